This design comes from an exercise in tuning for small area on the open sky130 flow, not from production work.
In this exercise RTL edits were held to simulation tests only and were not proved equivalent to the original.
Runs are listed by start time; runs that overlapped did not see each other's results, and the first one shown may already differ from the original design.
Not every run is shown, and edits may drop behaviour that the tests do not exercise.

==> design.v <==
package motion_pkg;
    typedef struct packed {
        logic [3-1:0] addr;
        logic [32-1:0] data;
    } reg_write_t;
    typedef struct packed {
        logic [1:0] axis;   
        logic       dir;
    } step_cmd_t;
    typedef struct packed {
        logic step;
        logic dir;
    } axis_drive_t;
    typedef struct packed {
        logic [32-1:0] pre_n;
        logic [32-1:0] pulse_n;
        logic [32-1:0] post_n;
    } step_timing_t;
    typedef struct packed {
        logic       invert_dir;
        logic [1:0] axis_sel;
        logic       enable;
    } motor_cfg_t;
    typedef struct packed {
        logic abort_enabled;
        logic abort_polarity;
    } endstop_opt_t;
endpackage
`timescale 1ns/1ps
module reg_bank (
    input  logic                                            clk,
    input  logic                                            rst_n,
    input  logic                                            reg_wr_valid,
    input  motion_pkg::reg_write_t                          reg_wr,
    output motion_pkg::step_timing_t                        timing,
    output logic [4*4-1:0]                     motor_cfg,     
    output logic [2*4-1:0]                   endstop_opt,   
    output logic                                            unlock
);
    always_ff @(posedge clk) begin
        if (!rst_n) begin
            timing      <= '0;
            motor_cfg   <= '0;
            endstop_opt <= '0;
            unlock      <= 1'b0;
        end else begin
            unlock <= 1'b0;   
            if (reg_wr_valid) begin
                case (reg_wr.addr)
                    3'd0: begin
                        timing.pre_n <= reg_wr.data;
                    end
                    3'd1: begin
                        timing.pulse_n <= reg_wr.data;
                    end
                    3'd2: begin
                        timing.post_n <= reg_wr.data;
                    end
                    3'd3: begin
                        motor_cfg <= reg_wr.data[$bits(motor_cfg)-1:0];
                    end
                    3'd4: begin
                        endstop_opt <= reg_wr.data[$bits(endstop_opt)-1:0];
                    end
                    3'd5: begin
                        unlock <= 1'b1;   
                    end
                    default: begin
                    end
                endcase
            end
        end
    end
endmodule
`timescale 1ns/1ps
module step_pulse_gen (
    input  logic                     clk,
    input  logic                     rst_n,
    input  logic                     start,
    input  logic                     start_dir,
    input  motion_pkg::step_timing_t timing,
    input  logic                     abort,
    output logic                     idle,
    output motion_pkg::axis_drive_t  drive
);
    typedef enum logic [1:0] {
        ST_IDLE,
        ST_PRE,
        ST_PULSE,
        ST_POST
    } state_t;
    state_t                    state;
    logic [32-1:0] cnt;
    localparam logic [32-1:0] CNT_ONE = 1;
    function automatic logic [32-1:0] at_least_one(
        input logic [32-1:0] n
    );
        at_least_one = (n == '0) ? CNT_ONE : n;
    endfunction
    assign idle = (state == ST_IDLE) || abort;
    always_ff @(posedge clk) begin
        if (!rst_n) begin
            state <= ST_IDLE;
            cnt   <= '0;
            drive <= '0;
        end else begin
            case (state)
                ST_IDLE: begin
                    if (start && !abort) begin
                        drive.dir <= start_dir;
                        cnt       <= at_least_one(timing.pre_n);
                        state     <= ST_PRE;
                    end
                end
                ST_PRE: begin
                    cnt <= cnt - 1'b1;
                    if (cnt == CNT_ONE) begin
                        drive.step <= 1'b1;
                        cnt        <= at_least_one(timing.pulse_n);
                        state      <= ST_PULSE;
                    end
                end
                ST_PULSE: begin
                    cnt <= cnt - 1'b1;
                    if (cnt == CNT_ONE) begin
                        drive.step <= 1'b0;
                        cnt        <= at_least_one(timing.post_n);
                        state      <= ST_POST;
                    end
                end
                default: begin   
                    cnt <= cnt - 1'b1;
                    if (cnt == CNT_ONE)
                        state <= ST_IDLE;
                end
            endcase
        end
    end
endmodule
`timescale 1ns/1ps
module endstop_guard (
    input  logic                                            clk,
    input  logic                                            rst_n,
    input  logic [4-1:0]                     endstop,
    input  logic [2*4-1:0]                   opt,    
    input  logic                                            unlock,
    output logic [4-1:0]                     endstop_state,
    output logic                                            abort
);
    logic [2-1:0][4-1:0] sync;
    logic [4-1:0]                          hit_vec;
    logic                                                 hit;
    always_ff @(posedge clk) begin
        if (!rst_n) begin
            sync <= '0;
        end else begin
            sync[0] <= endstop;
            for (int s = 1; s < 2; s++)
                sync[s] <= sync[s-1];
        end
    end
    assign endstop_state = sync[2-1];
    always_comb begin
        for (int i = 0; i < 4; i++) begin
            hit_vec[i] = opt[2*i+1] &&
                         (endstop_state[i] == opt[2*i]);
        end
    end
    assign hit = |hit_vec;
    always_ff @(posedge clk) begin
        if (!rst_n)
            abort <= 1'b0;
        else if (hit)
            abort <= 1'b1;
        else if (unlock)
            abort <= 1'b0;
    end
endmodule
`timescale 1ns/1ps
module motor_router (
    input  logic                                         clk,
    input  logic                                         rst_n,
    input  logic [2*3-1:0]                    axis,   
    input  logic [4*4-1:0]                  cfg,    
    output logic [4-1:0]                    motor_step,
    output logic [4-1:0]                    motor_dir,
    output logic [4-1:0]                    motor_enable
);
    always_ff @(posedge clk) begin
        if (!rst_n) begin
            motor_step   <= '0;
            motor_dir    <= '0;
            motor_enable <= '1;   
        end else begin
            for (int m = 0; m < 4; m++) begin
                motor_enable[m] <= ~cfg[4*m];   
                if (cfg[4*m+1 +: 2] < 3) begin
                    motor_step[m] <= axis[2*cfg[4*m+1 +: 2]+1];
                    motor_dir[m]  <= axis[2*cfg[4*m+1 +: 2]] ^ cfg[4*m+3];
                end else begin
                    motor_step[m] <= 1'b0;
                    motor_dir[m]  <= cfg[4*m+3];
                end
            end
        end
    end
endmodule
`timescale 1ns/1ps
module motion_top (
    input  logic                        clk,
    input  logic                        rst_n,
    input  logic                        reg_wr_valid,
    input  motion_pkg::reg_write_t      reg_wr,
    input  logic                        cmd_valid,
    input  motion_pkg::step_cmd_t       cmd,
    output logic                        cmd_ready,
    input  logic [4-1:0] endstop,
    output logic [4-1:0]   motor_step,
    output logic [4-1:0]   motor_dir,
    output logic [4-1:0]   motor_enable,
    output logic [4-1:0] endstop_state,
    output logic                        abort
);
    motion_pkg::step_timing_t                        timing;
    logic [4*4-1:0]                     motor_cfg;     
    logic [2*4-1:0]                   endstop_opt;   
    logic [2*3-1:0]                       axis_drive;    
    logic                                            unlock;
    logic [3-1:0]                         axis_idle;
    logic [3:0]                           ready_sel;
    logic                                            cmd_fire;
    reg_bank u_reg_bank (
        .clk          (clk),
        .rst_n        (rst_n),
        .reg_wr_valid (reg_wr_valid),
        .reg_wr       (reg_wr),
        .timing       (timing),
        .motor_cfg    (motor_cfg),
        .endstop_opt  (endstop_opt),
        .unlock       (unlock)
    );
    assign ready_sel = {1'b1, axis_idle};
    assign cmd_ready = ready_sel[cmd.axis];
    assign cmd_fire  = cmd_valid && cmd_ready;
    for (genvar a = 0; a < 3; a++) begin : g_axis
        step_pulse_gen u_gen (
            .clk       (clk),
            .rst_n     (rst_n),
            .start     (cmd_fire && (cmd.axis == a)),
            .start_dir (cmd.dir),
            .timing    (timing),
            .abort     (abort),
            .idle      (axis_idle[a]),
            .drive     (axis_drive[2*a +: 2])
        );
    end
    endstop_guard u_guard (
        .clk           (clk),
        .rst_n         (rst_n),
        .endstop       (endstop),
        .opt           (endstop_opt),
        .unlock        (unlock),
        .endstop_state (endstop_state),
        .abort         (abort)
    );
    motor_router u_router (
        .clk          (clk),
        .rst_n        (rst_n),
        .axis         (axis_drive),
        .cfg          (motor_cfg),
        .motor_step   (motor_step),
        .motor_dir    (motor_dir),
        .motor_enable (motor_enable)
    );
endmodule
==> run.sh <==
#!/bin/bash
# synth_recipe.tcl (not shown) runs the flow's synth.tcl, then flattens the netlist and writes it again
# the make line also repeats each setting of config.mk as NAME=value (left out here)
make -C /OpenROAD-flow-scripts/flow DESIGN_CONFIG=/design/flow/config.mk WORK_HOME=/design/flow/orfs CLKGATE_MAP_FILE= SYNTH_SCRIPT=/design/flow/synth_recipe.tcl finish
==> config.mk <==
export PLATFORM = sky130hd
export DESIGN_NAME = motion_top
export DESIGN_NICKNAME = motion_top
export VERILOG_FILES = /design/flow/design.v
export SDC_FILE = /design/flow/constraint.sdc
export NUM_CORES = 4
export LEC_CHECK = 0
export CAP_MARGIN = 20
export CORE_MARGIN = 2
export CORE_UTILIZATION = 40
export SLEW_MARGIN = 20
==> constraint.sdc <==
create_clock -name core_clock -period 5.0 [get_ports {clk}]
set_input_delay 1.0000 -clock core_clock [delete_from_list [all_inputs] [get_ports {clk}]]
set_output_delay 1.0000 -clock core_clock [all_outputs]
set_load 0.01 [all_outputs]
==> flow_summary.yaml, run 1 <==
sta:
  slew_headroom_pct: 31.6
  maxSlewViolCount: 0
  finalSetupTns_ps: 0
  clock.fmax_mhz: 274
  finalWorstSetupSlack_ps: 1350
  fin_crit_sh_pct: 73.0
  skew_ps: 22.2
  period_minus_slack_ps: 3650
  hold_violations: 0
  rsz0062_at_grt: "no"
  tightestPinTransition_ps: 1020
  setup_viol: 0
critical_path:
  path_delay_family: "buffers and inverters"
  cp_num_buf_inv: 3
  crit_fanout: 25
  setup.worst_path.class: "reg -> out"
  cp.arrival_ps: 2650
  cpPeakStageDelay_ps: 550
  start_kind: "flip-flop"
  cp-end-kind: "output port"
  cpMaxStageDelayCell: "clkdlybuf4s50_1"
  cp_data_required_time_ps: 4000
  cp_cell_sequence: "inv_1 -> ha_1 -> buf_4 -> nor2b_1 -> a211oi_1 -> o21bai_1 -> clkdlybuf4s50_1"
clock_network:
  clkTransAtPathRegs_ps: 60
  cts_buffers: 30
  cts_tree: "done"
  cts_root_buffer: "clkbuf_16"
  postCtsHoldBufs: 0
  cts_buffer_depth: 3
  postCtsSetupRepairBufs: 0
  h-tree-depth: 1
  clock-sinks: 250
  cts_resized: 0
  clk_latency_ps: 570
placed_design:
  dpl.cell_count: 2201
  dp_hpwl_um: 34000
  dpl-instance-area_um2: 14200
  portBuffers: 63
  preCtsSetupSlack_ps: 1030
  gp_congestion: 0.933
final_layout:
  layout_common_cells: "nand2_1 (327), a21oi_1 (271), dfxtp_1 (250)"
  design_area_um2: 15300
  syn2layout_area_growth_pct: 14.3
  diodes: 0
  instances_no_fill: 2258
  final_common_cell: "nand2_1"
  n_fill_cell: 3365
  final_nets: 1850
  layout-drive-gt1-share_pct: 6.24
grt:
  grt.busiest_layer: "met2"
  grt-ovfl-total: 0
  grt_max_degree: 106
  grtUsageMet2_pct: 42.3
  track_usage_pct: 27.5
  grt_pass1_wl_um: 76600
  grtUsageMet1_pct: 38.5
  grt_pass1_vias: 12800
  met3_usage_pct: 4.58
  antenna_found_initial: 2
detailed_routing:
  initialDrtViolationCount: 1701
  first_pass_iters: 5
  vias_per_cell: 6.18
  drtAntennaViolNets: 0
  route.detailed.drc: 0
  via_count: 14000
  wirelength_um: 50100
  post_drt_wl_per_cell_um: 22.2
synth:
  synth_top_area_cell: "dfxtp_1"
  synth_edf_count: 0
  synth_area_leaders: "dfxtp_1 (37%), a21oi_1 (10%), nand2_1 (9.2%), o21ai_0 (4.0%), a22oi_1 (3.6%)"
  postSynthCellCount: 1795
  synth.ff_latch_count: 250
  yosys.area.top_type_share_pct: 37.4
  synth_warnings: 4
  async_flop_share_pct: 0
  yosysSeqAreaShare_pct: 37.4
  ys.flop_type: "dfxtp_1"
  ys_types: 83
  synth.cell_area_um2: 13400
  avgSynthCellArea_um2: 7.46
  syn_nets: 1859
floorplan:
  dieHeight_um: 187
  dieArea_um2: 35000
  core_area_um2: 33300
  boundaryPins: 64
  start_util_pct: 40.2
  die_x_um: 187
  rows: 67
run_status:
  status: "finished clean"
flow_run:
  maxCapViolations: 0
min_path:
  hold_class: "reg -> reg"
## synthesized netlist by cell type (30+ instances only)
cell type and count:
nor4_1 49, o21ai_1 30, dfxtp_1 250, inv_1 31
clkbuf_1 102, o22ai_1 32, nor3_1 51, a21oi_1 272
nor2_1 106, a22oi_1 65, nand2_1 327, o21ai_0 106
## stage by stage
stage	util, %	hold WS, ps
after global routing	46.0	397
final	46.0	383
after global placement	42.8	369
after detailed placement	42.8	370
after CTS	45.9	384
after floorplan	-	358
## routing by layer
| metal | wire (um) | vias up | share of wire (%) |
|---|---|---|---|
| li1 | - | 6503 | - |
| met5 | 13 | - | 0.026 |
| met2 | 22000 | 675 | 44 |
| met3 | 4710 | 118 | 9.4 |
| met4 | 1850 | 2 | 3.7 |
| met1 | 21500 | 6652 | 43 |
## cell families (layout without fill, tap and decap cells)
group           after synthesis  in the layout  synth area share, %
xor+xnor                     15             15                0.981
compound gates              647            647                 29.4
buf+inv                     170            185                 5.45
fa+ha+maj                    18             18                 1.68
mux                          18             18                 1.35
simple gates                677            677                 23.8
flops                       250            250                 37.4
## flip-flops by register name (all words and copies together) (netlist names)
register,count
u_reg_bank.unlock,1
u_guard.abort,1
u_router.motor_enable,4
g_axis.u_gen.drive,6
u_reg_bank.motor_cfg,16
u_reg_bank.timing,96
u_reg_bank.endstop_opt,8
u_router.motor_dir,4
u_router.motor_step,4
u_guard.sync,8
g_axis.u_gen.state,6
g_axis.u_gen.cnt,96
## final timing paths
path	from	endpoint	slack, ps	depth (start not counted)
worst max-delay path	g_axis[0].u_gen.state[0]	cmd_ready	1350	7
worst min-delay path	u_reg_bank.motor_cfg[0]	u_router.motor_enable[0]	380	1
worst max register to register	g_axis[0].u_gen.cnt[0]	g_axis[0].u_gen.cnt[8]	1580	8
worst min register to register	u_reg_bank.motor_cfg[0]	u_router.motor_enable[0]	380	1
## layout make-up
class	instances	area (um2)	share of cell area, %
multi-input combinational	1375	7670	50.1
tap	448	561	3.66
clock inverter	14	195	1.28
inverter	33	129	0.842
sequential	250	5000	32.7
clock buffer	42	866	5.66
timing repair buffer	96	877	5.73
## worst reg2reg max path, stage by stage, from the launching register on
cell and delay [ps]:
dfxtp_1 490, ha_1 220, or3b_2 490, nor4_4 270, and4_1 380, o21a_2 580, nor2_1 330, and4b_1 290
a311o_1 260
Power of run 1 is not shown: the default activity estimate is doubtful for this run.
==> run 2: changes to the inputs <==
==> design.v (replaced) <==
package motion_pkg;
    typedef struct packed {
        logic [3-1:0] addr;
        logic [32-1:0] data;
    } reg_write_t;
    typedef struct packed {
        logic [1:0] axis;   
        logic       dir;
    } step_cmd_t;
    typedef struct packed {
        logic step;
        logic dir;
    } axis_drive_t;
    typedef struct packed {
        logic [32-1:0] pre_n;
        logic [32-1:0] pulse_n;
        logic [32-1:0] post_n;
    } step_timing_t;
    typedef struct packed {
        logic       invert_dir;
        logic [1:0] axis_sel;
        logic       enable;
    } motor_cfg_t;
    typedef struct packed {
        logic abort_enabled;
        logic abort_polarity;
    } endstop_opt_t;
endpackage
`timescale 1ns/1ps
module motion_top (
    input  logic                        clk,
    input  logic                        rst_n,
    input  logic                        reg_wr_valid,
    input  motion_pkg::reg_write_t      reg_wr,
    input  logic                        cmd_valid,
    input  motion_pkg::step_cmd_t       cmd,
    output logic                        cmd_ready,
    input  logic [4-1:0] endstop,
    output logic [4-1:0]   motor_step,
    output logic [4-1:0]   motor_dir,
    output logic [4-1:0]   motor_enable,
    output logic [4-1:0] endstop_state,
    output logic                        abort
);
    logic [31:0] wdata;
    logic [31:0] pre_n, pulse_n, post_n;
    logic [15:0] motor_cfg;
    logic [7:0]  endstop_opt;
    logic        unlock;
    logic [7:0]  wsel;
    assign wdata = reg_wr.data & {32{rst_n}};
    always_comb begin
        wsel = '0;
        wsel[reg_wr.addr] = reg_wr_valid;
    end
    always_ff @(posedge clk) begin
        if (!rst_n || wsel[0]) pre_n       <= wdata;
        if (!rst_n || wsel[1]) pulse_n     <= wdata;
        if (!rst_n || wsel[2]) post_n      <= wdata;
        if (!rst_n || wsel[3]) motor_cfg   <= wdata[15:0];
        if (!rst_n || wsel[4]) endstop_opt <= wdata[7:0];
        unlock <= rst_n && wsel[5];
    end
    localparam logic [1:0] ST_IDLE = 2'd0, ST_PRE = 2'd1, ST_PULSE = 2'd2, ST_POST = 2'd3;
    logic [1:0]  state [3];
    logic [31:0] cnt   [3];
    logic [2:0]  ax_dir;
    logic [2:0]  ax_step;
    logic [2:0]  ax_idle;
    for (genvar a = 0; a < 3; a++) begin : g_axis
        logic        done;
        logic        start;
        logic [31:0] dec;
        logic [32:0] z;
        assign done       = ~|cnt[a][31:1];
        assign ax_idle[a] = (state[a] == ST_IDLE);
        assign ax_step[a] = (state[a] == ST_PULSE);
        assign start      = cmd_valid && (cmd.axis == a) && !abort;
        assign z[0] = 1'b1;
        for (genvar i = 0; i < 32; i++) begin : g_dec
            assign z[i+1] = z[i] & ~cnt[a][i];
            assign dec[i] = cnt[a][i] ^ z[i];
        end
        always_ff @(posedge clk) begin
            if (state[a] == ST_IDLE)
                cnt[a] <= pre_n;
            else if (done && state[a] == ST_PRE)
                cnt[a] <= pulse_n;
            else if (done && state[a] == ST_PULSE)
                cnt[a] <= post_n;
            else
                cnt[a] <= dec;
        end
        always_ff @(posedge clk) begin
            if (!rst_n)
                state[a] <= ST_IDLE;
            else if (state[a] == ST_IDLE) begin
                if (start)
                    state[a] <= ST_PRE;
            end else if (done)
                state[a] <= state[a] + 2'd1;
        end
        always_ff @(posedge clk) begin
            if (!rst_n || (start && ax_idle[a]))
                ax_dir[a] <= cmd.dir && rst_n;
        end
    end
    assign cmd_ready = (cmd.axis == 2'd3) || ax_idle[cmd.axis] || abort;
    logic [3:0] sync0, sync1;
    logic [3:0] hit_vec;
    always_ff @(posedge clk) begin
        sync0 <= endstop & {4{rst_n}};
        sync1 <= sync0 & {4{rst_n}};
    end
    assign endstop_state = sync1;
    for (genvar i = 0; i < 4; i++) begin : g_hit
        assign hit_vec[i] = endstop_opt[2*i+1] && (sync1[i] == endstop_opt[2*i]);
    end
    always_ff @(posedge clk) begin
        if (!rst_n)
            abort <= 1'b0;
        else if (|hit_vec)
            abort <= 1'b1;
        else if (unlock)
            abort <= 1'b0;
    end
    logic [3:0] ax_step4, ax_dir4;
    assign ax_step4 = {1'b0, ax_step};
    assign ax_dir4  = {1'b0, ax_dir};
    for (genvar m = 0; m < 4; m++) begin : g_motor
        always_ff @(posedge clk) begin
            motor_enable[m] <= !(rst_n && motor_cfg[4*m]);
            motor_step[m]   <= rst_n && ax_step4[motor_cfg[4*m+1 +: 2]];
            motor_dir[m]    <= rst_n && (ax_dir4[motor_cfg[4*m+1 +: 2]] ^ motor_cfg[4*m+3]);
        end
    end
endmodule
==> run 2 against run 1 <==
  * Now fails the layout checks on negative setup slack
  * First-iteration DRC count is 62% lower
  * Register-to-register slack worse by 2100 ps
  * Global-route usage is 6.2 points lower
  * Wire length is 34% lower
  * Critical endpoint is now cnt[0][31]
  * Critical path type is now reg -> reg
  * Core utilization is 5.5 points higher
  * Clock skew hardly changed
==> flow_summary.yaml, run 2 <==
detailed_routing:
  first_pass_iters: 8
  wirelength_um: 33200
  initialDrtViolationCount: 641
  route.detailed.drc: 0
  post_drt_wl_per_cell_um: 20.5
  vias_per_cell: 5.46
  drtAntennaViolNets: 0
  via_count: 8852
sta:
  fin_crit_sh_pct: 110
  setup_viol: 12
  slew_headroom_pct: 27.3
  finalWorstSetupSlack_ps: -523
  hold_violations: 0
  skew_ps: 21.8
  clock.fmax_mhz: 181
  rsz0062_at_grt: "yes"
  period_minus_slack_ps: 5520
  maxSlewViolCount: 0
  tightestPinTransition_ps: 1090
run_status:
  status: "complete, but fails checks"
  failed_checks: "negative setup slack"
final_layout:
  n_fill_cell: 2601
  design_area_um2: 15400
  syn2layout_area_growth_pct: 26.0
  diodes: 0
  largest_reg_flops: 96
  final-seq-area_um2: 6180
  top_register: "cnt"
  layout_common_cells: "inv_1 (128), edfxtp_1 (123), dfxtp_1 (118)"
  layout-drive-gt1-share_pct: 18.7
  final_common_cell: "inv_1"
  final_nets: 1355
  multi_input_area_um2: 6470
synth:
  synthTopCellsByCount: "inv_1 (134), dfxtp_1 (124), edfxtp_1 (123)"
  synth-compound-area-share_pct: 13.5
  avgSynthCellArea_um2: 10.6
  synth.cell_area_um2: 12200
  ys.flop_type: "dfxtp_1"
  synth_mux_area_share_pct: 3.37
  ys_types: 48
  yosysSeqAreaShare_pct: 50.6
  synth_adder_area_share_pct: 10.3
  synth-xor-area-share_pct: 0.861
  synth_warnings: 3
  synth_top_area_cell: "edfxtp_1"
  yosys.area.top_type_share_pct: 30.3
  yosysMostFrequentCell: "inv_1"
  async_flop_share_pct: 0
  synth_area_leaders: "edfxtp_1 (30%), dfxtp_1 (20%), ha_1 (10%), inv_1 (4.1%), a221oi_2 (3.7%)"
  synth_comb_area_leader: "simple AND/OR/NAND/NOR gates"
  synth.ff_latch_count: 247
  syn_nets: 1300
  synth-simple-area-share_pct: 15.0
  postSynthCellCount: 1154
  synth_edf_count: 123
placed_design:
  gp_congestion: 0.800
  dpl-instance-area_um2: 14500
  dp_hpwl_um: 22700
  portBuffers: 63
min_path:
  whs_path_depth: 1
  hold_class: "reg -> reg"
grt:
  grt_pass1_wl_um: 52000
  grt_max_degree: 41
  track_usage_pct: 21.3
  grt_pass1_vias: 9030
  antenna_found_initial: 0
  grt-ovfl-total: 0
critical_path:
  cp-end-kind: "flip-flop"
  cpPeakStageDelay_ps: 340
  start_kind: "flip-flop"
  cp.arrival_ps: 5960
  critical_path.most_common_cell: "ha_4"
  cp_num_buf_inv: 1
  crit_fanout: 2
  setup.worst_path.class: "reg -> reg"
  cpMaxStageDelayCell: "dfxtp_2"
  cp_data_required_time_ps: 5430
  path_depth: 33
  r2r_cells: 33
  path_delay_family: "adder cells"
floorplan:
  boundaryPins: 64
  start_util_pct: 40.9
  core_area_um2: 29900
  dieArea_um2: 31900
  die_x_um: 179
  rows: 63
  dieHeight_um: 179
clock_network:
  cts_tree: "done"
  clk_latency_ps: 560
  cts_buffers: 27
  cts_buffer_depth: 3
  clock-sinks: 247
  h-tree-depth: 1
  clkTransAtPathRegs_ps: 60
  cts_root_buffer: "clkbuf_16"
flow_run:
  maxCapViolations: 0
## run 2: cell types whose count changed after synthesis, sizes merged, moves of 45 or more
cell and delta:
inv +102, ha +82, dfxtp -126, o21ai -67, nor3 -45, a21oi -269, nand2 -250, edfxtp +123
a22oi -66, a221oi +59, clkbuf -54
## run 2: cell type report
class / count / share of cell area, %
Timing Repair Buffer: 92 / 5.48
Multi-Input combinational cell: 706 / 42.1
Clock inverter: 15 / 0.984
Sequential cell: 247 / 40.2
Inverter: 135 / 3.29
Tap cell: 390 / 3.17
Clock buffer: 35 / 4.78
## run 2: cells by family (layout without fill, tap and decap cells)
| logic type | count (synthesis) | in the layout |
|---|---|---|
| adders and majority gates | 100 | 100 |
| DFF | 247 | 247 |
| AOI/OAI and AO/OA | 196 | 196 |
| buffers and inverters | 201 | 277 |
| muxes | 41 | 41 |
| xor gates and xnor gates | 12 | 12 |
| and+or+nand+nor | 357 | 357 |
## run 2: repair_timing
action                                  CTS  global route
pin swaps                                 4             1
setup buffers                             0             1
gates resized for setup                   1             0
endpoints found under the setup margin   13            15
hold buffers                              0             0
## run 2: worst paths after layout
check	slack (ps)	endpoint	start
max	-520	cnt[0][31]	cnt[0][1]
min	410	motor_enable[2]	motor_cfg[8]
max reg2reg	-520	cnt[0][31]	cnt[0][1]
min reg2reg	410	motor_enable[2]	motor_cfg[8]
## run 2: routing by layer
metal / GRT usage, % / share of wire [%]
met5: 0 / 0
met4: 6.50 / 3.0
met3: 2.82 / 4.6
met2: 35.8 / 47
met1: 28.6 / 46
## run 2: stage by stage
stage / worst slack (ps) / hold WS (ps) / instances / utilization, % / setup TNS (ps)
floorplan: -309 / 391 / 1154 / - / -1830
global placement: -436 / 395 / 1569 / 48.4 / -2810
detailed placement: -478 / 396 / 1569 / 48.4 / -3490
CTS: -532 / 414 / 1619 / 51.4 / -3710
global route: -672 / 427 / 1620 / 51.5 / -5510
finish: -523 / 407 / 1620 / 51.5 / -3490
Power of run 2 is not shown: the default activity estimate is doubtful for this run.
==> run 3: changes to the inputs <==
--- a/design.v
+++ b/design.v
@@ -42,8 +42,8 @@
     output logic [4-1:0] endstop_state,
     output logic                        abort
 );
-    logic [31:0] wdata;
-    logic [31:0] pre_n, pulse_n, post_n;
+    logic [32-1:0] wdata;
+    logic [32-1:0] pre_n, pulse_n, post_n;
     logic [15:0] motor_cfg;
     logic [7:0]  endstop_opt;
     logic        unlock;
@@ -63,34 +63,31 @@
     end
     localparam logic [1:0] ST_IDLE = 2'd0, ST_PRE = 2'd1, ST_PULSE = 2'd2, ST_POST = 2'd3;
     logic [1:0]  state [3];
-    logic [31:0] cnt   [3];
+    logic [32-1:0] cnt   [3];
     logic [2:0]  ax_dir;
     logic [2:0]  ax_step;
     logic [2:0]  ax_idle;
     for (genvar a = 0; a < 3; a++) begin : g_axis
         logic        done;
         logic        start;
-        logic [31:0] dec;
+        logic [32-1:0] dec;
         logic [32:0] z;
-        assign done       = ~|cnt[a][31:1];
+        assign done       = ~|cnt[a][32-1:1];
         assign ax_idle[a] = (state[a] == ST_IDLE);
         assign ax_step[a] = (state[a] == ST_PULSE);
         assign start      = cmd_valid && (cmd.axis == a) && !abort;
+        logic s_i, s_a, s_b, s_d;
+        assign s_i = (state[a] == ST_IDLE);
+        assign s_a = done && (state[a] == ST_PRE);
+        assign s_b = done && (state[a] == ST_PULSE);
+        assign s_d = !(s_i || s_a || s_b);
         assign z[0] = 1'b1;
         for (genvar i = 0; i < 32; i++) begin : g_dec
-            assign z[i+1] = z[i] & ~cnt[a][i];
+            assign z[i+1] = ~(|cnt[a][i:0]);
             assign dec[i] = cnt[a][i] ^ z[i];
         end
-        always_ff @(posedge clk) begin
-            if (state[a] == ST_IDLE)
-                cnt[a] <= pre_n;
-            else if (done && state[a] == ST_PRE)
-                cnt[a] <= pulse_n;
-            else if (done && state[a] == ST_PULSE)
-                cnt[a] <= post_n;
-            else
-                cnt[a] <= dec;
-        end
+        always_ff @(posedge clk)
+            cnt[a] <= (pre_n & {32{s_i}}) | (pulse_n & {32{s_a}}) | (post_n & {32{s_b}}) | (dec & {32{s_d}});
         always_ff @(posedge clk) begin
             if (!rst_n)
                 state[a] <= ST_IDLE;
--- a/config.mk
+++ b/config.mk
@@ -7,5 +7,6 @@
 export LEC_CHECK = 0
 export CAP_MARGIN = 20
 export CORE_MARGIN = 2
-export CORE_UTILIZATION = 40
+export CORE_UTILIZATION = 60
+export CTS_BUF_LIST = sky130_fd_sc_hd__clkbuf_4 sky130_fd_sc_hd__clkbuf_8
 export SLEW_MARGIN = 20
==> run 3 against run 2 <==
  * The run now finishes clean
  * Register-to-register slack better by 2100 ps
  * First-iteration DRC count is 34% higher
  * Critical endpoint is now cmd_ready
  * Global-route usage is 8.7 points higher
  * Highest routed layer unchanged
  * Worst setup slack better by 1900 ps
  * Critical path type is now in -> out
  * Non-clock buffer count is 9 lower
  * Count of clock-buffer cells in the layout is 25 higher
  * Via count is 3.5% lower
  * Maximum frequency is 53% higher
  * Wire length is 12% lower
  * Cell count is 17% lower
  * Cell area is 16% lower
==> flow_summary.yaml, run 3 <==
critical_path:
  cpMaxStageDelayCell: "clkdlybuf4s50_1"
  setup.worst_path.class: "in -> out"
  cp.arrival_ps: 2620
  cp-end-kind: "output port"
  path_delay_family: "buffers and inverters"
  critical_path.most_common_cell: "clkdlybuf4s50_1"
  cp_data_required_time_ps: 4000
  start_kind: "primary input"
  crit_fanout: 5
  cp_num_buf_inv: 2
  cpPeakStageDelay_ps: 530
  cp_cell_sequence: "clkdlybuf4s50_1 -> nor2b_1 -> a211oi_1 -> a21oi_1 -> or2_2 -> clkdlybuf4s50_1"
clock_network:
  postCtsHoldBufs: 0
  clkTransAtPathRegs_ps: 60
  cts_root_buffer: "clkbuf_8"
  h-tree-depth: 2
  cts_resized: 0
  clock-sinks: 247
  cts_tree: "done"
  postCtsSetupRepairBufs: 0
  clk_latency_ps: 550
  cts_buffer_depth: 3
  cts_buffers: 41
sta:
  maxSlewViolCount: 0
  clock.fmax_mhz: 276
  holdWs_ps: 407
  skew_ps: 30.4
  finalSetupTns_ps: 0
  tightestPinTransition_ps: 1040
  fin_crit_sh_pct: 72.4
  setup_viol: 0
  period_minus_slack_ps: 3620
  rsz0062_at_grt: "no"
  hold_violations: 0
  slew_headroom_pct: 30.7
synth:
  ys.flop_type: "dfxtp_1"
  synth.cell_area_um2: 11200
  synth_edf_count: 123
  ys_types: 51
  postSynthCellCount: 1021
  syn_nets: 1092
  synthTopCellsByCount: "dfxtp_1 (124), edfxtp_1 (123), nand2_1 (115)"
  synth_area_leaders: "edfxtp_1 (33%), dfxtp_1 (22%), a22oi_1 (6.1%), o221ai_1 (4.9%), xnor2_1 (4.5%)"
  async_flop_share_pct: 0
  yosysSeqAreaShare_pct: 54.9
  synth_warnings: 3
  synth.ff_latch_count: 247
  avgSynthCellArea_um2: 11.0
  synth_top_area_cell: "edfxtp_1"
  yosysMostFrequentCell: "dfxtp_1"
  yosys.area.top_type_share_pct: 32.9
final_layout:
  utilization_pct: 69.6
  final_nets: 1148
  syn2layout_area_growth_pct: 14.6
  n_fill_cell: 1449
  top_register: "cnt"
  largest_reg_flops: 96
  final_common_cell: "dfxtp_1"
  instances_no_fill: 1344
  layout-drive-gt1-share_pct: 10.3
  diodes: 0
  layout_common_cells: "dfxtp_1 (124), edfxtp_1 (123), nand2_1 (115)"
detailed_routing:
  wirelength_um: 29300
  first_pass_iters: 5
  via_count: 8542
  route.detailed.drc: 0
  vias_per_cell: 6.36
  drtAntennaViolNets: 0
  initialDrtViolationCount: 860
  post_drt_wl_per_cell_um: 21.8
placed_design:
  portBuffers: 63
  dp_hpwl_um: 18000
  gp_congestion: 0.824
  dpl.cell_count: 1268
floorplan:
  die_x_um: 141
  core_area_um2: 18500
  dieArea_um2: 19800
  rows: 50
  boundaryPins: 64
  start_util_pct: 60.7
  dieHeight_um: 141
run_status:
  status: "finished clean"
grt:
  grt_pass1_wl_um: 46000
  grt_max_degree: 44
  antenna_found_initial: 0
  grt-ovfl-total: 0
  grt_pass1_vias: 8398
  track_usage_pct: 30.0
flow_run:
  maxCapViolations: 0
min_path:
  hold_class: "reg -> reg"
## run 3: cell types whose count changed in the layout (fill, tap and decap cells not counted), sizes merged, moves of 37 or more
cell / delta
xnor2: +47
a22oi: +91
o21ai: -52
o221ai: +68
inv: -104
nand2: +37
nor2: -73
ha: -75
a221oi: -63
## run 3: worst paths after layout
| kind | startpoint | to | slack (ps) | cells past startpoint |
|---|---|---|---|---|
| worst min register to register | motor_cfg[4] | motor_enable[1] | 410 | 1 |
| worst min-delay path | motor_cfg[4] | motor_enable[1] | 410 | 1 |
| worst max register to register | cnt[0][16] | cnt[0][29] | 1530 | 6 |
| worst max-delay path | cmd[2] | cmd_ready | 1380 | 6 |
## run 3: per-layer routing
layer	global-route usage [%]	vias up	part of all wire, %
li1	-	3997	-
met1	42.2	4130	45
met2	46.7	362	45
met3	6.25	53	7.6
met4	10.4	0	2.4
met5	0	-	0
## run 3: layout make-up
| type | count | area (um2) | area share (%) |
|---|---|---|---|
| clock buffer | 60 | 738 | 5.73 |
| clock inverter | 16 | 76.3 | 0.592 |
| inverter | 31 | 116 | 0.903 |
| multi-input combinational | 673 | 4710 | 36.6 |
| sequential | 247 | 6180 | 47.9 |
| tap | 234 | 293 | 2.27 |
| timing repair buffer | 83 | 776 | 6.02 |
## run 3: kinds of logic (layout without fill, tap and decap cells)
kind of cell | count (synthesis) | in the layout | synth area share [%]
and+or+nand+nor | 325 | 325 | 14.9
buffers and inverters | 101 | 190 | 3.71
DFF | 247 | 247 | 54.9
muxes | 10 | 10 | 0.890
adders and majority gates | 25 | 25 | 2.78
xor gates and xnor gates | 70 | 70 | 5.45
AOI/OAI and AO/OA | 243 | 243 | 17.3
## run 3: metrics by stage
| stage | setup slack [ps] | area, um2 |
|---|---|---|
| after floorplan | 522 | 11200 |
| after global placement | 1440 | 12100 |
| after detailed placement | 1400 | 12100 |
| after CTS | 1390 | 12900 |
| after global routing | 1330 | 12900 |
| final | 1380 | 12900 |
## run 3: worst reg2reg max path, cell delays in order, from the launching register on
cell,delay [ps]
dfxtp_1,310
nor4_1,740
nand4_1,720
nor4_4,960
buf_4,410
a22oi_1,110
o211ai_1,130
Power of run 3 is not shown: the default activity estimate is doubtful for this run.
==> run 4: changes to the inputs <==
--- a/config.mk
+++ b/config.mk
@@ -7,6 +7,5 @@
 export LEC_CHECK = 0
 export CAP_MARGIN = 20
 export CORE_MARGIN = 2
-export CORE_UTILIZATION = 60
-export CTS_BUF_LIST = sky130_fd_sc_hd__clkbuf_4 sky130_fd_sc_hd__clkbuf_8
+export CORE_UTILIZATION = 40
 export SLEW_MARGIN = 20
==> run 4 against run 3 <==
  * Core utilization decreased by 22 points
  * Critical path depth decreased by 1
  * Maximum frequency decreased by 4.1%
  * Synthesized cell count unchanged
  * Sequential share of layout area decreased by 0.98 points
  * Highest routed layer unchanged
==> flow_summary.yaml, run 4 <==
sta:
  holdWs_ps: 405
  finalSetupTns_ps: 0
  rsz0062_at_grt: "no"
  skew_ps: 9.29
  hold_violations: 0
  period_minus_slack_ps: 3770
  tightestPinTransition_ps: 1000
  clock.fmax_mhz: 265
  finalWorstSetupSlack_ps: 1230
  slew_headroom_pct: 33.0
  fin_crit_sh_pct: 75.5
  setup_viol: 0
  maxSlewViolCount: 0
final_layout:
  layout_common_cells: "dfxtp_1 (124), edfxtp_1 (123), nand2_1 (115)"
  layout-drive-gt1-share_pct: 8.04
  largest_reg_flops: 96
  final_nets: 1133
  top_register: "cnt"
  syn2layout_area_growth_pct: 17.0
  final_common_cell: "dfxtp_1"
floorplan:
  boundaryPins: 64
  rows: 61
  dieHeight_um: 172
  dieArea_um2: 29500
  die_x_um: 172
  start_util_pct: 40.6
  core_area_um2: 27700
clock_network:
  clk_latency_ps: 530
  h-tree-depth: 1
  clock-sinks: 247
  clkTransAtPathRegs_ps: 60
  cts_resized: 0
  postCtsSetupRepairBufs: 0
  cts_buffer_depth: 3
  postCtsHoldBufs: 0
  cts_tree: "done"
  cts_buffers: 26
  cts_root_buffer: "clkbuf_16"
critical_path:
  cp.arrival_ps: 4130
  cp_data_required_time_ps: 5360
  start_kind: "flip-flop"
  cp-end-kind: "flip-flop"
  setup.worst_path.class: "reg -> reg"
  rrSetupSlack_ps: 1230
  crit_fanout: 35
synth:
  syn_nets: 1092
  yosysSeqAreaShare_pct: 54.9
  synth_edf_count: 123
  synthTopCellsByCount: "dfxtp_1 (124), edfxtp_1 (123), nand2_1 (115)"
  ys_types: 51
  synth.ff_latch_count: 247
  synth.cell_area_um2: 11200
  avgSynthCellArea_um2: 11.0
  yosys.area.top_type_share_pct: 32.9
  synth_top_area_cell: "edfxtp_1"
  postSynthCellCount: 1021
  ys.flop_type: "dfxtp_1"
  async_flop_share_pct: 0
  synth_warnings: 3
  synth_area_leaders: "edfxtp_1 (33%), dfxtp_1 (22%), a22oi_1 (6.1%), o221ai_1 (4.9%), xnor2_1 (4.5%)"
  yosysMostFrequentCell: "dfxtp_1"
grt:
  track_usage_pct: 20.0
  grt_pass1_vias: 8062
  grt-ovfl-total: 0
  antenna_found_initial: 0
  grt_max_degree: 45
  grt_pass1_wl_um: 45900
min_path:
  hold_class: "reg -> reg"
placed_design:
  gp_congestion: 0.798
  preCtsSetupSlack_ps: 1280
  dp_hpwl_um: 18800
  portBuffers: 63
detailed_routing:
  initialDrtViolationCount: 690
  via_count: 8296
  first_pass_iters: 5
  wirelength_um: 29200
  post_drt_wl_per_cell_um: 20.0
  route.detailed.drc: 0
  vias_per_cell: 5.68
  drtAntennaViolNets: 0
flow_run:
  maxCapViolations: 0
run_status:
  status: "finished clean"
## run 4: metrics by stage
stage	instance area [um2]	instances	util [%]
after CTS	13200	1460	47.5
after global routing	13200	1460	47.5
after detailed placement	12300	1412	44.2
after global placement	12300	1412	44.2
after floorplan	11200	1021	-
final	13200	1461	47.5
## run 4: cell type report
class                   instances  area (um2)
diodes                          1        2.50
multi-input cells             673        4710
repair buffers                 83         776
inverters                      31         116
well taps                     378         473
clock buffers                  35         778
flip-flops and latches        247        6180
clock inverters                13         123
fillers                      2482       14500
## run 4: logic make-up after synthesis
| family | Yosys count | share of synthesized area [%] |
|---|---|---|
| and+or+nand+nor | 325 | 14.9 |
| DFF | 247 | 54.9 |
| AOI/OAI and AO/OA | 243 | 17.3 |
| buffers and inverters | 101 | 3.71 |
| xor gates and xnor gates | 70 | 5.45 |
| adders and majority gates | 25 | 2.78 |
| muxes | 10 | 0.890 |
## run 4: final timing paths
kind	cells past startpoint	startpoint	to
hold / removal	1	motor_cfg[4]	motor_enable[1]
setup / recovery	5	cnt[2][15]	cnt[2][13]
setup reg to reg	5	cnt[2][15]	cnt[2][13]
hold reg to reg	1	motor_cfg[4]	motor_enable[1]
## run 4: per-layer routing
metal	up-vias	GRT usage (%)	part of all wire (%)
li1	3968	-	-
met1	4005	28.2	45
met2	285	32.8	47
met3	38	2.67	6.3
met4	0	4.50	1.5
met5	-	0	0
## run 4: worst max-delay path, stage by stage (launching register included)
cell      delay, ps
dfxtp_1         330
or4_1           660
or3_1           580
or4_4           870
o21bai_4        890
o221ai_1        260
Power of run 4 is not shown: the default activity estimate is doubtful for this run.
==> run 5: changes to the inputs <==
==> flow/run.sh (new file) <==
#!/bin/bash
# Own layout flow: the standard ORFS flow with
#  - synthesis identical to synth_recipe.tcl except that ABC maps the
#    combinational logic with an area-oriented script (flow/abc_area.script);
#    registers are untouched by ABC, so they keep the standard names and cells
#  - port buffers of the smallest buffer cell
#  - clock tree built from small clock buffers, without dummy loads
set -euo pipefail
W=$PWD
cat > "$W/area_synth.tcl" <<EOS
proc abc {args} {
  set i [lsearch -exact \$args -script]
  if {\$i >= 0} { lset args [expr {\$i+1}] $W/flow/abc_area.script }
  yosys abc {*}\$args
}
source $W/synth_recipe.tcl
EOS
make -C "$FLOW_HOME" DESIGN_CONFIG="$W/config.mk" WORK_HOME="$W/orfs" CLKGATE_MAP_FILE= \
  SYNTH_SCRIPT="$W/area_synth.tcl" synth > "$W/synth.log" 2>&1
export BUFFER_PORTS_ARGS="-buffer_cell sky130_fd_sc_hd__buf_1"
export CTS_ARGS="-sink_clustering_enable -repair_clock_nets -dont_use_dummy_load -sink_clustering_size 16 -sink_clustering_max_diameter 60 -buf_list {sky130_fd_sc_hd__clkbuf_8}"
bash "$W/standard.sh" > "$W/layout.log" 2>&1
==> flow/abc_area.script (new file) <==
&get -n
&st
&syn2
&dch -f
&nf -R 1000 -F 8 -A 4 -a
&put
mfs3 -a
==> standard.sh (new file) <==
#!/bin/bash
# synth_recipe.tcl (not shown) runs the flow's synth.tcl, then flattens the netlist and writes it again
# the make line also repeats each setting of config.mk as NAME=value (left out here)
make -C /OpenROAD-flow-scripts/flow DESIGN_CONFIG=/design/flow/config.mk WORK_HOME=/design/flow/orfs CLKGATE_MAP_FILE= SYNTH_SCRIPT=/design/flow/synth_recipe.tcl "${@:-finish}"
--- a/config.mk
+++ b/config.mk
@@ -7,5 +7,6 @@
 export LEC_CHECK = 0
 export CAP_MARGIN = 20
 export CORE_MARGIN = 2
-export CORE_UTILIZATION = 40
+export CORE_UTILIZATION = 65
+export PLACE_DENSITY = 0.75
 export SLEW_MARGIN = 20
removed: run.sh
==> run 5 against run 4 <==
  * Critical endpoint is now cnt[0][20]
  * Critical path depth rose by 3
  * Hold slack gained 14 ps
  * Non-clock buffer count fell by 4
  * Die area is 43% lower
  * Core utilization increased by 25 points
  * Clock skew is 20 ps higher
  * Wire length fell by 12%
  * Cell area down 15%
  * Flip-flop and latch count did not move
  * Still clean
==> flow_summary.yaml, run 5 <==
synth:
  postSynthCellCount: 863
  synth.cell_area_um2: 10200
  yosys.area.top_type_share_pct: 36.2
  syn_nets: 934
  ys_types: 35
  avgSynthCellArea_um2: 11.8
  async_flop_share_pct: 0
  synth_edf_count: 123
  yosysSeqAreaShare_pct: 60.5
  synth_warnings: 3
  synthTopCellsByCount: "dfxtp_1 (124), edfxtp_1 (123), o21ai_0 (119)"
  synth.ff_latch_count: 247
  synth_area_leaders: "edfxtp_1 (36%), dfxtp_1 (24%), a222oi_1 (8.0%), o21ai_0 (5.8%), xnor2_1 (3.2%)"
  yosysMostFrequentCell: "dfxtp_1"
  synth_top_area_cell: "edfxtp_1"
  ys.flop_type: "dfxtp_1"
final_layout:
  final_nets: 1034
  final_common_cell: "dfxtp_1"
  largest_reg_flops: 96
  syn2layout_area_growth_pct: 9.03
  diodes: 0
  layout-drive-gt1-share_pct: 4.37
  top_register: "cnt"
  layout_common_cells: "dfxtp_1 (124), edfxtp_1 (123), o21ai_0 (117)"
critical_path:
  setup.worst_path.class: "reg -> reg"
  start_kind: "flip-flop"
  cp.arrival_ps: 3900
  cpPeakStageDelay_ps: 630
  cp_data_required_time_ps: 5370
  r2r_cells: 8
  rrSetupSlack_ps: 1480
  cp_num_buf_inv: 2
  crit_fanout: 33
  path_delay_family: "simple AND/OR/NAND/NOR gates"
  critical_path.most_common_cell: "buf_4"
  r2r-start: "cnt[0][17]"
  cp-end-kind: "flip-flop"
  cpMaxStageDelayCell: "nor4_1"
  cp_cell_sequence: "nor4_1 -> nand4_1 -> nor3_1 -> and2_0 -> buf_4 -> or3_1 -> buf_4 -> o21ai_0"
  r2r_end: "cnt[0][20]"
sta:
  hold_violations: 0
  slew_headroom_pct: 31.0
  maxSlewViolCount: 0
  rsz0062_at_grt: "no"
  period_minus_slack_ps: 3520
  finalSetupTns_ps: 0
  setup_viol: 0
  skew_ps: 29.8
  clock.fmax_mhz: 284
  fin_crit_sh_pct: 70.5
  tightestPinTransition_ps: 1030
floorplan:
  start_util_pct: 66.9
  core_area_um2: 15300
  dieArea_um2: 16700
  dieHeight_um: 129
  die_x_um: 129
  rows: 45
  boundaryPins: 64
clock_network:
  clk_latency_ps: 530
  postCtsSetupRepairBufs: 0
  cts_buffer_depth: 3
  cts_tree: "done"
  postCtsHoldBufs: 0
  cts_buffers: 19
  clock-sinks: 247
  cts_resized: 0
  h-tree-depth: 1
  cts_root_buffer: "clkbuf_8"
  clkTransAtPathRegs_ps: 100
detailed_routing:
  wirelength_um: 25700
  drtAntennaViolNets: 0
  via_count: 7848
  initialDrtViolationCount: 1174
  vias_per_cell: 6.70
  route.detailed.drc: 0
  post_drt_wl_per_cell_um: 21.9
  first_pass_iters: 10
grt:
  track_usage_pct: 30.3
  grt_pass1_wl_um: 39300
  grt-ovfl-total: 0
  grt_max_degree: 38
  grt_pass1_vias: 7616
  antenna_found_initial: 0
run_status:
  status: "finished clean"
min_path:
  min_from: "motor_cfg[4]"
  holdPathEnd: "motor_enable[1]"
  whs_path_depth: 1
  hold_class: "reg -> reg"
placed_design:
  gp_congestion: 0.893
  dp_hpwl_um: 16700
  portBuffers: 63
flow_run:
  maxCapViolations: 0
[run 5: cell count changes in the layout (fill, tap and decap cells not counted), sizes merged, moves of 22 or more]
cell / change
nand2: -76
clkinv: +29
clkdlybuf4s50: -62
a22oi: -89
a21oi: +37
buf: +57
o221ai: -68
a222oi: +79
o211ai: -22
o21ai: +102
inv: -31
[run 5: per-stage QoR]
step           area (um2)  hold slack, ps  setup slack [ps]  util, %  std cells
2_1_floorplan       10200             390               658        -        863
5_1_grt             11100             445              1160     73.0       1172
6_report            11100             420              1480     73.0       1172
3_3_place_gp        10900             396              1760     71.2       1153
3_5_place_dp        10900             410              1590     71.2       1153
4_1_cts             11100             425              1560     72.9       1172
[run 5: layout make-up]
type                       instances  area [um2]
tap                              211         264
clock buffer                      19         262
sequential                       247        6180
inverter                          37         139
fill                            1097        4130
multi-input combinational        579        3940
timing repair buffer              79         358
[run 5: cells by family after synthesis]
kind of cell               count (synthesis)  synth area share [%]
DFF                                      247                  60.5
AOI/OAI and AO/OA                        282                  18.9
adders and majority gates                 25                  3.06
buffers and inverters                     37                  1.36
muxes                                      4                 0.392
xor gates and xnor gates                  56                  4.80
and+or+nand+nor                          212                  11.0
[run 5: layer usage]
layer	up-vias	GRT usage (%)	routed length [um]
met3	69	4.42	2370
met1	3761	41.5	10400
met2	445	50.2	12300
met5	-	0	0
li1	3573	-	-
met4	0	10.4	645
[run 5: worst max path at each step]
stage,slack [ps],from,cells past startpoint,endpoint
2_1_floorplan,660,reg_wr[32],5,post_n[0]
3_3_place_gp,1760,cnt[0][24],9,cnt[0][23]
3_5_place_dp,1590,reg_wr[32],6,endstop_opt[3]
4_1_cts,1560,cnt[0][0],16,cnt[0][31]
5_1_grt,1160,cnt[2][2],11,cnt[2][31]
6_report,1480,cnt[0][17],8,cnt[0][20]
[run 5: worst reg2reg max path: cells and delay by family, from the launching register on]
kind | cells | cell delay (ps)
AOI/OAI and AO/OA | 1 | 150
buffers and inverters | 2 | 750
and+or+nand+nor | 5 | 2130
DFF | 1 | 360
Power of run 5 is not shown: the default activity estimate is doubtful for this run.
==> run 6: changes to the inputs <==
==> design.v (replaced) <==
package motion_pkg;
    typedef struct packed {
        logic [3-1:0] addr;
        logic [32-1:0] data;
    } reg_write_t;
    typedef struct packed {
        logic [1:0] axis;   
        logic       dir;
    } step_cmd_t;
    typedef struct packed {
        logic step;
        logic dir;
    } axis_drive_t;
    typedef struct packed {
        logic [32-1:0] pre_n;
        logic [32-1:0] pulse_n;
        logic [32-1:0] post_n;
    } step_timing_t;
    typedef struct packed {
        logic       invert_dir;
        logic [1:0] axis_sel;
        logic       enable;
    } motor_cfg_t;
    typedef struct packed {
        logic abort_enabled;
        logic abort_polarity;
    } endstop_opt_t;
endpackage
`timescale 1ns/1ps
module step_pulse_gen #(
    parameter bit INV = 1'b0
) (
    input  logic pre_b,
    input  logic pulse_b,
    input  logic post_b,
    input  logic cnt_b,
    input  logic low_ones_p,
    input  logic ld_pre,
    input  logic ld_pulse,
    input  logic ld_post,
    input  logic hold,       
    output logic next_b
);
    assign next_b = (pre_b & ld_pre) | (pulse_b & ld_pulse) | (post_b & ld_post) |
                    ((cnt_b ^ low_ones_p ^ INV) & !hold);
endmodule
module step_pulse_bit0 (
    input  logic pre_b,
    input  logic pulse_b,
    input  logic post_b,
    input  logic cnt_b,
    input  logic ld_pre,
    input  logic ld_pulse,
    input  logic ld_post,
    input  logic hold,
    output logic next_b
);
    assign next_b = (pre_b & ld_pre) | (pulse_b & ld_pulse) | (post_b & ld_post) |
                    (!cnt_b & !hold);
endmodule
module step_ones_nand (
    input  logic ones,
    input  logic cnt_b,
    output logic ones_n
);
    assign ones_n = !(ones && cnt_b);
endmodule
module step_ones_nor (
    input  logic ones_n,
    input  logic cnt_b,
    output logic ones
);
    assign ones = !ones_n && cnt_b;
endmodule
module step_zero_chain (
    input  logic [32-1:0] cnt_n,
    output logic                      done
);
    assign done = &cnt_n[32-1:1];
endmodule
`timescale 1ns/1ps
module motion_top (
    input  logic                        clk,
    input  logic                        rst_n,
    input  logic                        reg_wr_valid,
    input  motion_pkg::reg_write_t      reg_wr,
    input  logic                        cmd_valid,
    input  motion_pkg::step_cmd_t       cmd,
    output logic                        cmd_ready,
    input  logic [4-1:0] endstop,
    output logic [4-1:0]   motor_step,
    output logic [4-1:0]   motor_dir,
    output logic [4-1:0]   motor_enable,
    output logic [4-1:0] endstop_state,
    output logic                        abort
);
    logic [32-1:0] wdata_n;
    logic [32-1:0] pre_q, pulse_q, post_q;   
    logic [15:0] cfg_q;                                  
    logic [7:0]  opt_q;                                  
    logic        unlock;
    logic [7:0]  wsel;
    assign wdata_n = ~(reg_wr.data & {32{rst_n}});
    always_comb begin
        wsel = '0;
        wsel[reg_wr.addr] = reg_wr_valid;
    end
    always_ff @(posedge clk) begin
        if (!rst_n || wsel[0]) pre_q   <= wdata_n;
        if (!rst_n || wsel[1]) pulse_q <= wdata_n;
        if (!rst_n || wsel[2]) post_q  <= wdata_n;
        if (!rst_n || wsel[3]) cfg_q   <= wdata_n[15:0];
        if (!rst_n || wsel[4]) opt_q   <= wdata_n[7:0];
        unlock <= rst_n && wsel[5];
    end
    localparam logic [1:0] ST_IDLE = 2'b00, ST_PRE = 2'b01, ST_PULSE = 2'b11, ST_POST = 2'b10;
    logic [1:0]                state [3];
    logic [32-1:0] cnt_q [3];   
    logic [2:0]                ax_dir;
    logic [2:0]                ax_step;
    logic [2:0]                ax_idle;
    for (genvar a = 0; a < 3; a++) begin : g_axis
        logic                      done;
        logic                      start;
        logic                      ld_pre, ld_pulse, ld_post, hold;
        logic [32-1:1] ones;
        logic [32-1:0] cnt_d;
        assign ax_idle[a] = (state[a] == ST_IDLE);
        assign ax_step[a] = (state[a] == ST_PULSE);
        assign start      = cmd_valid && (cmd.axis == a) && !abort;
        assign ld_pre   = (state[a] == ST_IDLE);
        assign ld_pulse = done && (state[a] == ST_PRE);
        assign ld_post  = done && (state[a] == ST_PULSE);
        assign hold     = ld_pre || ld_pulse || ld_post;
        step_zero_chain u_done (
            .cnt_n (cnt_q[a]),
            .done  (done)
        );
        assign ones[1] = cnt_q[a][0];
        for (genvar i = 2; i < 32; i++) begin : g_ones
            if (i % 2 == 0) begin : g_nand
                step_ones_nand u_st (.ones (ones[i-1]), .cnt_b (cnt_q[a][i-1]), .ones_n (ones[i]));
            end else begin : g_nor
                step_ones_nor u_st (.ones_n (ones[i-1]), .cnt_b (cnt_q[a][i-1]), .ones (ones[i]));
            end
        end
        step_pulse_bit0 u_bit0 (
            .pre_b    (pre_q[0]),
            .pulse_b  (pulse_q[0]),
            .post_b   (post_q[0]),
            .cnt_b    (cnt_q[a][0]),
            .ld_pre   (ld_pre),
            .ld_pulse (ld_pulse),
            .ld_post  (ld_post),
            .hold     (hold),
            .next_b   (cnt_d[0])
        );
        for (genvar i = 1; i < 32; i++) begin : g_bit
            step_pulse_gen #(.INV(i % 2 == 0)) u_bit (
                .pre_b      (pre_q[i]),
                .pulse_b    (pulse_q[i]),
                .post_b     (post_q[i]),
                .cnt_b      (cnt_q[a][i]),
                .low_ones_p (ones[i]),
                .ld_pre     (ld_pre),
                .ld_pulse   (ld_pulse),
                .ld_post    (ld_post),
                .hold       (hold),
                .next_b     (cnt_d[i])
            );
        end
        always_ff @(posedge clk)
            cnt_q[a] <= cnt_d;
        always_ff @(posedge clk) begin
            if (!rst_n)
                state[a] <= ST_IDLE;
            else if (state[a] == ST_IDLE) begin
                if (start)
                    state[a] <= ST_PRE;
            end else if (done)
                state[a] <= {state[a][0], !state[a][1]};
        end
        always_ff @(posedge clk) begin
            if (!rst_n || (start && ax_idle[a]))
                ax_dir[a] <= cmd.dir && rst_n;
        end
    end
    assign cmd_ready = (cmd.axis == 2'd3) || ax_idle[cmd.axis] || abort;
    logic [3:0] sync0, sync1;
    logic [3:0] hit_vec;
    always_ff @(posedge clk) begin
        sync0 <= endstop & {4{rst_n}};
        sync1 <= sync0 & {4{rst_n}};
    end
    assign endstop_state = sync1;
    for (genvar i = 0; i < 4; i++) begin : g_hit
        assign hit_vec[i] = !opt_q[2*i+1] && (sync1[i] != opt_q[2*i]);
    end
    always_ff @(posedge clk) begin
        if (!rst_n)
            abort <= 1'b0;
        else if (|hit_vec)
            abort <= 1'b1;
        else if (unlock)
            abort <= 1'b0;
    end
    logic [3:0] ax_step4, ax_dir4;
    assign ax_step4 = {1'b0, ax_step};
    assign ax_dir4  = {1'b0, ax_dir};
    for (genvar m = 0; m < 4; m++) begin : g_motor
        logic [1:0] sel;
        assign sel = ~cfg_q[4*m+1 +: 2];
        always_ff @(posedge clk) begin
            motor_enable[m] <= !rst_n || cfg_q[4*m];
            motor_step[m]   <= rst_n && ax_step4[sel];
            motor_dir[m]    <= rst_n && (ax_dir4[sel] ^ !cfg_q[4*m+3]);
        end
    end
endmodule
==> flow/abc_area.script (replaced) <==
&get -n
&st
&deepsyn -T 20
&dch -f
&nf -R 1000 -F 8 -A 4 -a
&put
mfs3 -a
--- a/config.mk
+++ b/config.mk
@@ -10,3 +10,5 @@
 export CORE_UTILIZATION = 65
 export PLACE_DENSITY = 0.75
 export SLEW_MARGIN = 20
+export SYNTH_HIERARCHICAL = 1
+export SYNTH_MINIMUM_KEEP_SIZE = 0
==> run 6 against run 5 <==
  * Critical path depth grew 24
  * Area after synthesis decreased by 3.4%
  * Cell count is 3.0% lower
  * Register-to-register slack worse by 1200 ps
  * Maximum frequency decreased by 25%
  * Critical path type unchanged
  * Highest routed layer unchanged
  * Critical endpoint is now cnt_q[1][31]
  * Flip-flop and latch count unchanged
  * Core utilization increased by 1.8 points
  * Synthesized cell count decreased by 6.5%
  * Sequential share of layout area down 0.52 points
==> flow_summary.yaml, run 6 <==
run_status:
  status: "finished clean"
critical_path:
  cpMaxStageDelayCell: "dfxtp_2"
  setup.worst_path.class: "reg -> reg"
  critical_path.most_common_cell: "nand2_1"
  cp-end-kind: "flip-flop"
  r2r-start: "cnt_q[1][1]"
  crit_fanout: 3
  cp.arrival_ps: 5030
  cpPeakStageDelay_ps: 360
  r2r_end: "cnt_q[1][31]"
  rrSetupSlack_ps: 320
  start_kind: "flip-flop"
  cp_data_required_time_ps: 5350
  r2r_cells: 32
floorplan:
  rows: 45
  boundaryPins: 64
  start_util_pct: 65.6
  die_x_um: 127
  core_area_um2: 15000
  dieArea_um2: 16200
  dieHeight_um: 127
grt:
  grt_pass1_vias: 7591
  grt-ovfl-total: 0
  grt_pass1_wl_um: 38300
  grt_max_degree: 46
  track_usage_pct: 30.0
  antenna_found_initial: 0
final_layout:
  multi_input_area_um2: 3840
  final_common_cell: "edfxtp_1"
  final-seq-area_um2: 6180
  diodes: 0
  n_fill_cell: 1043
  layout-drive-gt1-share_pct: 14.2
  top_register: "cnt_q"
  largest_reg_flops: 96
  syn2layout_area_growth_pct: 14.0
  final_nets: 998
  layout_common_cells: "edfxtp_1 (123), dfxtp_1 (121), o21ai_0 (109)"
sta:
  setup_viol: 0
  period_minus_slack_ps: 4680
  slew_headroom_pct: 33.7
  maxSlewViolCount: 0
  clock.fmax_mhz: 214
  hold_violations: 0
  skew_ps: 45.6
  finalSetupTns_ps: 0
  finalWorstSetupSlack_ps: 323
  tightestPinTransition_ps: 992
  fin_crit_sh_pct: 93.5
clock_network:
  clkTransAtPathRegs_ps: 100
  cts_buffer_depth: 3
  clk_latency_ps: 540
  h-tree-depth: 1
  cts_buffers: 19
  cts_root_buffer: "clkbuf_8"
  clock-sinks: 247
  cts_tree: "done"
detailed_routing:
  drtAntennaViolNets: 0
  first_pass_iters: 13
  initialDrtViolationCount: 1246
  route.detailed.drc: 0
  vias_per_cell: 6.71
  wirelength_um: 24800
  post_drt_wl_per_cell_um: 21.8
  via_count: 7625
synth:
  synth.ff_latch_count: 247
  yosys.area.top_type_share_pct: 37.4
  syn_nets: 854
  postSynthCellCount: 807
  ys_types: 30
  synth_area_leaders: "edfxtp_1 (37%), dfxtp_1 (25%), a222oi_1 (9.7%), o21ai_0 (5.8%), xnor2_1 (4.4%)"
  synth.cell_area_um2: 9870
  synth_edf_count: 123
  synth_top_area_cell: "edfxtp_1"
  yosysSeqAreaShare_pct: 62.6
  ys.flop_type: "dfxtp_1"
  async_flop_share_pct: 0
  synth_warnings: 11
  avgSynthCellArea_um2: 12.2
  synthTopCellsByCount: "dfxtp_1 (124), edfxtp_1 (123), o21ai_0 (114)"
  yosysMostFrequentCell: "dfxtp_1"
placed_design:
  preCtsSetupSlack_ps: -269
  gp_congestion: 0.856
  portBuffers: 63
  dp_hpwl_um: 15400
flow_run:
  maxCapViolations: 0
min_path:
  hold_class: "reg -> reg"
  min_from: "cfg_q[8]"
  whs_path_depth: 1
  holdPathEnd: "motor_enable[2]"
[run 6: what timing repair did]
action	4_1_cts	5_1_grt
setup buffers	0	11
hold buffers	0	0
resized for setup	14	31
gates cloned	0	0
pin swaps	0	0
setup endpoints to repair	6	13
[run 6: cell type report]
type                       count  area share (%)
multi-input combinational    554            34.1
inverter                       6           0.200
tap                          188            2.09
sequential                   247            55.0
clock buffer                  19            2.33
timing repair buffer         123            6.28
[run 6: how the worst max path moves through the flow]
stage / start / end / slack [ps] / cells past startpoint
2_1_floorplan: cnt_q[0][1] / cnt_q[0][31] / 380 / 32
3_3_place_gp: cnt_q[0][0] / cnt_q[0][31] / -130 / 32
3_5_place_dp: cnt_q[1][0] / cnt_q[1][31] / -270 / 32
4_1_cts: cnt_q[1][1] / cnt_q[1][31] / 2 / 32
5_1_grt: cnt_q[1][1] / cnt_q[1][31] / -70 / 32
6_report: cnt_q[1][1] / cnt_q[1][31] / 320 / 32
[run 6: per-layer routing]
| metal | vias to the layer above | wire (um) | share of wire (%) | GRT usage [%] |
|---|---|---|---|---|
| met2 | 413 | 12000 | 48 | 50.5 |
| met1 | 3677 | 10000 | 40 | 40.5 |
| met5 | - | 0 | 0 | 0 |
| met3 | 65 | 2150 | 8.7 | 4.61 |
| met4 | 0 | 637 | 2.6 | 9.63 |
| li1 | 3470 | - | - | - |
[run 6: worst max-delay path: cells and delay by family, from the launching register on]
| family | cells | cell delay (ps) |
|---|---|---|
| AOI/OAI and AO/OA | 1 | 100 |
| DFF | 1 | 360 |
| xor gates and xnor gates | 1 | 130 |
| and+or+nand+nor | 30 | 3890 |
[run 6: kinds of logic (layout without fill, tap and decap cells)]
| group | Yosys count | count (layout) | share of synthesized area [%] |
|---|---|---|---|
| buffers and inverters | 6 | 148 | 0.228 |
| DFF | 247 | 247 | 62.6 |
| and+or+nand+nor | 219 | 219 | 11.2 |
| AOI/OAI and AO/OA | 239 | 239 | 17.4 |
| xor gates and xnor gates | 95 | 95 | 8.43 |
| adders and majority gates | 1 | 1 | 0.127 |
[run 6: per-stage QoR]
| stage | utilization [%] | cell area, um2 | hold slack, ps | cells |
|---|---|---|---|---|
| floorplan | - | 9870 | 401 | 807 |
| global placement | 71.5 | 10700 | 402 | 1105 |
| detailed placement | 71.7 | 10800 | 407 | 1106 |
| CTS | 73.7 | 11100 | 405 | 1125 |
| global route | 74.8 | 11200 | 428 | 1137 |
| finish | 74.8 | 11200 | 397 | 1137 |
[run 6: per-module statistics from Yosys, one instance, submodules excluded, a selection]
module,flops+latches,copies in the design
step_ones_nand,0,45
step_ones_nor,0,45
step_pulse_bit0,0,3
step_zero_chain,0,3
motion_top,247,1
Power of run 6 is not shown: the default activity estimate is doubtful for this run.
==> run 7: changes to the inputs <==
--- a/design.v
+++ b/design.v
@@ -58,25 +58,46 @@
     assign next_b = (pre_b & ld_pre) | (pulse_b & ld_pulse) | (post_b & ld_post) |
                     (!cnt_b & !hold);
 endmodule
-module step_ones_nand (
-    input  logic ones,
-    input  logic cnt_b,
-    output logic ones_n
-);
-    assign ones_n = !(ones && cnt_b);
-endmodule
-module step_ones_nor (
-    input  logic ones_n,
-    input  logic cnt_b,
-    output logic ones
-);
-    assign ones = !ones_n && cnt_b;
+module step_nand2 (
+    input  logic a,
+    input  logic b,
+    output logic y
+);
+    assign y = !(a && b);
+endmodule
+module step_nor2b (
+    input  logic a_n,
+    input  logic b,
+    output logic y
+);
+    assign y = !a_n && b;
+endmodule
+module step_nor2 (
+    input  logic a,
+    input  logic b,
+    output logic y
+);
+    assign y = !(a || b);
+endmodule
+module step_nand2b (
+    input  logic a_n,
+    input  logic b,
+    output logic y
+);
+    assign y = !(!a_n && b);
+endmodule
+module step_nand4 (
+    input  logic [3:0] a,
+    output logic       y
+);
+    assign y = !(&a);
 endmodule
 module step_zero_chain (
-    input  logic [32-1:0] cnt_n,
-    output logic                      done
-);
-    assign done = &cnt_n[32-1:1];
+    input  logic [3:1] cnt_n,
+    input  logic [7:1] grp_n,    
+    output logic       done
+);
+    assign done = (&cnt_n) && !(|grp_n);
 endmodule
 `timescale 1ns/1ps
 module motion_top (
@@ -132,16 +153,32 @@
         assign ld_pulse = done && (state[a] == ST_PRE);
         assign ld_post  = done && (state[a] == ST_PULSE);
         assign hold     = ld_pre || ld_pulse || ld_post;
+        logic [7:0] grp_n;
+        logic [7:1] low_g;
+        for (genvar k = 0; k < 8; k++) begin : g_grp
+            step_nand4 u_p (.a (cnt_q[a][4*k +: 4]), .y (grp_n[k]));
+        end
+        assign low_g[1] = grp_n[0];
+        for (genvar k = 2; k < 8; k++) begin : g_low
+            if (k % 2 == 0) begin : g_even
+                step_nor2 u_g (.a (low_g[k-1]), .b (grp_n[k-1]), .y (low_g[k]));
+            end else begin : g_odd
+                step_nand2b u_g (.a_n (grp_n[k-1]), .b (low_g[k-1]), .y (low_g[k]));
+            end
+        end
         step_zero_chain u_done (
-            .cnt_n (cnt_q[a]),
+            .cnt_n (cnt_q[a][3:1]),
+            .grp_n (grp_n[7:1]),
             .done  (done)
         );
         assign ones[1] = cnt_q[a][0];
         for (genvar i = 2; i < 32; i++) begin : g_ones
-            if (i % 2 == 0) begin : g_nand
-                step_ones_nand u_st (.ones (ones[i-1]), .cnt_b (cnt_q[a][i-1]), .ones_n (ones[i]));
+            if (i % 4 == 0) begin : g_grp_start
+                assign ones[i] = low_g[i/4];
+            end else if (((i-1) < 4 ? ((i-1) % 2 == 1) : ((((i-1) / 4) % 2 == 0) ^ ((i-1) % 2 == 1)))) begin : g_nand
+                step_nand2 u_st (.a (ones[i-1]), .b (cnt_q[a][i-1]), .y (ones[i]));
             end else begin : g_nor
-                step_ones_nor u_st (.ones_n (ones[i-1]), .cnt_b (cnt_q[a][i-1]), .ones (ones[i]));
+                step_nor2b u_st (.a_n (ones[i-1]), .b (cnt_q[a][i-1]), .y (ones[i]));
             end
         end
         step_pulse_bit0 u_bit0 (
@@ -156,7 +193,7 @@
             .next_b   (cnt_d[0])
         );
         for (genvar i = 1; i < 32; i++) begin : g_bit
-            step_pulse_gen #(.INV(i % 2 == 0)) u_bit (
+            step_pulse_gen #(.INV(!((i) < 4 ? ((i) % 2 == 1) : ((((i) / 4) % 2 == 0) ^ ((i) % 2 == 1))))) u_bit (
                 .pre_b      (pre_q[i]),
                 .pulse_b    (pulse_q[i]),
                 .post_b     (post_q[i]),
--- a/flow/run.sh
+++ b/flow/run.sh
@@ -18,5 +18,5 @@
 make -C "$FLOW_HOME" DESIGN_CONFIG="$W/config.mk" WORK_HOME="$W/orfs" CLKGATE_MAP_FILE= \
   SYNTH_SCRIPT="$W/area_synth.tcl" synth > "$W/synth.log" 2>&1
 export BUFFER_PORTS_ARGS="-buffer_cell sky130_fd_sc_hd__buf_1"
-export CTS_ARGS="-sink_clustering_enable -repair_clock_nets -dont_use_dummy_load -sink_clustering_size 16 -sink_clustering_max_diameter 60 -buf_list {sky130_fd_sc_hd__clkbuf_8}"
+export CTS_ARGS="-sink_clustering_enable -repair_clock_nets -dont_use_dummy_load -sink_clustering_size 20 -sink_clustering_max_diameter 60 -buf_list {sky130_fd_sc_hd__clkbuf_8}"
 bash "$W/standard.sh" > "$W/layout.log" 2>&1
==> run 7 against run 6 <==
  * Still clean
  * Critical path depth fell by 24
  * Wire length down 2.5%
  * Core utilization is 2.9 points lower
  * Die area is 0.17% higher
  * Clock skew shrank 5.5 ps
==> flow_summary.yaml, run 7 <==
run_status:
  status: "finished clean"
critical_path:
  cp_cell_sequence: "nand4_1 -> nor4_1 -> and4_1 -> nand2_1 -> nor2_2 -> buf_4 -> a222oi_1 -> o21ai_0"
  cp.arrival_ps: 3510
  crit_fanout: 17
  cp-end-kind: "flip-flop"
  path_delay_family: "simple AND/OR/NAND/NOR gates"
  cpMaxStageDelayCell: "nor2_2"
  cpPeakStageDelay_ps: 770
  start_kind: "flip-flop"
  cp_data_required_time_ps: 5410
  rrSetupSlack_ps: 1900
  setup.worst_path.class: "reg -> reg"
  cp_num_buf_inv: 1
synth:
  yosysMostFrequentCell: "dfxtp_1"
  postSynthCellCount: 806
  synth.cell_area_um2: 9880
  syn_nets: 853
  yosys.area.top_type_share_pct: 37.4
  avgSynthCellArea_um2: 12.3
  async_flop_share_pct: 0
  synthTopCellsByCount: "dfxtp_1 (124), edfxtp_1 (123), o21ai_0 (116)"
  ys.flop_type: "dfxtp_1"
  synth_area_leaders: "edfxtp_1 (37%), dfxtp_1 (25%), a222oi_1 (9.7%), o21ai_0 (5.9%), xnor2_1 (4.3%)"
  synth_edf_count: 123
  yosysSeqAreaShare_pct: 62.5
  synth_top_area_cell: "edfxtp_1"
  ys_types: 31
  synth_warnings: 11
  synth.ff_latch_count: 247
final_layout:
  diodes: 0
  final_nets: 951
  syn2layout_area_growth_pct: 9.37
  n_fill_cell: 1092
  top_register: "cnt_q"
  final-seq-area_um2: 6180
  final_common_cell: "dfxtp_1"
  layout-drive-gt1-share_pct: 4.99
  layout_common_cells: "dfxtp_1 (124), edfxtp_1 (123), o21ai_0 (110)"
  multi_input_area_um2: 3750
  largest_reg_flops: 96
grt:
  grt_pass1_wl_um: 38200
  grt-ovfl-total: 0
  track_usage_pct: 30.0
  grt_max_degree: 41
  antenna_found_initial: 0
  grt_pass1_vias: 7288
detailed_routing:
  initialDrtViolationCount: 1317
  first_pass_iters: 10
  wirelength_um: 24200
  via_count: 7475
  vias_per_cell: 6.86
  route.detailed.drc: 0
  drtAntennaViolNets: 0
  post_drt_wl_per_cell_um: 22.2
floorplan:
  core_area_um2: 15000
  dieArea_um2: 16200
  rows: 45
  boundaryPins: 64
  dieHeight_um: 127
  start_util_pct: 65.7
  die_x_um: 127
clock_network:
  clock-sinks: 247
  cts_tree: "done"
  cts_resized: 0
  cts_buffers: 16
  cts_buffer_depth: 3
  cts_root_buffer: "clkbuf_8"
  postCtsHoldBufs: 0
  clkTransAtPathRegs_ps: 120
  h-tree-depth: 1
  clk_latency_ps: 520
  postCtsSetupRepairBufs: 0
placed_design:
  dp_hpwl_um: 15900
  portBuffers: 63
  gp_congestion: 0.852
sta:
  finalSetupTns_ps: 0
  maxSlewViolCount: 0
  fin_crit_sh_pct: 62.0
  rsz0062_at_grt: "no"
  clock.fmax_mhz: 323
  period_minus_slack_ps: 3100
  tightestPinTransition_ps: 992
  setup_viol: 0
  slew_headroom_pct: 33.8
  holdWs_ps: 448
  skew_ps: 40.1
  hold_violations: 0
min_path:
  hold_class: "reg -> reg"
flow_run:
  maxCapViolations: 0
run 7: cells by family (layout without fill, tap and decap cells):
group           after synthesis  count (layout)  share of synthesized area [%]
compound gates              243             243                           17.6
xor+xnor                     95              95                           8.42
fa+ha+maj                     1               1                          0.127
buf+inv                       6             102                          0.228
flops                       247             247                           62.5
simple gates                214             214                           11.1
run 7: modules after synthesis, one instance, submodules excluded, excerpt:
module	cell area [um2]	copies in the design
motion_top	6970	1
step_nand2b	6.26	9
step_nand4	6.26	24
step_nor2	3.75	9
step_nor2b	6.26	36
step_pulse_bit0	15.0	3
run 7: path summary, 6_finish.rpt:
kind	to	cells past startpoint	startpoint
max	cnt_q[2][11]	8	cnt_q[2][6]
min	motor_enable[3]	1	cfg_q[12]
max reg2reg	cnt_q[2][11]	8	cnt_q[2][6]
min reg2reg	motor_enable[3]	1	cfg_q[12]
run 7: cell type report:
type,instances,share of cell area (%)
well taps,188,2.18
multi-input cells,553,34.7
flip-flops and latches,247,57.1
repair buffers,80,3.75
clock buffers,16,2.04
inverters,6,0.208
run 7: layer usage:
metal | wire [um] | GRT usage (%) | up-vias
li1 | - | - | 3367
met1 | 9830 | 41.5 | 3648
met2 | 11700 | 49.9 | 423
met3 | 2200 | 4.56 | 37
met4 | 512 | 8.92 | 0
met5 | 0 | 0 | -
run 7: stage by stage:
step	instance area, um2	std cells	worst slack (ps)	utilization (%)
2_1_floorplan	9890	806	622	-
3_3_place_gp	10500	1072	1770	70.0
3_5_place_dp	10600	1073	1620	70.2
4_1_cts	10800	1089	2060	71.7
5_1_grt	10800	1090	1810	71.9
6_report	10800	1090	1900	71.9
Power of run 7 is not shown: the default activity estimate is doubtful for this run.
==> run 8: changes to the inputs <==
--- a/flow/run.sh
+++ b/flow/run.sh
@@ -18,5 +18,5 @@
 make -C "$FLOW_HOME" DESIGN_CONFIG="$W/config.mk" WORK_HOME="$W/orfs" CLKGATE_MAP_FILE= \
   SYNTH_SCRIPT="$W/area_synth.tcl" synth > "$W/synth.log" 2>&1
 export BUFFER_PORTS_ARGS="-buffer_cell sky130_fd_sc_hd__buf_1"
-export CTS_ARGS="-sink_clustering_enable -repair_clock_nets -dont_use_dummy_load -sink_clustering_size 20 -sink_clustering_max_diameter 60 -buf_list {sky130_fd_sc_hd__clkbuf_8}"
+export CTS_ARGS="-sink_clustering_enable -repair_clock_nets -dont_use_dummy_load -sink_clustering_size 16 -sink_clustering_max_diameter 60 -buf_list {sky130_fd_sc_hd__clkbuf_8}"
 bash "$W/standard.sh" > "$W/layout.log" 2>&1
==> run 8 against run 7 <==
  * Still clean
  * Maximum frequency rose by 4.0%
  * Core utilization rose by 0.27 points
  * Sequential share of layout area decreased by 0.22 points
  * Count of clock-buffer cells in the layout increased by 3
  * Clock skew decreased by 18 ps
  * Register-to-register slack improved by 120 ps
  * Cell count grew 0.28%
  * Wire length fell by 0.15%
  * Highest routed layer unchanged
==> flow_summary.yaml, run 8 <==
sta:
  maxSlewViolCount: 0
  finalWorstSetupSlack_ps: 2020
  tightestPinTransition_ps: 948
  skew_ps: 21.8
  rsz0062_at_grt: "no"
  setup_viol: 0
  fin_crit_sh_pct: 59.6
  hold_violations: 0
  clock.fmax_mhz: 336
  finalSetupTns_ps: 0
  period_minus_slack_ps: 2980
  slew_headroom_pct: 36.7
detailed_routing:
  route.detailed.drc: 0
  via_count: 7447
  first_pass_iters: 12
  initialDrtViolationCount: 1297
  vias_per_cell: 6.81
  wirelength_um: 24200
  drtAntennaViolNets: 0
  post_drt_wl_per_cell_um: 22.1
floorplan:
  die_x_um: 127
  core_area_um2: 15000
  dieArea_um2: 16200
  start_util_pct: 65.7
  rows: 45
  boundaryPins: 64
  dieHeight_um: 127
synth:
  synth.ff_latch_count: 247
  synth_edf_count: 123
  yosysMostFrequentCell: "dfxtp_1"
  synth.cell_area_um2: 9880
  synth_top_area_cell: "edfxtp_1"
  yosysSeqAreaShare_pct: 62.5
  synth_area_leaders: "edfxtp_1 (37%), dfxtp_1 (25%), a222oi_1 (9.7%), o21ai_0 (5.9%), xnor2_1 (4.3%)"
  syn_nets: 853
  avgSynthCellArea_um2: 12.3
  synthTopCellsByCount: "dfxtp_1 (124), edfxtp_1 (123), o21ai_0 (116)"
  yosys.area.top_type_share_pct: 37.4
  async_flop_share_pct: 0
  ys_types: 31
  synth_warnings: 11
  postSynthCellCount: 806
  ys.flop_type: "dfxtp_1"
final_layout:
  final-seq-area_um2: 6180
  layout_common_cells: "dfxtp_1 (124), edfxtp_1 (123), o21ai_0 (110)"
  final_nets: 954
  diodes: 0
  layout-drive-gt1-share_pct: 5.30
  syn2layout_area_growth_pct: 9.79
  multi_input_area_um2: 3750
  n_fill_cell: 1087
  top_register: "cnt_q"
  final_common_cell: "dfxtp_1"
  largest_reg_flops: 96
grt:
  grt_pass1_vias: 7323
  grt-ovfl-total: 0
  track_usage_pct: 30.0
  grt_pass1_wl_um: 38300
  grt_max_degree: 41
  antenna_found_initial: 0
placed_design:
  portBuffers: 63
  dp_hpwl_um: 15900
  preCtsSetupSlack_ps: 1620
  gp_congestion: 0.852
clock_network:
  cts_buffer_depth: 3
  cts_root_buffer: "clkbuf_8"
  postCtsHoldBufs: 0
  clock-sinks: 247
  postCtsSetupRepairBufs: 0
  clkTransAtPathRegs_ps: 100
  clk_latency_ps: 520
  cts_resized: 0
  h-tree-depth: 1
  cts_tree: "done"
  cts_buffers: 19
critical_path:
  cpMaxStageDelayCell: "nor2_1"
  start_kind: "flip-flop"
  cp_cell_sequence: "nand4_1 -> nor2_1 -> nand2b_1 -> nor2_1 -> nand2b_1 -> nor2_1 -> nand2b_1 -> nor2b_1 -> nand2_1 -> nor2b_1 -> xnor2_1 -> o21ai_0"
  cp_data_required_time_ps: 5390
  cp-end-kind: "flip-flop"
  cpPeakStageDelay_ps: 440
  cp.arrival_ps: 3360
  crit_fanout: 3
  r2r_cells: 12
  setup.worst_path.class: "reg -> reg"
flow_run:
  maxCapViolations: 0
min_path:
  hold_class: "reg -> reg"
  whs_path_depth: 1
run_status:
  status: "finished clean"
[run 8: cell counts after synthesis]
No cell type changed its count.
[run 8: per-module statistics from Yosys, one instance, submodules excluded, a selection]
module,flip-flops and latches,cells,cell area [um2]
motion_top,247,401,6970
step_zero_chain,0,3,23.8
step_pulse_bit0,0,2,15.0
step_nand2b,0,1,6.26
step_nand4,0,1,6.26
step_nor2b,0,1,6.26
step_nand2,0,1,3.75
step_nor2,0,1,3.75
[run 8: area by class of cell]
| cell class | count | share of cell area [%] |
|---|---|---|
| Timing Repair Buffer | 80 | 3.74 |
| Inverter | 6 | 0.208 |
| Multi-Input combinational cell | 553 | 34.6 |
| Tap cell | 188 | 2.17 |
| Sequential cell | 247 | 56.9 |
| Clock buffer | 19 | 2.41 |
[run 8: worst paths after layout]
kind               start      endpoint  slack, ps
min reg2reg     cfg_q[7]  motor_dir[1]        440
max reg2reg  cnt_q[0][3]  cnt_q[0][31]       2020
min             cfg_q[7]  motor_dir[1]        440
max          cnt_q[0][3]  cnt_q[0][31]       2020
[run 8: per-stage QoR]
step,utilization (%),cell area [um2],std cells,hold WS [ps]
6_report,72.2,10900,1093,444
5_1_grt,72.2,10900,1093,468
3_5_place_dp,70.2,10600,1073,424
2_1_floorplan,-,9890,806,401
4_1_cts,72.0,10800,1092,450
3_3_place_gp,70.0,10500,1072,406
[run 8: metal layers]
layer / vias to the layer above / routed length (um) / track usage [%]
li1: 3373 / - / -
met1: 3632 / 9610 / 41.2
met2: 411 / 11800 / 50.4
met3: 31 / 2370 / 4.73
met4: 0 / 387 / 7.76
met5: - / 0 / 0
[run 8: cells by family (layout without fill, tap and decap cells)]
family | Yosys count | in the layout | share of synthesized area [%]
AO/OA/AOI/OAI | 243 | 243 | 17.6
XOR/XNOR | 95 | 95 | 8.42
adder cells (fa/ha/maj) | 1 | 1 | 0.127
buffers and inverters | 6 | 105 | 0.228
flip-flops | 247 | 247 | 62.5
AND/OR/NAND/NOR | 214 | 214 | 11.1
[run 8: worst max-delay path, delay by kind of cell (launching register included)]
kind,cells,cell delay [ps]
and+or+nand+nor,10,2210
DFF,1,410
xor gates and xnor gates,1,130
AOI/OAI and AO/OA,1,80
Power of run 8 is not shown: the default activity estimate is doubtful for this run.
==> run 9: changes to the inputs <==
--- a/config.mk
+++ b/config.mk
@@ -5,10 +5,10 @@
 export SDC_FILE = /design/flow/constraint.sdc
 export NUM_CORES = 4
 export LEC_CHECK = 0
-export CAP_MARGIN = 20
+export CAP_MARGIN = 0
 export CORE_MARGIN = 2
 export CORE_UTILIZATION = 65
 export PLACE_DENSITY = 0.75
-export SLEW_MARGIN = 20
+export SLEW_MARGIN = 0
 export SYNTH_HIERARCHICAL = 1
 export SYNTH_MINIMUM_KEEP_SIZE = 0
==> run 9 against run 8 <==
  * Synthesized cell count increased by 0.12%
  * Still clean
  * Die area about the same
  * First-iteration DRC count decreased by 2.3%
  * Worst setup slack got worse by 11 ps
  * Critical path type unchanged
  * Largest cell class unchanged
  * Wire length increased by 0.54%
==> flow_summary.yaml, run 9 <==
final_layout:
  layout_common_cells: "dfxtp_1 (124), edfxtp_1 (123), o21ai_0 (109)"
  utilization_pct: 71.6
  final_nets: 951
  final_common_cell: "dfxtp_1"
  n_fill_cell: 1094
  layout-drive-gt1-share_pct: 4.77
  syn2layout_area_growth_pct: 8.97
  largest_reg_flops: 96
  diodes: 0
  top_register: "cnt_q"
detailed_routing:
  dr_wl_met3_um: 2260
  wirelength_um: 24300
  via_count: 7451
  vias_per_cell: 6.84
  post_drt_wl_per_cell_um: 22.3
  route.met2.wl_um: 11900
  drtAntennaViolNets: 0
  initialDrtViolationCount: 1267
  dr.max_layer_used: "met4"
  m1WireLength_um: 9680
  first_pass_iters: 10
  route.detailed.drc: 0
placed_design:
  dp_hpwl_um: 16100
  portBuffers: 63
  preCtsSetupSlack_ps: 1580
  gp_congestion: 0.854
synth:
  ys.flop_type: "dfxtp_1"
  synth_warnings: 11
  synthTopCellsByCount: "dfxtp_1 (124), edfxtp_1 (123), o21ai_0 (114)"
  async_flop_share_pct: 0
  postSynthCellCount: 807
  synth_edf_count: 123
  yosysSeqAreaShare_pct: 62.5
  syn_nets: 854
  yosys.area.top_type_share_pct: 37.4
  synth.ff_latch_count: 247
  ys_types: 30
  synth_area_leaders: "edfxtp_1 (37%), dfxtp_1 (25%), a222oi_1 (9.7%), o21ai_0 (5.8%), xnor2_1 (4.3%)"
  synth.cell_area_um2: 9880
  yosysMostFrequentCell: "dfxtp_1"
  avgSynthCellArea_um2: 12.2
  synth_top_area_cell: "edfxtp_1"
floorplan:
  dieHeight_um: 127
  dieArea_um2: 16200
  start_util_pct: 65.7
  core_area_um2: 15000
  boundaryPins: 64
  die_x_um: 127
  rows: 45
run_status:
  status: "finished clean"
clock_network:
  cts_buffers: 19
  cts_resized: 0
  clk_latency_ps: 530
  cts_tree: "done"
  clkTransAtPathRegs_ps: 100
  cts_buffer_depth: 3
  h-tree-depth: 1
  cts_root_buffer: "clkbuf_8"
  postCtsHoldBufs: 0
  postCtsSetupRepairBufs: 0
  clock-sinks: 247
sta:
  setup_viol: 0
  finalWorstSetupSlack_ps: 2010
  fin_crit_sh_pct: 59.8
  rsz0062_at_grt: "no"
  slew_headroom_pct: 16.3
  skew_ps: 39.7
  tightestPinTransition_ps: 1250
  period_minus_slack_ps: 2990
  hold_violations: 0
  maxSlewViolCount: 0
  clock.fmax_mhz: 335
  finalSetupTns_ps: 0
grt:
  track_usage_pct: 30.4
  grt_max_degree: 39
  antenna_found_initial: 0
  grt_pass1_wl_um: 38500
  grt_pass1_vias: 7333
  grt-ovfl-total: 0
critical_path:
  setup.worst_path.class: "reg -> reg"
  cp-end-kind: "flip-flop"
  start_kind: "flip-flop"
  crit_fanout: 4
  cp_data_required_time_ps: 5360
  cp.arrival_ps: 3350
min_path:
  hold_class: "reg -> reg"
flow_run:
  maxCapViolations: 0
-- run 9: metal layers --
metal  up-vias  global-route usage (%)
li1       3373                       -
met1      3594                    41.5
met2       433                    51.3
met3        51                    4.02
met4         0                    9.11
met5         -                       0
-- run 9: cells by family after synthesis --
| logic type | after synthesis | synth area share, % |
|---|---|---|
| and+or+nand+nor | 219 | 11.3 |
| DFF | 247 | 62.5 |
| AOI/OAI and AO/OA | 239 | 17.4 |
| xor gates and xnor gates | 95 | 8.42 |
| adders and majority gates | 1 | 0.127 |
| buffers and inverters | 6 | 0.228 |
-- run 9: modules after synthesis, one instance, submodules excluded, a selection --
module | flops+latches | area (um2)
step_nand2 | 0 | 3.75
step_nor2b | 0 | 6.26
step_zero_chain | 0 | 23.8
step_nor2 | 0 | 3.75
step_pulse_bit0 | 0 | 15.0
step_nand2b | 0 | 6.26
step_nand4 | 0 | 6.26
motion_top | 247 | 6960
-- run 9: worst paths after layout --
| check | end | cells past startpoint | startpoint | slack (ps) |
|---|---|---|---|---|
| setup / recovery | cnt_q[1][31] | 12 | cnt_q[1][0] | 2010 |
| hold / removal | motor_enable[3] | 1 | cfg_q[12] | 430 |
| setup reg to reg | cnt_q[1][31] | 12 | cnt_q[1][0] | 2010 |
| hold reg to reg | motor_enable[3] | 1 | cfg_q[12] | 430 |
-- run 9: layout make-up --
class / instances / area [um2] / area share, %
Sequential cell: 247 / 6180 / 57.4
Multi-Input combinational cell: 554 / 3730 / 34.7
Timing Repair Buffer: 76 / 335 / 3.12
Clock buffer: 19 / 262 / 2.43
Tap cell: 188 / 235 / 2.19
Inverter: 6 / 22.5 / 0.209
-- run 9: stage by stage --
stage / hold WS (ps) / area, um2 / std cells
2_1_floorplan: 401 / 9880 / 807
3_3_place_gp: 406 / 10500 / 1071
3_5_place_dp: 409 / 10500 / 1071
4_1_cts: 426 / 10800 / 1090
5_1_grt: 459 / 10800 / 1090
6_report: 427 / 10800 / 1090
-- run 9: critical path, cell delays in order, from the launching register on --
cell	delay (ps)
dfxtp_1	400
nand4_1	190
nor2_1	400
nand2b_1	180
nor2_1	250
nand2b_1	180
nor2_1	330
nand2b_1	160
nor2b_1	200
nand2_1	110
nor2b_1	160
xnor2_1	130
o21ai_0	120
Power of run 9 is not shown: the default activity estimate is doubtful for this run.
==> run 10: changes to the inputs <==
--- a/flow/run.sh
+++ b/flow/run.sh
@@ -18,5 +18,5 @@
 make -C "$FLOW_HOME" DESIGN_CONFIG="$W/config.mk" WORK_HOME="$W/orfs" CLKGATE_MAP_FILE= \
   SYNTH_SCRIPT="$W/area_synth.tcl" synth > "$W/synth.log" 2>&1
 export BUFFER_PORTS_ARGS="-buffer_cell sky130_fd_sc_hd__buf_1"
-export CTS_ARGS="-sink_clustering_enable -repair_clock_nets -dont_use_dummy_load -sink_clustering_size 16 -sink_clustering_max_diameter 60 -buf_list {sky130_fd_sc_hd__clkbuf_8}"
+export CTS_ARGS="-sink_clustering_enable -repair_clock_nets -dont_use_dummy_load -sink_clustering_size 18 -sink_clustering_max_diameter 60 -buf_list {sky130_fd_sc_hd__clkbuf_8}"
 bash "$W/standard.sh" > "$W/layout.log" 2>&1
==> run 10 against run 9 <==
  * Maximum frequency is 0.63% higher
  * Critical path depth stayed put
  * Core utilization is 0.10 points higher
  * Still clean
  * Sequential share of layout area is 0.080 points lower
  * Highest routed layer unchanged
  * Clock skew is 6.6 ps higher
  * Die area hardly changed
  * Count of clock-buffer cells in the layout is 1 lower
  * Global-route usage is 0.35 points lower
  * Hold slack better by 1.6 ps
  * Register-to-register slack better by 20 ps
  * First-iteration DRC count is 2.2% lower
  * Critical path type unchanged
  * Area after synthesis hardly changed
==> flow_summary.yaml, run 10 <==
floorplan:
  core_area_um2: 15000
  die_x_um: 127
  rows: 45
  dieHeight_um: 127
  boundaryPins: 64
  dieArea_um2: 16200
  start_util_pct: 65.7
final_layout:
  final_common_cell: "dfxtp_1"
  instances_no_fill: 1090
  layout_common_cells: "dfxtp_1 (124), edfxtp_1 (123), o21ai_0 (111)"
  n_fill_cell: 1065
  final-seq-area_um2: 6180
  largest_reg_flops: 96
  final_nets: 951
  top_register: "cnt_q"
  syn2layout_area_growth_pct: 9.05
  layout-drive-gt1-share_pct: 4.88
  diodes: 0
  multi_input_area_um2: 3750
synth:
  ys_types: 31
  synth.cell_area_um2: 9880
  synth_area_leaders: "edfxtp_1 (37%), dfxtp_1 (25%), a222oi_1 (9.7%), o21ai_0 (5.9%), xnor2_1 (4.3%)"
  synth_top_area_cell: "edfxtp_1"
  yosysMostFrequentCell: "dfxtp_1"
  synth_edf_count: 123
  syn_nets: 853
  synth.ff_latch_count: 247
  ys.flop_type: "dfxtp_1"
  avgSynthCellArea_um2: 12.3
  synth_warnings: 11
  postSynthCellCount: 806
  yosysSeqAreaShare_pct: 62.5
  synthTopCellsByCount: "dfxtp_1 (124), edfxtp_1 (123), o21ai_0 (116)"
  async_flop_share_pct: 0
  yosys.area.top_type_share_pct: 37.4
grt:
  grt-ovfl-total: 0
  grt_max_degree: 41
  track_usage_pct: 30.0
  grt_pass1_wl_um: 38400
  antenna_found_initial: 0
  grt_pass1_vias: 7273
placed_design:
  dpl.cell_count: 1072
  portBuffers: 63
  dp_hpwl_um: 15700
  preCtsSetupSlack_ps: 1620
  gp_congestion: 0.852
sta:
  finalSetupTns_ps: 0
  maxSlewViolCount: 0
  skew_ps: 46.3
  setup_viol: 0
  fin_crit_sh_pct: 59.4
  slew_headroom_pct: 17.0
  holdWs_ps: 429
  clock.fmax_mhz: 337
  tightestPinTransition_ps: 1240
  rsz0062_at_grt: "no"
  hold_violations: 0
  period_minus_slack_ps: 2970
  finalWorstSetupSlack_ps: 2030
critical_path:
  cp_data_required_time_ps: 5390
  cp-end-kind: "flip-flop"
  setup.worst_path.class: "reg -> reg"
  crit_fanout: 4
  start_kind: "flip-flop"
  cp.arrival_ps: 3360
clock_network:
  postCtsSetupRepairBufs: 0
  cts_root_buffer: "clkbuf_8"
  cts_buffers: 18
  postCtsHoldBufs: 0
  cts_tree: "done"
  clk_latency_ps: 540
  clock-sinks: 247
  cts_buffer_depth: 3
  h-tree-depth: 1
  clkTransAtPathRegs_ps: 110
  cts_resized: 0
detailed_routing:
  vias_per_cell: 6.74
  wirelength_um: 24000
  route.detailed.drc: 0
  initialDrtViolationCount: 1239
  post_drt_wl_per_cell_um: 22.0
  via_count: 7343
  drtAntennaViolNets: 0
  first_pass_iters: 14
flow_run:
  maxCapViolations: 0
run_status:
  status: "finished clean"
min_path:
  hold_class: "reg -> reg"
==> run 10: changes by cell type in the layout (fill, tap and decap cells not counted), moves of 2 or more <==
cell / change
a21boi_0: +3
buf_4: +2
nor2_1: -4
o21ai_0: +2
o22ai_1: -3
==> run 10: stage by stage <==
stage,cell area (um2),utilization (%)
6_report,10800,71.7
5_1_grt,10800,71.7
4_1_cts,10800,71.7
3_5_place_dp,10500,70.0
3_3_place_gp,10500,70.0
2_1_floorplan,9890,-
==> run 10: logic make-up (layout without fill, tap and decap cells) <==
family,count (synthesis),count (layout),share of synthesized area [%]
flip-flops,247,247,62.5
AO/OA/AOI/OAI,243,243,17.6
AND/OR/NAND/NOR,214,214,11.1
XOR/XNOR,95,95,8.42
buffers and inverters,6,102,0.228
adder cells (fa/ha/maj),1,1,0.127
==> run 10: layout make-up <==
type | instances | share of cell area [%]
sequential | 247 | 57.3
clock buffer | 18 | 2.30
multi-input combinational | 553 | 34.8
tap | 188 | 2.18
timing repair buffer | 78 | 3.25
inverter | 6 | 0.209
==> run 10: per-layer routing <==
layer / vias to the layer above / GRT usage, % / share of wire (%)
li1: 3369 / - / -
met1: 3535 / 41.3 / 40
met2: 401 / 50.3 / 48
met3: 38 / 4.61 / 9.7
met4: 0 / 8.21 / 1.5
met5: - / 0 / 0
==> run 10: critical path: stages, from the launching register on <==
cell	delay (ps)
dfxtp_1	410
nand4_1	190
nor2_1	420
nand2b_1	180
nor2_1	230
nand2b_1	180
nor2_1	330
nand2b_1	150
nor2b_1	210
nand2_1	110
nor2b_1	170
xnor2_1	150
o21ai_0	90
==> run 10: path summary, 6_finish.rpt <==
kind | from | to | slack, ps | cells after the start
max | cnt_q[1][2] | cnt_q[1][31] | 2030 | 12
min | cfg_q[4] | motor_enable[1] | 430 | 1
max reg2reg | cnt_q[1][2] | cnt_q[1][31] | 2030 | 12
min reg2reg | cfg_q[4] | motor_enable[1] | 430 | 1
==> run 10: Yosys stat by module, one instance, submodules excluded, excerpt <==
module / cell area [um2] / copies in the design
motion_top: 6970 / 1
step_nand2: 3.75 / 33
step_nand2b: 6.26 / 9
step_nand4: 6.26 / 24
step_nor2: 3.75 / 9
step_nor2b: 6.26 / 36
step_pulse_bit0: 15.0 / 3
step_zero_chain: 23.8 / 3
Power of run 10 is not shown: the default activity estimate is doubtful for this run.
==> run 11: changes to the inputs <==
--- a/flow/run.sh
+++ b/flow/run.sh
@@ -18,5 +18,5 @@
 make -C "$FLOW_HOME" DESIGN_CONFIG="$W/config.mk" WORK_HOME="$W/orfs" CLKGATE_MAP_FILE= \
   SYNTH_SCRIPT="$W/area_synth.tcl" synth > "$W/synth.log" 2>&1
 export BUFFER_PORTS_ARGS="-buffer_cell sky130_fd_sc_hd__buf_1"
-export CTS_ARGS="-sink_clustering_enable -repair_clock_nets -dont_use_dummy_load -sink_clustering_size 18 -sink_clustering_max_diameter 60 -buf_list {sky130_fd_sc_hd__clkbuf_8}"
+export CTS_ARGS="-sink_clustering_enable -repair_clock_nets -dont_use_dummy_load -sink_clustering_size 16 -sink_clustering_max_diameter 60 -buf_list {sky130_fd_sc_hd__clkbuf_8}"
 bash "$W/standard.sh" > "$W/layout.log" 2>&1
--- a/config.mk
+++ b/config.mk
@@ -7,8 +7,8 @@
 export LEC_CHECK = 0
 export CAP_MARGIN = 0
 export CORE_MARGIN = 2
-export CORE_UTILIZATION = 65
-export PLACE_DENSITY = 0.75
+export CORE_UTILIZATION = 55
+export PLACE_DENSITY = 0.65
 export SLEW_MARGIN = 0
 export SYNTH_HIERARCHICAL = 1
 export SYNTH_MINIMUM_KEEP_SIZE = 0
==> run 11 against run 10 <==
  * Still clean on timing, DRC and antenna
  * Wire length up 4.2%
  * Hold slack better by 6.7 ps
  * Cell area up 0.70%
  * Cell count up 3.9%
  * Core utilization down 11 points
  * Flip-flop and latch count unchanged
  * First-iteration DRC count down 18%
  * Synthesized cell count unchanged
  * Critical endpoint is now cnt_q[2][0]
  * Highest routed layer unchanged
==> flow_summary.yaml, run 11 <==
synth:
  yosysMostFrequentCell: "dfxtp_1"
  synth_edf_count: 123
  yosys.area.top_type_share_pct: 37.4
  synth_top_area_cell: "edfxtp_1"
  syn_nets: 853
  synthTopCellsByCount: "dfxtp_1 (124), edfxtp_1 (123), o21ai_0 (112)"
  synth_warnings: 11
  synth.cell_area_um2: 9880
  ys.flop_type: "dfxtp_1"
  avgSynthCellArea_um2: 12.3
  synth_area_leaders: "edfxtp_1 (37%), dfxtp_1 (25%), a222oi_1 (9.7%), o21ai_0 (5.7%), xnor2_1 (4.3%)"
  yosysSeqAreaShare_pct: 62.5
  synth.ff_latch_count: 247
  async_flop_share_pct: 0
  ys_types: 30
  postSynthCellCount: 806
placed_design:
  gp_congestion: 0.820
  dp_hpwl_um: 16000
  dpl.cell_count: 1114
  portBuffers: 63
critical_path:
  path_delay_family: "simple AND/OR/NAND/NOR gates"
  cpMaxStageDelayCell: "nor2_2"
  setup.worst_path.start: "cnt_q[2][4]"
  r2r_cells: 8
  crit_fanout: 22
  r2r-start: "cnt_q[2][4]"
  cpPeakStageDelay_ps: 890
  setup.worst_path.class: "reg -> reg"
  cp-end-kind: "flip-flop"
  cp_cell_sequence: "nand4_1 -> nor4_1 -> and4_1 -> nand2_1 -> nor2_2 -> buf_4 -> a222oi_1 -> o21ai_0"
  crit_end: "cnt_q[2][0]"
  path_depth: 8
  cp.arrival_ps: 3710
  start_kind: "flip-flop"
  r2r_end: "cnt_q[2][0]"
  cp_data_required_time_ps: 5440
  cp_num_buf_inv: 1
  rrSetupSlack_ps: 1730
sta:
  finalSetupTns_ps: 0
  maxSlewViolCount: 0
  rsz0062_at_grt: "no"
  slew_headroom_pct: 13.6
  skew_ps: 23.7
  clock.fmax_mhz: 306
  setup_viol: 0
  hold_violations: 0
  period_minus_slack_ps: 3270
  fin_crit_sh_pct: 65.4
  tightestPinTransition_ps: 1290
flow_run:
  maxCapViolations: 0
detailed_routing:
  vias_per_cell: 6.50
  post_drt_wl_per_cell_um: 22.1
  route.detailed.drc: 0
  first_pass_iters: 9
  drtAntennaViolNets: 0
  wirelength_um: 25000
  via_count: 7359
  initialDrtViolationCount: 1020
final_layout:
  instances_no_fill: 1133
  diodes: 0
  syn2layout_area_growth_pct: 9.87
  final_nets: 953
  top_register: "cnt_q"
  largest_reg_flops: 96
  layout-drive-gt1-share_pct: 5.31
  layout_common_cells: "dfxtp_1 (124), edfxtp_1 (123), o21ai_0 (107)"
  final_common_cell: "dfxtp_1"
floorplan:
  die_x_um: 138
  rows: 49
  core_area_um2: 17800
  start_util_pct: 55.6
  boundaryPins: 64
  dieHeight_um: 138
  dieArea_um2: 19000
clock_network:
  postCtsSetupRepairBufs: 0
  cts_resized: 0
  cts_root_buffer: "clkbuf_8"
  clock-sinks: 247
  clk_latency_ps: 520
  h-tree-depth: 1
  cts_buffer_depth: 3
  postCtsHoldBufs: 0
  cts_tree: "done"
  clkTransAtPathRegs_ps: 100
  cts_buffers: 19
grt:
  grt-ovfl-total: 0
  grt_max_degree: 39
  grt_pass1_vias: 7352
  antenna_found_initial: 0
  track_usage_pct: 25.8
  grt_pass1_wl_um: 39500
run_status:
  status: "finished clean"
min_path:
  hold_class: "reg -> reg"
-- run 11: worst min path at each step --
stage | slack (ps) | cells after the start | to | start
after detailed placement | 410 | 1 | motor_enable[3] | cfg_q[12]
after CTS | 440 | 1 | motor_enable[3] | cfg_q[12]
after global placement | 400 | 1 | motor_enable[3] | cfg_q[12]
after global routing | 460 | 1 | motor_enable[3] | cfg_q[12]
final | 440 | 1 | motor_enable[3] | cfg_q[12]
after floorplan | 400 | 1 | motor_enable[0] | cfg_q[0]
-- run 11: Yosys stat by module (local to each module, per instance), a selection --
| module | cells inside | flip-flops and latches |
|---|---|---|
| motion_top | 401 | 247 |
| step_nand2 | 1 | 0 |
| step_nand2b | 1 | 0 |
| step_nand4 | 1 | 0 |
| step_nor2 | 1 | 0 |
| step_nor2b | 1 | 0 |
| step_pulse_bit0 | 2 | 0 |
| step_zero_chain | 3 | 0 |
-- run 11: logic make-up after synthesis --
logic type	Yosys count	share of synthesized area, %
AO/OA/AOI/OAI	240	17.4
XOR/XNOR	95	8.42
adder cells (fa/ha/maj)	1	0.127
buffers and inverters	6	0.228
flip-flops	247	62.5
AND/OR/NAND/NOR	217	11.3
-- run 11: per-layer routing --
layer	wire, um	vias to the layer above	GRT usage [%]
li1	-	3375	-
met1	10500	3596	35.7
met2	12100	343	43.0
met3	1890	45	2.98
met4	533	0	8.43
met5	0	-	0
-- run 11: final cells by class --
cell class,instances,area [um2]
flip-flops and latches,247,6180
fillers,1458,6930
clock buffers,19,262
inverters,6,22.5
multi-input cells,553,3750
repair buffers,79,358
well taps,229,287
-- run 11: through the flow --
stage                     hold slack (ps)  instance area (um2)  setup WS (ps)  utilization, %
after floorplan                       401                 9890            622               -
after global placement                403                10600           1660            59.6
after detailed placement              414                10600           1590            59.6
after CTS                             439                10900           1890            61.0
after global routing                  461                10900           1700            61.0
final                                 436                10900           1730            61.0
Power of run 11 is not shown: the default activity estimate is doubtful for this run.

re-timing with driven ports:
Ports are ideal in the flow. The routed layouts listed here were re-timed in OpenROAD. Step 1 (the two cells are an assumption about what drives the block):
set clk [get_ports {clk}]
set_driving_cell -lib_cell sky130_fd_sc_hd__clkbuf_16 $clk
set_driving_cell -lib_cell sky130_fd_sc_hd__buf_2 [delete_from_list [all_inputs] $clk]
Step 2 also shifts input and output timing later by t, the mid clock arrival at the registers, as if the neighbouring blocks saw the same clock. Slacks: ideal ports / drivers / drivers and shift; pairs: ideal ports / drivers.
| run | shift t [ns] | slack for setup (ns) | worst register clock-pin slew, ns | worst data-port slew with drivers (ns) | cell pins on the clock port's net |
|---|---|---|---|---|---|
| run 1 | 0.615 | 1.349 / 1.298 / 1.175 | 0.06 / 0.06 | 0.06 | 1 |
| run 2 | 0.596 | -0.523 / -0.523 / -0.523 | 0.06 / 0.06 | 0.06 | 1 |
| run 3 | 0.580 | 1.381 / 1.360 / 1.360 | 0.07 / 0.07 | 0.04 | 1 |
| run 4 | 0.566 | 1.226 / 1.226 / 1.226 | 0.07 / 0.07 | 0.05 | 1 |
| run 5 | 0.554 | 1.475 / 1.475 / 1.475 | 0.11 / 0.11 | 0.03 | 1 |
| run 6 | 0.562 | 0.323 / 0.323 / 0.323 | 0.10 / 0.10 | 0.03 | 1 |
| run 7 | 0.540 | 1.902 / 1.902 / 1.902 | 0.12 / 0.12 | 0.03 | 1 |
| run 8 | 0.544 | 2.021 / 2.021 / 1.925 | 0.10 / 0.10 | 0.03 | 1 |
| run 9 | 0.551 | 2.011 / 2.011 / 1.554 | 0.10 / 0.10 | 0.03 | 1 |
| run 10 | 0.557 | 2.030 / 2.030 / 1.631 | 0.11 / 0.11 | 0.04 | 1 |
| run 11 | 0.550 | 1.730 / 1.730 / 1.629 | 0.10 / 0.10 | 0.04 | 1 |
The setup slack of run 9, which loses most, moves by 0.000 ns with the drivers and by -0.457 ns with both steps.
